Background: an optimization exercise with open tools, aiming at small area. Do not read the settings as production practice. Where RTL was checked, it was by simulation tests only, not by an equivalence proof against the original. Order is by start time. A run may have started before the one above it ended, and the first run may already hold edits. The series may have gaps, and a smaller design here may also do less where the tests do not look. The RTL of run 1 was laid out without a check of its function. Power is estimated from default activity; no workload was simulated.

--- flow/run.sh ---
#!/bin/bash
# synth_recipe.tcl (not shown) runs the flow's synth.tcl, then flattens the netlist and writes it again
# the make line also repeats each setting of config.mk as NAME=value (left out here)
make -C /OpenROAD-flow-scripts/flow DESIGN_CONFIG=/design/flow/config.mk WORK_HOME=/design/flow/orfs CLKGATE_MAP_FILE= SYNTH_SCRIPT=/design/flow/synth_recipe.tcl finish
--- flow/config.mk ---
export PLATFORM = sky130hd
export DESIGN_NAME = of_stage
export DESIGN_NICKNAME = of_stage
export VERILOG_FILES = /design/flow/design.v
export SDC_FILE = /design/flow/constraint.sdc
export NUM_CORES = 4
export LEC_CHECK = 0
export CAP_MARGIN = 20
export CORE_MARGIN = 2
export CORE_UTILIZATION = 40
export SLEW_MARGIN = 20
--- flow/constraint.sdc ---
create_clock -name core_clock -period 5.0 [get_ports {Clk}]
set_input_delay 1.0000 -clock core_clock [delete_from_list [all_inputs] [get_ports {Clk}]]
set_output_delay 1.0000 -clock core_clock [all_outputs]
set_load 0.01 [all_outputs]
--- flow/design.v ---
package risc_pkg;
  localparam int NREG = 16;
  localparam logic [3:0] RA_IDX = 4'd15;
  typedef enum logic [4:0] {
    OP_ADD  = 5'd0,
    OP_SUB  = 5'd1,
    OP_MUL  = 5'd2,
    OP_DIV  = 5'd3,
    OP_MOD  = 5'd4,
    OP_CMP  = 5'd5,
    OP_AND  = 5'd6,
    OP_OR   = 5'd7,
    OP_NOT  = 5'd8,
    OP_MOV  = 5'd9,
    OP_LSL  = 5'd10,
    OP_LSR  = 5'd11,
    OP_ASR  = 5'd12,
    OP_NOP  = 5'd13,
    OP_LD   = 5'd14,
    OP_ST   = 5'd15,
    OP_BEQ  = 5'd16,
    OP_BGT  = 5'd17,
    OP_B    = 5'd18,
    OP_CALL = 5'd19,
    OP_RET  = 5'd20
  } opcode_e;
  typedef enum logic [1:0] {
    MOD_SEXT  = 2'b00,
    MOD_ZEXT  = 2'b01,
    MOD_HIGH  = 2'b10,
    MOD_SEXT2 = 2'b11
  } imm_mod_e;
  localparam int OPC_HI = 31;
  localparam int OPC_LO = 27;
  localparam int I_BIT  = 26;
  localparam int RD_HI  = 25;
  localparam int RD_LO  = 22;
  localparam int RS1_HI = 21;
  localparam int RS1_LO = 18;
  localparam int RS2_HI = 17;
  localparam int RS2_LO = 14;
  localparam int IMM_HI = 17;
  localparam int OFF_HI = 26;
  localparam logic [31:0] NOP_WORD = {OP_NOP, 27'd0};
endpackage
import risc_pkg::*;
module register_file
(
  input  logic        clk,
  input  logic        rst_n,
  input  logic        we,
  input  logic [3:0]  wr_idx,
  input  logic [31:0] wr_data,
  input  logic [3:0]  rd_idx_a,
  input  logic [3:0]  rd_idx_b,
  input  logic [3:0]  rd_idx_c,
  output logic [31:0] rd_data_a,
  output logic [31:0] rd_data_b,
  output logic [31:0] rd_data_c
);
  logic [31:0] regs [NREG];
  always_ff @(posedge clk) begin
    if (!rst_n) begin
      for (int i = 0; i < NREG; i++) begin
        regs[i] <= '0;
      end
    end else if (we) begin
      regs[wr_idx] <= wr_data;
    end
  end
  always_comb begin
    rd_data_a = (we && wr_idx == rd_idx_a) ? wr_data : regs[rd_idx_a];
    rd_data_b = (we && wr_idx == rd_idx_b) ? wr_data : regs[rd_idx_b];
    rd_data_c = (we && wr_idx == rd_idx_c) ? wr_data : regs[rd_idx_c];
  end
endmodule
import risc_pkg::*;
module of_stage
(
  input  logic        Clk,
  input  logic        Rst_n,
  input  logic [31:0] If_pc,
  input  logic [31:0] If_instruction,
  input  logic        If_valid,
  input  logic        IsBranchTaken,
  input  logic        Rw_we,
  input  logic [3:0]  Rw_rd,
  input  logic [31:0] Rw_data,
  output logic        Stall,
  output logic        Of_valid,
  output logic [31:0] Of_pc,
  output logic [31:0] Of_instruction,
  output logic [4:0]  Of_opcode,
  output logic [3:0]  Of_rd,
  output logic [31:0] Of_op1,
  output logic [31:0] Of_op2,
  output logic [31:0] Of_store_val,
  output logic [31:0] Of_branch_target
);
  logic [4:0]  opcode;
  logic        ibit;
  logic [3:0]  rd;
  logic [3:0]  rs1;
  logic [3:0]  rs2;
  logic [17:0] imm;
  logic [26:0] offset;
  logic        is_ret;
  logic        legal;
  logic [3:0]  idx_a;
  logic [31:0] val_a;
  logic [31:0] val_b;
  logic [31:0] val_c;
  logic [31:0] op2_val;
  logic [31:0] target;
  logic        src_hit;
  logic        rd_rs1;
  logic        rd_rs2;
  logic [31:0] imm_val;
  logic        hazard;
  assign opcode = If_instruction[OPC_HI:OPC_LO];
  assign ibit   = If_instruction[I_BIT];
  assign rd     = If_instruction[RD_HI:RD_LO];
  assign rs1    = If_instruction[RS1_HI:RS1_LO];
  assign rs2    = If_instruction[RS2_HI:RS2_LO];
  assign imm    = If_instruction[IMM_HI:0];
  assign offset = If_instruction[OFF_HI:0];
  assign is_ret = (opcode == OP_RET);
  assign legal  = (opcode <= OP_RET);
  assign idx_a = is_ret ? RA_IDX : rs1;
  register_file u_register_file (
    .clk       (Clk),
    .rst_n     (Rst_n),
    .we        (Rw_we),
    .wr_idx    (Rw_rd),
    .wr_data   (Rw_data),
    .rd_idx_a  (idx_a),
    .rd_idx_b  (rs2),
    .rd_idx_c  (rd),
    .rd_data_a (val_a),
    .rd_data_b (val_b),
    .rd_data_c (val_c)
  );
  assign rd_rs1 = ((opcode <= OP_ASR) && opcode != OP_NOT && opcode != OP_MOV) ||
                  opcode == OP_LD || opcode == OP_ST;
  assign rd_rs2 = (opcode <= OP_ASR) && !ibit;
  always_comb begin
    case (imm[17:16])
      MOD_ZEXT: imm_val = {16'h0000, imm[15:0]};
      MOD_HIGH: imm_val = {imm[15:0], 16'h0000};
      default:  imm_val = {{16{imm[15]}}, imm[15:0]};
    endcase
  end
  assign op2_val = ibit ? imm_val : val_b;
  assign target = If_pc + {{3{offset[26]}}, offset, 2'b00};
  always_comb begin
    src_hit = 1'b0;
    hazard  = 1'b0;
    if (rd_rs1 && rs1 == Of_rd)                   src_hit = 1'b1;
    if (rd_rs2 && rs2 == Of_rd)                   src_hit = 1'b1;
    if (opcode == OP_ST && rd == Of_rd)           src_hit = 1'b1;
    if (is_ret && RA_IDX == Of_rd)                src_hit = 1'b1;
    hazard = Of_valid && (Of_opcode == OP_LD) && If_valid && src_hit;
  end
  assign Stall = hazard && !IsBranchTaken;
  always_ff @(posedge Clk) begin
    if (!Rst_n) begin
      Of_valid         <= 1'b0;
      Of_pc            <= '0;
      Of_instruction   <= '0;
      Of_opcode        <= OP_NOP;
      Of_rd            <= '0;
      Of_op1           <= '0;
      Of_op2           <= '0;
      Of_store_val     <= '0;
      Of_branch_target <= '0;
    end else if (IsBranchTaken || hazard) begin
      Of_valid       <= 1'b0;
      Of_opcode      <= OP_NOP;
      Of_instruction <= NOP_WORD;
    end else begin
      Of_valid         <= If_valid && legal;
      Of_pc            <= If_pc;
      Of_instruction   <= If_instruction;
      Of_opcode        <= legal ? opcode : OP_NOP;
      Of_rd            <= rd;
      Of_op1           <= val_a;
      Of_op2           <= op2_val;
      Of_store_val     <= val_c;
      Of_branch_target <= target;
    end
  end
endmodule
==> flow_summary.toml, run 1 <==
[clock_network]
cts_sinks = 712
cts_buffer_depth = 3
hold_buffers = 0
cts_tree = "done"
path_clk_slew_ns = 0.06
cts_resized = 0
htreeDepth = 3
clockRootBuffer = "clkbuf_16"
clk_latency_ns = 0.65
post-cts-setup-buffers = 0
cts_made_buffers = 76

[synth]
synthesis.instances = 3485
synthFlopType = "edfxtp_1"
synthArstFlopShare = 0
syn_area_um2 = 41140
syn_nets = 3622
ys_types = 74
ys_seq_area_frac = 0.4711
yosysWarnings = 2
ys_seq_elements = 712
synth.largest_area_cell = "edfxtp_1"
synth_edf_count = 512
synth_top_area_frac = 0.3737
ys_top_cells_by_area = "edfxtp_1 37%, mux4_2 18%, dfxtp_1 9.7%"
avgSynthCellArea_um2 = 11.80

[timing]
relSlewSlack = 0.1634
fmax_mhz = 229.0
hold_viol_final = 0
worst_pin_slew_ns = 1.255
post-route-period-util = 0.8734
clock_skew_ns = 0.02285
setup_viol = 0
drv_slew = 0
rsz0062_at_grt = "false"
min_period_ns = 4.367
finalSetupTns_ns = 0

[detailed_routing]
drc = 0
wl_mm = 155.8
via_per_inst = 6.240
avgRoutedWirePerCell_um = 30.73
drt_iter0_drc = 4081
drtAntennaViolNets = 0
via_count = 31640
first_pass_iters = 6

[run]
drv_cap = 0

[grt]
grtUsageTotal = 0.2894
grt_antenna_before_repair = 16
grt_pass1_wl_mm = 222.4
grt_pass1_vias = 30800
grt_start_max_net_pins = 184
overflow = 0

[power]
vdd_drop_max_mv = 0.2084
total_power_uw = 15680
leakagePower_uw = 0.01761
p_per_area_nw_per_um2 = 322.3

[critical_path]
worstSetupPathType = "primary input to output pin"
cp_max_fo = 5
worstPathCellList = "clkdlybuf4s50_1 -> nor2_2 -> nor2b_1 -> a2111oi_0 -> nand4_1 -> a31oi_1 -> nor2b_1 -> clkdlybuf4s50_1"
slowest_delay_ns = 0.54
ff2ff_path_depth = 10
timing.rr.end = "Of_opcode[3]"
cpMaxStageDelayCell = "clkdlybuf4s50_1"
r2r_slack_ns = 2.01
critical_path.top_delay_family = "buffers and inverters"
critical_path_buf_inv_count = 2
arrival_ns = 3.37
startpoint_type = "primary input"
endpoint_kind = "output pin"
timing.rr.start = "Of_rd[2]"
required_ns = 4.00

[die]
die-area_um2 = 105400
die_w_um = 324.7
rows = 117
ios = 308
die_y_um = 324.7
initial_core_util = 0.4037
core_um2 = 101900

[place]
dpl_cell_area_um2 = 46080
dp_hpwl_mm = 97.40
gp_congestion = 0.9102
port_buffers = 307

[finish]
layout-drive-gt1-share = 0.1757
layout_common_cells = "526 x and2_1, 512 x edfxtp_1, 485 x nand2_1"
mostFrequentLayoutCell = "and2_1"
fin_nets = 3776
post-route-util = 0.4774
syn2layout_area_growth_pct = 18.24
design_area_um2 = 48640

[worst_hold_path]
hp-class = "flip-flop to flip-flop"
hp-start = "Of_pc[25]"
hold_depth = 2
min_to = "Of_pc[25]"

[run_status]
status = "timing/DRC/antenna clean"
[kinds of logic (layout without fill, tap and decap cells)]
group,count (synthesis),in the layout,share of synthesized area
AOI/OAI and AO/OA,633,633,0.1085
muxes,452,452,0.2077
buffers and inverters,384,599,0.03908
adders and majority gates,32,32,0.009915
other,0,2,0
and+or+nand+nor,1223,1223,0.1533
xor gates and xnor gates,49,49,0.01043
DFF,712,712,0.4711
[synth_stat cells (28+ instances only)]
library cell and n:
nand2_1 487, nor2_1 43, clkbuf_1 256, o221ai_1 32, a211oi_1 95, a32oi_1 30, mux4_2 321, dfxtp_1 200
and2_1 526, a31oi_1 69, a311oi_1 29, mux2i_1 128, xnor2_1 28, buf_2 84, o21ai_0 71, a21boi_1 66
o211a_1 50, edfxtp_1 512, ha_1 31, a21oi_1 110, nor2b_1 36, nand3_1 44
[worst register-to-register path: stages, from the launching register on]
cell and delay, ns:
dfxtp_1 0.68, xnor2_1 0.13, nand4_1 0.10, nor3_1 0.06
a21oi_1 0.16, a31oi_1 0.12, buf_4 0.16, nor2_4 0.13
buf_12 0.40, nand2_1 0.54, a211o_1 0.43
[layout make-up]
type                       instances  area [µm²]
tap                             1368        1712
clock inverter                    38       384.1
fill                            9099       53250
multi-input combinational       2389       20450
sequential                       712       19380
inverter                          12       45.04
clock buffer                     101        2173
timing repair buffer             448        4488
antenna                            2       5.005
[metal layers]
layer / vias to the layer above / track usage / part of all wire
met5: - / 0.004529 / 0.00090
met1: 15920 / 0.3857 / 0.40
met2: 1926 / 0.4521 / 0.45
met3: 361 / 0.07700 / 0.11
li1: 13410 / - / -
met4: 16 / 0.1087 / 0.039
[where the power goes]
| part | leakage [µW] | switching, µW | internal [µW] |
|---|---|---|---|
| registers | 0.00654 | 270 | 6690 |
| clock network | 0.00127 | 2490 | 3430 |
| logic | 0.00980 | 1560 | 1240 |
[registers in the layout, indices dropped and copies added (netlist names)]
register	count
Of_instruction	32
Of_rd	4
Of_opcode	5
u_register_file.regs	512
Of_valid	1
Of_op1	32
Of_op2	32
Of_pc	32
Of_store_val	32
Of_branch_target	30
[worst max-delay path by stage]
| stage | start | endpoint | slack, ns | cells after the start |
|---|---|---|---|---|
| final | If_instruction[28] | Stall | 0.63 | 8 |
| after detailed placement | If_instruction[0] | Of_branch_target[28] | 0.33 | 13 |
| after global routing | If_instruction[27] | Stall | 0.47 | 8 |
| after floorplan | Rst_n | u_register_file.regs[1][0] | 0.40 | 5 |
| after CTS | If_instruction[28] | Stall | 0.62 | 8 |
| after global placement | If_instruction[0] | Of_branch_target[28] | 0.35 | 13 |
[metrics by stage]
| stage | setup slack (ns) | cells | hold WS [ns] |
|---|---|---|---|
| 4_1_cts | 0.6244 | 5068 | 0.4522 |
| 5_1_grt | 0.4745 | 5069 | 0.4643 |
| 3_5_place_dp | 0.3310 | 4929 | 0.4442 |
| 2_1_floorplan | 0.3972 | 3485 | 0.4750 |
| 6_report | 0.6331 | 5070 | 0.4501 |
| 3_3_place_gp | 0.3537 | 4929 | 0.4386 |
==> inputs of run 2 (changes only) <==
==> flow/design.v (replaced) <==
package risc_pkg;
  localparam int NREG = 16;
  localparam logic [3:0] RA_IDX = 4'd15;
  typedef enum logic [4:0] {
    OP_ADD  = 5'd0,
    OP_SUB  = 5'd1,
    OP_MUL  = 5'd2,
    OP_DIV  = 5'd3,
    OP_MOD  = 5'd4,
    OP_CMP  = 5'd5,
    OP_AND  = 5'd6,
    OP_OR   = 5'd7,
    OP_NOT  = 5'd8,
    OP_MOV  = 5'd9,
    OP_LSL  = 5'd10,
    OP_LSR  = 5'd11,
    OP_ASR  = 5'd12,
    OP_NOP  = 5'd13,
    OP_LD   = 5'd14,
    OP_ST   = 5'd15,
    OP_BEQ  = 5'd16,
    OP_BGT  = 5'd17,
    OP_B    = 5'd18,
    OP_CALL = 5'd19,
    OP_RET  = 5'd20
  } opcode_e;
  typedef enum logic [1:0] {
    MOD_SEXT  = 2'b00,
    MOD_ZEXT  = 2'b01,
    MOD_HIGH  = 2'b10,
    MOD_SEXT2 = 2'b11
  } imm_mod_e;
  localparam int OPC_HI = 31;
  localparam int OPC_LO = 27;
  localparam int I_BIT  = 26;
  localparam int RD_HI  = 25;
  localparam int RD_LO  = 22;
  localparam int RS1_HI = 21;
  localparam int RS1_LO = 18;
  localparam int RS2_HI = 17;
  localparam int RS2_LO = 14;
  localparam int IMM_HI = 17;
  localparam int OFF_HI = 26;
  localparam logic [31:0] NOP_WORD = {OP_NOP, 27'd0};
endpackage
import risc_pkg::*;
module register_file
(
  input  logic        clk,
  input  logic        rst_n,
  input  logic        we,
  input  logic [3:0]  wr_idx,
  input  logic [31:0] wr_data,
  input  logic [3:0]  rd_idx_a,
  input  logic [3:0]  rd_idx_b,
  input  logic [3:0]  rd_idx_c,
  output logic [31:0] rd_data_a,
  output logic [31:0] rd_data_b,
  output logic [31:0] rd_data_c
);
  logic [NREG-1:0][31:0] regs;
  logic [31:0] wdata;
  assign wdata = rst_n ? wr_data : '0;
  always_ff @(posedge clk) begin
    for (int i = 0; i < NREG; i++) begin
      if (!rst_n || (we && wr_idx == 4'(i))) regs[i] <= wdata;
    end
  end
  rf_read16 u_rd_a (.r(regs), .s(rd_idx_a), .o(rd_data_a));
  rf_read16 u_rd_b (.r(regs), .s(rd_idx_b), .o(rd_data_b));
  rf_read16 u_rd_c (.r(regs), .s(rd_idx_c), .o(rd_data_c));
endmodule
module rf_read16
(
  input  logic [NREG-1:0][31:0] r,
  input  logic [3:0]            s,
  output logic [31:0]           o
);
  always_comb begin
    o = '0;
    for (int k = 0; k < NREG; k++)
      o = o | (r[k] & {32{s == 4'(k)}});
  end
endmodule
import risc_pkg::*;
module of_stage
(
  input  logic        Clk,
  input  logic        Rst_n,
  input  logic [31:0] If_pc,
  input  logic [31:0] If_instruction,
  input  logic        If_valid,
  input  logic        IsBranchTaken,
  input  logic        Rw_we,
  input  logic [3:0]  Rw_rd,
  input  logic [31:0] Rw_data,
  output logic        Stall,
  output logic        Of_valid,
  output logic [31:0] Of_pc,
  output logic [31:0] Of_instruction,
  output logic [4:0]  Of_opcode,
  output logic [3:0]  Of_rd,
  output logic [31:0] Of_op1,
  output logic [31:0] Of_op2,
  output logic [31:0] Of_store_val,
  output logic [31:0] Of_branch_target
);
  logic [4:0]  opcode;
  logic        ibit;
  logic [3:0]  rd;
  logic [3:0]  rs1;
  logic [3:0]  rs2;
  logic        legal;
  logic        rd_rs1;
  logic        rd_rs2;
  logic        src_hit;
  logic        hazard;
  assign opcode = If_instruction[OPC_HI:OPC_LO];
  assign ibit   = If_instruction[I_BIT];
  assign rd     = If_instruction[RD_HI:RD_LO];
  assign rs1    = If_instruction[RS1_HI:RS1_LO];
  assign rs2    = If_instruction[RS2_HI:RS2_LO];
  assign legal  = (opcode <= OP_RET);
  assign rd_rs1 = ((opcode <= OP_ASR) && opcode != OP_NOT && opcode != OP_MOV) ||
                  opcode == OP_LD || opcode == OP_ST;
  assign rd_rs2 = (opcode <= OP_ASR) && !ibit;
  always_comb begin
    src_hit = 1'b0;
    if (rd_rs1 && rs1 == Of_rd)             src_hit = 1'b1;
    if (rd_rs2 && rs2 == Of_rd)             src_hit = 1'b1;
    if (opcode == OP_ST && rd == Of_rd)     src_hit = 1'b1;
    if (opcode == OP_RET && RA_IDX == Of_rd) src_hit = 1'b1;
  end
  assign hazard = Of_valid && (Of_opcode == OP_LD) && If_valid && src_hit;
  assign Stall  = hazard && !IsBranchTaken;
  logic        valid_q;
  logic [31:0] pc_q;
  logic [31:0] instr_q;
  always_ff @(posedge Clk) begin
    valid_q <= Rst_n && !IsBranchTaken && !hazard && If_valid && legal;
    pc_q    <= If_pc;
    instr_q <= If_instruction;
  end
  logic [4:0]  q_opcode;
  logic        q_ibit;
  logic [17:0] q_imm;
  logic [3:0]  idx_a;
  logic [31:0] val_a;
  logic [31:0] val_b;
  logic [31:0] val_c;
  logic [31:0] imm_val;
  assign q_opcode = instr_q[OPC_HI:OPC_LO];
  assign q_ibit   = instr_q[I_BIT];
  assign q_imm    = instr_q[IMM_HI:0];
  assign idx_a = (q_opcode == OP_RET) ? RA_IDX : instr_q[RS1_HI:RS1_LO];
  register_file u_register_file (
    .clk       (Clk),
    .rst_n     (Rst_n),
    .we        (Rw_we),
    .wr_idx    (Rw_rd),
    .wr_data   (Rw_data),
    .rd_idx_a  (idx_a),
    .rd_idx_b  (instr_q[RS2_HI:RS2_LO]),
    .rd_idx_c  (instr_q[RD_HI:RD_LO]),
    .rd_data_a (val_a),
    .rd_data_b (val_b),
    .rd_data_c (val_c)
  );
  always_comb begin
    case (q_imm[17:16])
      MOD_ZEXT: imm_val = {16'h0000, q_imm[15:0]};
      MOD_HIGH: imm_val = {q_imm[15:0], 16'h0000};
      default:  imm_val = {{16{q_imm[15]}}, q_imm[15:0]};
    endcase
  end
  assign Of_valid         = valid_q;
  assign Of_pc            = pc_q;
  assign Of_instruction   = instr_q;
  assign Of_opcode        = q_opcode;
  assign Of_rd            = instr_q[RD_HI:RD_LO];
  assign Of_op1           = val_a;
  assign Of_op2           = q_ibit ? imm_val : val_b;
  assign Of_store_val     = val_c;
  assign Of_branch_target = pc_q + {{3{instr_q[OFF_HI]}}, instr_q[OFF_HI:0], 2'b00};
endmodule
==> run 2 against run 1 <==
The layout now fails its checks (negative setup slack). Power is 13% lower. Critical path type is now flip-flop to output pin. Cell area fell by 23%. Largest power group unchanged. Critical path depth shrank 1. Setup slack lost 0.85 ns. First-iteration DRC count grew 75%. Utilization grew 4.2 points. Combinational power is 11% lower.
==> flow_summary.toml, run 2 <==
[clock_network]
cts_tree = "done"
htreeDepth = 3
clockRootBuffer = "clkbuf_16"
cts_sinks = 577
cts_buffer_depth = 3
path_clk_slew_ns = 0.06
cts_made_buffers = 67
hold_buffers = 0
clk_latency_ns = 0.62

[die]
core_um2 = 71850
die_y_um = 273.9
die_w_um = 273.9
initial_core_util = 0.4056
ios = 308
die-area_um2 = 75040
rows = 98

[synth]
syn_nets = 2559
yosys-top-cells-count = "512 x edfxtp_1, 262 x a22oi_1, 145 x a221oi_1, 134 x clkbuf_1, 133 x a22o_1"
syn_area_um2 = 29150
synthesis.instances = 2420
synth_top_area_frac = 0.5275
ys_seq_area_frac = 0.5721
synthArstFlopShare = 0
yosys.cell_count.top_type = "edfxtp_1"
ys_types = 79
synthFlopType = "edfxtp_1"
ys_seq_elements = 577
synth.largest_area_cell = "edfxtp_1"
avgSynthCellArea_um2 = 12.04
synth_edf_count = 512
yosysWarnings = 3
ys_top_cells_by_area = "edfxtp_1 53%, a22oi_1 6.7%, dfxtp_1 4.5%"

[detailed_routing]
first_pass_iters = 13
via_count = 29510
wl_mm = 173.0
drc = 0
via_per_inst = 7.698
avgRoutedWirePerCell_um = 45.13
drt_iter0_drc = 7136
drtAntennaViolNets = 0

[power]
p_sw_uw = 4051
leakagePower_uw = 0.01294
internal_power_uw = 9649
p_per_area_nw_per_um2 = 367.2
vdd_drop_max_mv = 0.3303
switching_share = 0.2957
pwr-share-clk = 0.368
p_comb_frac = 0.181
seqPwrFrac = 0.451

[run_status]
status = "failed layout checks"
violations = "negative setup slack"

[grt]
use_met2 = 0.6382
grtUsageMet3 = 0.1812
grt.busiest_layer = "met2"
grt_start_max_net_pins = 50
use_met1 = 0.5568
grt_pass1_vias = 28090
overflow = 0
grt_antenna_before_repair = 10
grt_pass1_wl_mm = 231.2
grtUsageTotal = 0.4493

[finish]
layout-drive-gt1-share = 0.1602
largest_register_ffs = 512
mostFrequentLayoutCell = "edfxtp_1"
fin_nets = 2968
syn2layout_area_growth_pct = 28.00
post-route-util = 0.5192
reg.largest.list = "u_register_file.regs x512, instr_q x32, pc_q x32"
fill_cells = 6135
fin_cells = 3834
layout_common_cells = "512 x edfxtp_1, 306 x clkdlybuf4s50_1, 262 x a22oi_1"
top_register = "u_register_file.regs"
design_area_um2 = 37310

[timing]
setup_viol = 13
rsz0062_at_grt = "true"
layout_setup_ws_ns = -0.2169
post-route-period-util = 1.043
worst_pin_slew_ns = 1.302
drv_slew = 0
clock_skew_ns = 0.007446
fmax_mhz = 191.7
min_period_ns = 5.217
hold_viol_final = 0
relSlewSlack = 0.1312

[worst_hold_path]
hp-class = "flip-flop to flip-flop"

[critical_path]
arrival_ns = 4.22
slowest_delay_ns = 1.06
cp_max_fo = 14
startpoint_type = "flip-flop"
cpMaxStageDelayCell = "nor2_2"
endpoint_kind = "output pin"
required_ns = 4.00
worstPathCellList = "nor2_2 -> nand3_1 -> buf_4 -> o22a_1 -> and3_1 -> nand2_1 -> clkdlybuf4s50_1"
worstSetupPathType = "flip-flop to output pin"

[place]
dp_cells = 3706
port_buffers = 307
dp_hpwl_mm = 110.5
gp_congestion = 1.045
dpl_cell_area_um2 = 34960

[run]
drv_cap = 0
==> run 2: timing repair <==
| item | in CTS | in global routing |
|---|---|---|
| pin swaps | 0 | 2 |
| cloned | 0 | 0 |
| setup endpoints to repair | 11 | 36 |
| setup buffers | 0 | 4 |
| resized for setup | 11 | 20 |
==> run 2: layout make-up <==
class	instances	area [µm²]	share of cell area
Sequential cell	577	16700	0.4476
Multi-Input combinational cell	1622	11910	0.3192
Timing Repair Buffer	543	5218	0.1399
Clock buffer	80	1799	0.04823
Tap cell	950	1189	0.03186
Clock inverter	38	411.6	0.01103
Inverter	18	67.56	0.001811
Antenna cell	6	15.01	0.0004025
==> run 2: logic make-up (layout without fill, tap and decap cells) <==
family | count (synthesis) | in the layout | synth area share
and+or+nand+nor | 522 | 522 | 0.09075
buffers and inverters | 221 | 679 | 0.03207
DFF | 577 | 577 | 0.5721
muxes | 83 | 83 | 0.02979
other | 0 | 6 | 0
xor gates and xnor gates | 32 | 32 | 0.009616
AOI/OAI and AO/OA | 951 | 951 | 0.2508
adders and majority gates | 34 | 34 | 0.01485
==> run 2: metrics by stage <==
step                hold WS, ns   TNS (ns)  power (µW)  setup slack [ns]
floorplan                0.6304          0        7090            0.7302
global placement         0.6341          0        8611            0.1060
detailed placement       0.6252          0        8585            0.1407
CTS                      0.6468          0       13580         0.0009375
global route             0.6915  -0.002509       13980         -0.002509
finish                   0.6400     -1.153       13700           -0.2169
==> run 2: power by group through the flow <==
stage | Sequential [µW] | Combinational (µW) | Clock [µW]
after floorplan | 6060 | 1030 | 0
after global placement | 6240 | 2370 | 0
after detailed placement | 6220 | 2360 | 0
after CTS | 6130 | 2380 | 5070
after global routing | 6180 | 2530 | 5270
final | 6170 | 2480 | 5050
==> run 2: path summary, 6_finish.rpt <==
check             slack, ns         from  depth (start not counted)   endpoint
hold reg to reg        0.64      valid_q                          3    valid_q
hold / removal         0.64      valid_q                          3    valid_q
setup reg to reg       2.11  instr_q[25]                          6    valid_q
setup / recovery      -0.22  instr_q[20]                          7  Of_op1[2]
==> run 2: worst max-delay path, delay by kind of cell (launching register included) <==
family / cells / cell delay [ns]
DFF: 1 / 0.47
AOI/OAI and AO/OA: 1 / 0.16
and+or+nand+nor: 4 / 2.00
buffers and inverters: 2 / 0.94
==> run 2: layer usage <==
metal  vias up  part of all wire
met2      3403              0.41
met4        14             0.086
li1      10920                 -
met1     14180              0.35
met5         -            0.0010
met3       998              0.16
==> inputs of run 3 (changes only) <==
--- a/flow/design.v
+++ b/flow/design.v
@@ -45,43 +45,127 @@
 endpackage
 import risc_pkg::*;
+module rf_aoi222 (
+  input  logic a1, a2, b1, b2, c1, c2,
+  output logic y
+);
+  assign y = ~((a1 & a2) | (b1 & b2) | (c1 & c2));
+endmodule
+module rf_aoi21 (
+  input  logic a1, a2, b1,
+  output logic y
+);
+  assign y = ~((a1 & a2) | b1);
+endmodule
+module rf_nand2 (
+  input  logic a, b,
+  output logic y
+);
+  assign y = ~(a & b);
+endmodule
+module rf_and3 (
+  input  logic a, b, c,
+  output logic y
+);
+  assign y = a & b & c;
+endmodule
+module rf_nand4 (
+  input  logic a, b, c, d,
+  output logic y
+);
+  assign y = ~(a & b & c & d);
+endmodule
+module rf_bit16x (
+  input  logic [15:0] d,
+  input  logic [15:0] s,
+  input  logic        x,
+  output logic        o
+);
+  logic [5:0] n;
+  logic       m;
+  for (genvar g = 0; g < 5; g++) begin : g_aoi
+    rf_aoi222 u (.a1(d[3*g]), .a2(s[3*g]), .b1(d[3*g+1]), .b2(s[3*g+1]),
+                 .c1(d[3*g+2]), .c2(s[3*g+2]), .y(n[g]));
+  end
+  rf_aoi21 u_last (.a1(d[15]), .a2(s[15]), .b1(x), .y(n[5]));
+  rf_and3  u_m    (.a(n[0]), .b(n[1]), .c(n[2]), .y(m));
+  rf_nand4 u_o    (.a(m), .b(n[3]), .c(n[4]), .d(n[5]), .y(o));
+endmodule
+module rf_bit16 (
+  input  logic [15:0] d,
+  input  logic [15:0] s,
+  output logic        o
+);
+  logic [5:0] n;
+  logic       m;
+  for (genvar g = 0; g < 5; g++) begin : g_aoi
+    rf_aoi222 u (.a1(d[3*g]), .a2(s[3*g]), .b1(d[3*g+1]), .b2(s[3*g+1]),
+                 .c1(d[3*g+2]), .c2(s[3*g+2]), .y(n[g]));
+  end
+  rf_nand2 u_last (.a(d[15]), .b(s[15]), .y(n[5]));
+  rf_and3  u_m    (.a(n[0]), .b(n[1]), .c(n[2]), .y(m));
+  rf_nand4 u_o    (.a(m), .b(n[3]), .c(n[4]), .d(n[5]), .y(o));
+endmodule
 module register_file
 (
-  input  logic        clk,
-  input  logic        rst_n,
-  input  logic        we,
-  input  logic [3:0]  wr_idx,
-  input  logic [31:0] wr_data,
-  input  logic [3:0]  rd_idx_a,
-  input  logic [3:0]  rd_idx_b,
-  input  logic [3:0]  rd_idx_c,
-  output logic [31:0] rd_data_a,
-  output logic [31:0] rd_data_b,
-  output logic [31:0] rd_data_c
-);
-  logic [NREG-1:0][31:0] regs;
-  logic [31:0] wdata;
-  assign wdata = rst_n ? wr_data : '0;
-  always_ff @(posedge clk) begin
-    for (int i = 0; i < NREG; i++) begin
-      if (!rst_n || (we && wr_idx == 4'(i))) regs[i] <= wdata;
-    end
-  end
-  rf_read16 u_rd_a (.r(regs), .s(rd_idx_a), .o(rd_data_a));
-  rf_read16 u_rd_b (.r(regs), .s(rd_idx_b), .o(rd_data_b));
-  rf_read16 u_rd_c (.r(regs), .s(rd_idx_c), .o(rd_data_c));
-endmodule
-module rf_read16
-(
-  input  logic [NREG-1:0][31:0] r,
-  input  logic [3:0]            s,
-  output logic [31:0]           o
-);
-  always_comb begin
-    o = '0;
-    for (int k = 0; k < NREG; k++)
-      o = o | (r[k] & {32{s == 4'(k)}});
+  input  logic [NREG-1:0][31:0] regs,
+  input  logic [NREG-1:0]       sel_a,
+  input  logic [NREG-1:0]       sel_b,
+  input  logic [NREG-1:0]       sel_c,
+  input  logic [31:0]           x_b,
+  output logic [31:0]           rd_data_a,
+  output logic [31:0]           rd_data_b,
+  output logic [31:0]           rd_data_c
+);
+  for (genvar j = 0; j < 32; j++) begin : g_bit
+    logic [NREG-1:0] col;
+    for (genvar k = 0; k < NREG; k++) begin : g_col
+      assign col[k] = regs[k][j];
+    end
+    rf_bit16  u_a (.d(col), .s(sel_a), .o(rd_data_a[j]));
+    rf_bit16x u_b (.d(col), .s(sel_b), .x(x_b[j]), .o(rd_data_b[j]));
+    rf_bit16  u_c (.d(col), .s(sel_c), .o(rd_data_c[j]));
   end
 endmodule
 import risc_pkg::*;
+module bk_add #(parameter int N = 30, parameter int L = 5) (
+  input  logic [N-1:0] a,
+  input  logic [N-1:0] b,
+  output logic [N-1:0] s
+);
+  logic [N-1:0] g0, p0;
+  logic [N-1:0] g [2*L+1];
+  logic [N-1:0] p [2*L+1];
+  assign g0 = a & b;
+  assign p0 = a ^ b;
+  assign g[0] = g0;
+  assign p[0] = p0;
+  for (genvar l = 0; l < L; l++) begin : g_up
+    for (genvar i = 0; i < N; i++) begin : g_i
+      if ((i % (2 << l)) == (2 << l) - 1) begin : g_c
+        assign g[l+1][i] = g[l][i] | (p[l][i] & g[l][i - (1 << l)]);
+        assign p[l+1][i] = p[l][i] & p[l][i - (1 << l)];
+      end else begin : g_p
+        assign g[l+1][i] = g[l][i];
+        assign p[l+1][i] = p[l][i];
+      end
+    end
+  end
+  for (genvar m = 0; m < L; m++) begin : g_dn
+    localparam int l = L - 1 - m;
+    for (genvar i = 0; i < N; i++) begin : g_i
+      if (i >= (3 << l) - 1 && ((i - ((3 << l) - 1)) % (2 << l)) == 0) begin : g_c
+        assign g[L+m+1][i] = g[L+m][i] | (p[L+m][i] & g[L+m][i - (1 << l)]);
+        assign p[L+m+1][i] = p[L+m][i] & p[L+m][i - (1 << l)];
+      end else begin : g_p
+        assign g[L+m+1][i] = g[L+m][i];
+        assign p[L+m+1][i] = p[L+m][i];
+      end
+    end
+  end
+  assign s[0] = p0[0];
+  for (genvar i = 1; i < N; i++) begin : g_s
+    assign s[i] = p0[i] ^ g[2*L][i-1];
+  end
+endmodule
 module of_stage
 (
@@ -106,4 +190,12 @@
   output logic [31:0] Of_branch_target
 );
+  logic [NREG-1:0][31:0] regs;
+  logic [31:0]           wdata;
+  assign wdata = Rst_n ? Rw_data : '0;
+  always_ff @(posedge Clk) begin
+    for (int i = 0; i < NREG; i++) begin
+      if (!Rst_n || (Rw_we && Rw_rd == 4'(i))) regs[i] <= wdata;
+    end
+  end
   logic [4:0]  opcode;
   logic        ibit;
@@ -127,7 +219,7 @@
   always_comb begin
     src_hit = 1'b0;
-    if (rd_rs1 && rs1 == Of_rd)             src_hit = 1'b1;
-    if (rd_rs2 && rs2 == Of_rd)             src_hit = 1'b1;
-    if (opcode == OP_ST && rd == Of_rd)     src_hit = 1'b1;
+    if (rd_rs1 && rs1 == Of_rd)              src_hit = 1'b1;
+    if (rd_rs2 && rs2 == Of_rd)              src_hit = 1'b1;
+    if (opcode == OP_ST && rd == Of_rd)      src_hit = 1'b1;
     if (opcode == OP_RET && RA_IDX == Of_rd) src_hit = 1'b1;
   end
@@ -142,29 +234,29 @@
     instr_q <= If_instruction;
   end
-  logic [4:0]  q_opcode;
-  logic        q_ibit;
-  logic [17:0] q_imm;
-  logic [3:0]  idx_a;
-  logic [31:0] val_a;
-  logic [31:0] val_b;
-  logic [31:0] val_c;
-  logic [31:0] imm_val;
+  logic [4:0]      q_opcode;
+  logic            q_ibit;
+  logic [17:0]     q_imm;
+  logic [3:0]      idx_a;
+  logic [3:0]      idx_b;
+  logic [3:0]      idx_c;
+  logic [NREG-1:0] sel_a;
+  logic [NREG-1:0] sel_b;
+  logic [NREG-1:0] sel_c;
+  logic [31:0]     imm_val;
   assign q_opcode = instr_q[OPC_HI:OPC_LO];
   assign q_ibit   = instr_q[I_BIT];
   assign q_imm    = instr_q[IMM_HI:0];
-  assign idx_a = (q_opcode == OP_RET) ? RA_IDX : instr_q[RS1_HI:RS1_LO];
-  register_file u_register_file (
-    .clk       (Clk),
-    .rst_n     (Rst_n),
-    .we        (Rw_we),
-    .wr_idx    (Rw_rd),
-    .wr_data   (Rw_data),
-    .rd_idx_a  (idx_a),
-    .rd_idx_b  (instr_q[RS2_HI:RS2_LO]),
-    .rd_idx_c  (instr_q[RD_HI:RD_LO]),
-    .rd_data_a (val_a),
-    .rd_data_b (val_b),
-    .rd_data_c (val_c)
-  );
+  logic q_ret;
+  assign q_ret = (q_opcode == OP_RET);
+  assign idx_a = instr_q[RS1_HI:RS1_LO];
+  assign idx_b = instr_q[RS2_HI:RS2_LO];
+  assign idx_c = instr_q[RD_HI:RD_LO];
+  always_comb begin
+    for (int k = 0; k < NREG; k++) begin
+      sel_a[k] = (k == RA_IDX) ? (q_ret || idx_a == 4'(k)) : (!q_ret && idx_a == 4'(k));
+      sel_b[k] = (idx_b == 4'(k)) && !q_ibit;
+      sel_c[k] = (idx_c == 4'(k));
+    end
+  end
   always_comb begin
     case (q_imm[17:16])
@@ -174,4 +266,14 @@
     endcase
   end
+  register_file u_register_file (
+    .regs      (regs),
+    .sel_a     (sel_a),
+    .sel_b     (sel_b),
+    .sel_c     (sel_c),
+    .x_b       (q_ibit ? imm_val : '0),
+    .rd_data_a (Of_op1),
+    .rd_data_b (Of_op2),
+    .rd_data_c (Of_store_val)
+  );
   assign Of_valid         = valid_q;
   assign Of_pc            = pc_q;
@@ -179,7 +281,9 @@
   assign Of_opcode        = q_opcode;
   assign Of_rd            = instr_q[RD_HI:RD_LO];
-  assign Of_op1           = val_a;
-  assign Of_op2           = q_ibit ? imm_val : val_b;
-  assign Of_store_val     = val_c;
-  assign Of_branch_target = pc_q + {{3{instr_q[OFF_HI]}}, instr_q[OFF_HI:0], 2'b00};
-endmodule
+  assign Of_branch_target[1:0] = pc_q[1:0];
+  bk_add #(.N(30), .L(5)) u_target (
+    .a (pc_q[31:2]),
+    .b ({{3{instr_q[OFF_HI]}}, instr_q[OFF_HI:0]}),
+    .s (Of_branch_target[31:2])
+  );
+endmodule
==> flow/flow/run.sh (new file) <==
#!/bin/bash
# The standard layout (standard.sh: the ORFS flow and settings) with two
# changes to how the layout is made:
#  - each input and output port gets a sky130_fd_sc_hd__buf_1 as its buffer;
#  - the clock tree uses clkbuf_8 buffers under a clkbuf_16 root, with sink
#    clusters of up to 14 flip-flops and no dummy loads.
# The full output of the ORFS run is in standard.log; ORFS keeps each step's
# log under orfs/logs/.
set -euo pipefail
bash standard.sh \
  "BUFFER_PORTS_ARGS=-buffer_cell sky130_fd_sc_hd__buf_1" \
  "CTS_ARGS=-sink_clustering_enable -repair_clock_nets -dont_use_dummy_load -root_buf sky130_fd_sc_hd__clkbuf_16 -buf_list sky130_fd_sc_hd__clkbuf_8 -sink_clustering_size 14 -sink_clustering_max_diameter 60" \
  finish > standard.log 2>&1
==> flow/standard.sh (new file) <==
#!/bin/bash
# synth_recipe.tcl (not shown) runs the flow's synth.tcl, then flattens the netlist and writes it again
# the make line also repeats each setting of config.mk as NAME=value (left out here)
make -C /OpenROAD-flow-scripts/flow DESIGN_CONFIG=/design/flow/config.mk WORK_HOME=/design/flow/orfs CLKGATE_MAP_FILE= SYNTH_SCRIPT=/design/flow/synth_recipe.tcl "${@:-finish}"
--- a/flow/config.mk
+++ b/flow/config.mk
@@ -8,4 +8,7 @@
 export CAP_MARGIN = 20
 export CORE_MARGIN = 2
-export CORE_UTILIZATION = 40
+export CORE_UTILIZATION = 45
+export SETUP_SLACK_MARGIN = 0.3
 export SLEW_MARGIN = 20
+export SYNTH_HIERARCHICAL = 1
+export SYNTH_MINIMUM_KEEP_SIZE = 0
removed: flow/run.sh
==> run 3 against run 2 <==
Now clean on timing, DRC and antenna. Utilization is 0.63 points higher. Sequential cell count stayed put. Critical path depth is 1 higher. Non-clock buffer count is 149 lower. Cell area is 20% lower. Clock skew is 0.0032 ns lower. First-iteration DRC count is 3.2% lower. Synthesized area is 11% lower. Die area is 21% lower. Critical path type unchanged. Highest routed layer unchanged.
==> flow_summary.toml, run 3 <==
[run_status]
status = "timing/DRC/antenna clean"

[timing]
fmax_mhz = 212.8
drv_slew = 0
post-route-period-util = 0.9399
finalSetupTns_ns = 0
setup_viol = 0
worst_pin_slew_ns = 1.203
clock_skew_ns = 0.004229
rsz0062_at_grt = "false"
min_period_ns = 4.700
hold_viol_final = 0
relSlewSlack = 0.1978

[die]
die-area_um2 = 59460
rows = 87
die_y_um = 243.8
die_w_um = 243.8
initial_core_util = 0.4573
ios = 308
core_um2 = 56600

[synth]
yosysWarnings = 10
synthArstFlopShare = 0
synth_edf_count = 512
ys_seq_area_frac = 0.6442
synth.largest_area_cell = "edfxtp_1"
avgSynthCellArea_um2 = 14.95
syn_nets = 1882
synthesis.instances = 1731
synthFlopType = "edfxtp_1"
syn_area_um2 = 25880
ys_top_cells_by_area = "edfxtp_1 59%, a222oi_1 19%, dfxtp_1 5.0%"
yosys-top-cells-count = "512 x edfxtp_1, 480 x a222oi_1, 100 x and3_1, 100 x nand4_1, 97 x nand2_1"
yosys.cell_count.top_type = "edfxtp_1"
ys_types = 55
ys_seq_elements = 577
synth_top_area_frac = 0.5940

[critical_path]
r2r_slack_ns = 2.76
cp_max_fo = 19
endpoint_kind = "output pin"
timing.rr.start = "instr_q[23]"
timing.rr.end = "valid_q"
worstSetupPathType = "flip-flop to output pin"
required_ns = 4.00
arrival_ns = 3.70
startpoint_type = "flip-flop"
ff2ff_path_depth = 4

[finish]
layout-drive-gt1-share = 0.1123
top_register = "regs"
mostFrequentLayoutCell = "edfxtp_1"
design_area_um2 = 29750
fin_nets = 2299
multi_input_area_um2 = 9320
syn2layout_area_growth_pct = 14.92
post-route-util = 0.5255
reg.largest.list = "regs x512, instr_q x32, pc_q x32"
layout_common_cells = "512 x edfxtp_1, 480 x a222oi_1, 306 x buf_1"
regArea_um2 = 16680
fill_cells = 4814
largest_register_ffs = 512

[grt]
grt_pass1_wl_mm = 155.5
grt_antenna_before_repair = 3
grt_start_max_net_pins = 50
grt_pass1_vias = 22180
grtUsageTotal = 0.3637
overflow = 0

[clock_network]
cts_buffer_depth = 3
clk_latency_ns = 0.58
path_clk_slew_ns = 0.09
clockRootBuffer = "clkbuf_16"
cts_tree = "done"
htreeDepth = 2
cts_made_buffers = 52
post-cts-setup-buffers = 0
cts_sinks = 577

[detailed_routing]
avgRoutedWirePerCell_um = 38.79
drc = 0
via_per_inst = 8.000
drt_iter0_drc = 6905
via_count = 23230
drtAntennaViolNets = 0
wl_mm = 112.6
first_pass_iters = 17

[place]
port_buffers = 307
dp_hpwl_mm = 65.22
gp_congestion = 0.8861
dpl_cell_area_um2 = 28970

[worst_hold_path]
min_to = "instr_q[3]"
hp-start = "If_instruction[3]"
hold_depth = 1
hp-class = "primary input to flip-flop"

[run]
drv_cap = 0

[power]
total_power_uw = 10120
vdd_drop_max_mv = 0.2137
leakagePower_uw = 0.009435
p_per_area_nw_per_um2 = 340.1
==> run 3: cell count changes in the layout (fill, tap and decap cells not counted), sizes merged, moves of 40 or more <==
cell	change
a21oi	-40
nor2	-83
a221oi	-146
buf	+156
nand4	+47
a22oi	-261
clkdlybuf4s50	-306
nand3	-88
and3	+80
a22o	-136
mux2i	-62
o21ai	-62
a222oi	+426
==> run 3: where the power goes <==
part           switching (µW)  internal [µW]  leakage [µW]
Sequential                344           5710       0.00551
Clock                    1580           1020      0.000400
Combinational            1010            448       0.00352
Total                    2940           7180       0.00943
==> run 3: kinds of logic after synthesis <==
group	count (synthesis)	share of synthesized area
adder cells (fa/ha/maj)	46	0.02659
AND/OR/NAND/NOR	430	0.09286
buffers and inverters	60	0.01102
AO/OA/AOI/OAI	591	0.2162
flip-flops	577	0.6442
XOR/XNOR	27	0.009135
==> run 3: worst max-delay path by stage <==
stage                            from                    to  slack, ns
after global placement    instr_q[10]  Of_branch_target[31]       1.06
final                     instr_q[29]             Of_op1[7]       0.30
after global routing      instr_q[15]  Of_branch_target[31]       0.31
after detailed placement  instr_q[15]  Of_branch_target[31]       1.04
after floorplan           instr_q[22]       Of_store_val[0]       0.48
after CTS                 instr_q[15]  Of_branch_target[31]       0.43
==> run 3: layout make-up <==
class                   instances  area share
flip-flops and latches        577      0.5607
multi-input cells            1094      0.3133
repair buffers                394     0.06452
well taps                     756     0.03180
clock buffers                  52     0.02595
inverters                      29    0.003659
diodes                          1  0.00008413
==> run 3: repair_timing <==
action	CTS	global route
resized for setup	0	3
endpoints found under the setup margin	0	8
hold buffers	0	0
==> run 3: worst max-delay path, stage by stage, from the launching register on <==
cell and delay [ns]:
dfxtp_1 0.33, nor4b_1 0.16, buf_4 0.17, a211oi_1 0.27, and3_1 0.97, buf_4 0.54, a222oi_1 0.19, nand4_1 0.29
buf_1 0.19
==> run 3: metrics by stage <==
stage                     setup slack, ns  std cells  hold WS [ns]
final                              0.3004       2903        0.4851
after global routing               0.3095       2902        0.4843
after CTS                          0.4270       2902        0.4773
after detailed placement            1.037       2850        0.5744
after global placement              1.063       2847        0.5773
after floorplan                    0.4817       1731        0.5799
==> run 3: modules after synthesis, one instance, submodules excluded, a selection <==
module / times used / flip-flops and latches
rf_aoi21: 32 / 0
rf_nand2: 64 / 0
rf_nand4: 96 / 0
of_stage: 1 / 577
rf_and3: 96 / 0
rf_aoi222: 480 / 0
==> run 3: metal layers <==
layer	vias up	part of all wire	global-route usage
li1	8939	-	-
met1	11300	0.34	0.4682
met2	2518	0.43	0.5488
met3	467	0.17	0.1290
met4	6	0.054	0.1713
met5	-	0.00038	0.003268
==> inputs of run 4 (changes only) <==
--- a/flow/design.v
+++ b/flow/design.v
@@ -51,9 +51,9 @@
   assign y = ~((a1 & a2) | (b1 & b2) | (c1 & c2));
 endmodule
-module rf_aoi21 (
-  input  logic a1, a2, b1,
-  output logic y
-);
-  assign y = ~((a1 & a2) | b1);
+module rf_and4 (
+  input  logic a, b, c, d,
+  output logic y
+);
+  assign y = a & b & c & d;
 endmodule
 module rf_nand2 (
@@ -78,5 +78,5 @@
   input  logic [15:0] d,
   input  logic [15:0] s,
-  input  logic        x,
+  input  logic        x_n,
   output logic        o
 );
@@ -87,6 +87,6 @@
                  .c1(d[3*g+2]), .c2(s[3*g+2]), .y(n[g]));
   end
-  rf_aoi21 u_last (.a1(d[15]), .a2(s[15]), .b1(x), .y(n[5]));
-  rf_and3  u_m    (.a(n[0]), .b(n[1]), .c(n[2]), .y(m));
+  rf_nand2 u_last (.a(d[15]), .b(s[15]), .y(n[5]));
+  rf_and4  u_m    (.a(n[0]), .b(n[1]), .c(n[2]), .d(x_n), .y(m));
   rf_nand4 u_o    (.a(m), .b(n[3]), .c(n[4]), .d(n[5]), .y(o));
 endmodule
@@ -112,5 +112,5 @@
   input  logic [NREG-1:0]       sel_b,
   input  logic [NREG-1:0]       sel_c,
-  input  logic [31:0]           x_b,
+  input  logic [31:0]           x_b_n,
   output logic [31:0]           rd_data_a,
   output logic [31:0]           rd_data_b,
@@ -123,5 +123,5 @@
     end
     rf_bit16  u_a (.d(col), .s(sel_a), .o(rd_data_a[j]));
-    rf_bit16x u_b (.d(col), .s(sel_b), .x(x_b[j]), .o(rd_data_b[j]));
+    rf_bit16x u_b (.d(col), .s(sel_b), .x_n(x_b_n[j]), .o(rd_data_b[j]));
     rf_bit16  u_c (.d(col), .s(sel_c), .o(rd_data_c[j]));
   end
@@ -271,5 +271,5 @@
     .sel_b     (sel_b),
     .sel_c     (sel_c),
-    .x_b       (q_ibit ? imm_val : '0),
+    .x_b_n     (q_ibit ? ~imm_val : '1),
     .rd_data_a (Of_op1),
     .rd_data_b (Of_op2),
==> run 4 against run 3 <==
Sequential cell count did not move. Fmax fell by 1.8%. Cell area fell by 0.76%. Critical endpoint is now Of_op2[8]. Largest power group unchanged. Highest routed layer is now met4.
==> flow_summary.toml, run 4 <==
[synth]
synthesis.instances = 1736
synth_edf_count = 512
synthArstFlopShare = 0
ys_types = 59
synth_top_area_frac = 0.5955
syn_area_um2 = 25820
yosys.cell_count.top_type = "edfxtp_1"
yosys-top-cells-count = "512 x edfxtp_1, 480 x a222oi_1, 144 x nand2_1, 98 x nand4_1"
synth-compound-area-share = 0.2068
avgSynthCellArea_um2 = 14.87
synthAdderAreaFrac = 0.02665
ys_top_cells_by_area = "edfxtp_1 60%, a222oi_1 19%, dfxtp_1 5.0%"
synth_xor_area_frac = 0.009159
yosys.area_share.simple = 0.09978
synth.largest_area_cell = "edfxtp_1"
muxShareOfSynthArea = 0
synth_comb_area_leader = "compound AO/OA/AOI/OAI gates"
syn_nets = 1887
ys_seq_elements = 577
synthFlopType = "edfxtp_1"
ys_seq_area_frac = 0.6459
yosysWarnings = 10

[clock_network]
cts_resized = 0
clockRootBuffer = "clkbuf_16"
cts_sinks = 577
path_clk_slew_ns = 0.09
hold_buffers = 0
htreeDepth = 2
cts_buffer_depth = 3
cts_made_buffers = 50
clk_latency_ns = 0.58
cts_tree = "done"
post-cts-setup-buffers = 0

[detailed_routing]
avgRoutedWirePerCell_um = 36.63
via_count = 22730
first_pass_iters = 17
drtAntennaViolNets = 0
via_per_inst = 7.824
wl_mm = 106.4
drt_iter0_drc = 6387
drc = 0

[critical_path]
cp_max_fo = 24
startpoint_type = "flip-flop"
endpoint_kind = "output pin"
worstSetupPathType = "flip-flop to output pin"
required_ns = 4.00
arrival_ns = 3.79
r2r_slack_ns = 3.14

[grt]
grt_pass1_vias = 22040
grt_start_max_net_pins = 50
overflow = 0
grtUsageTotal = 0.3446
grt_antenna_before_repair = 1
grt_pass1_wl_mm = 148.7

[timing]
drv_slew = 0
min_period_ns = 4.785
post-route-period-util = 0.9571
relSlewSlack = 0.1874
hold_viol_final = 0
layout_setup_ws_ns = 0.2146
clock_skew_ns = 0.01008
fmax_mhz = 209.0
setup_viol = 0
finalSetupTns_ns = 0
worst_pin_slew_ns = 1.218
rsz0062_at_grt = "true"

[die]
die-area_um2 = 59310
die_y_um = 243.5
initial_core_util = 0.4561
ios = 308
rows = 87
die_w_um = 243.5
core_um2 = 56600

[finish]
reg.largest.list = "regs x512, instr_q x32, pc_q x32"
fin_cells = 2905
fin_nets = 2301
mostFrequentLayoutCell = "edfxtp_1"
layout_common_cells = "512 x edfxtp_1, 480 x a222oi_1, 306 x buf_1"
largest_register_ffs = 512
syn2layout_area_growth_pct = 14.34
layout-drive-gt1-share = 0.1006
top_register = "regs"

[run_status]
status = "timing/DRC/antenna clean"

[place]
dp_hpwl_mm = 61.63
port_buffers = 307
pre_cts_ws_ns = 0.9606
gp_congestion = 0.8939
dp_cells = 2853

[run]
drv_cap = 0

[power]
vdd_drop_max_mv = 0.2163
leakagePower_uw = 0.009343
p_per_area_nw_per_um2 = 338.5

[worst_hold_path]
hp-class = "primary input to flip-flop"
-- run 4: cell count changes after synthesis, moves of 12 or more --
cell     delta
nand2_1    +47
nor2_1     +12
and2_1     -21
a21oi_1    -16
and3_1     -35
a21o_1     +15
and4_1     +32
a21oi_2    -32
-- run 4: where the power goes --
group | total (µW) | switching [µW] | leakage (µW) | internal, µW
Sequential | 6030 | 325 | 0.00551 | 5700
Combinational | 1420 | 987 | 0.00345 | 436
Clock | 2540 | 1550 | 0.000385 | 990
Total | 9990 | 2860 | 0.00934 | 7130
-- run 4: path summary, 6_finish.rpt --
check,start,endpoint,cells past startpoint
worst min-delay path,If_pc[6],pc_q[6],1
worst min register to register,instr_q[27],valid_q,4
worst max-delay path,instr_q[16],Of_op2[8],9
worst max register to register,instr_q[24],valid_q,4
-- run 4: kinds of logic (layout without fill, tap and decap cells) --
kind of cell    Yosys count  in the layout
xor+xnor                 27             27
compound gates          557            557
flops                   577            577
fa+ha+maj                46             46
buf+inv                  61            473
simple gates            468            468
other cells               0              1
-- run 4: worst max-delay path: stages (launching register included) --
cell and delay [ns]:
dfxtp_1 0.38, inv_1 0.11, ha_1 0.14, nand2b_1 0.18, nor3_2 0.95, buf_4 0.57, a222oi_1 0.19, and4_1 0.23
nand4_1 0.25, buf_1 0.19
-- run 4: per-stage QoR --
stage | hold slack, ns | utilization | cell area (µm²) | total power [µW]
after floorplan | 0.6430 | - | 25820 | 6791
after global placement | 0.6415 | 0.5081 | 28760 | 7452
after detailed placement | 0.6502 | 0.5081 | 28760 | 7499
after CTS | 0.4972 | 0.5212 | 29500 | 9936
after global routing | 0.5079 | 0.5215 | 29520 | 10270
final | 0.5051 | 0.5215 | 29520 | 9992
-- run 4: layout make-up --
cell class,instances,area (µm²)
flip-flops and latches,577,16680
fillers,4836,27080
inverters,29,108.9
well taps,756,945.9
clock buffers,50,744.5
diodes,1,2.502
repair buffers,394,1826
multi-input cells,1098,9215
-- run 4: modules after synthesis, one instance, submodules excluded, excerpt --
module	flip-flops and latches	cells inside	times used	cell area [µm²]
rf_nand2	0	1	96	3.754
rf_and4	0	1	32	8.758
of_stage	577	829	1	18150
rf_aoi222	0	1	480	10.01
rf_nand4	0	1	96	6.256
rf_and3	0	1	64	6.256
-- run 4: per-layer routing --
metal,vias to the layer above,routed length (µm),track usage
li1,8941,-,-
met1,11040,37330,0.4581
met2,2409,45930,0.5127
met3,342,18650,0.1180
met4,0,4504,0.1523
met5,-,0,0
==> inputs of run 5 (changes only) <==
--- a/flow/design.v
+++ b/flow/design.v
@@ -75,4 +75,117 @@
   assign y = ~(a & b & c & d);
 endmodule
+module rf_inv (
+  input  logic a,
+  output logic y
+);
+  assign y = ~a;
+endmodule
+module rf_nand3 (
+  input  logic a, b, c,
+  output logic y
+);
+  assign y = ~(a & b & c);
+endmodule
+module rf_nor2 (
+  input  logic a, b,
+  output logic y
+);
+  assign y = ~(a | b);
+endmodule
+module rf_oai21 (
+  input  logic a1, a2, b1,
+  output logic y
+);
+  assign y = ~((a1 | a2) & b1);
+endmodule
+module rf_aoi21 (
+  input  logic a1, a2, b1,
+  output logic y
+);
+  assign y = ~((a1 & a2) | b1);
+endmodule
+module rf_aoi21b (
+  input  logic a1, a2, b1_n,
+  output logic y
+);
+  assign y = ~((a1 & a2) | ~b1_n);
+endmodule
+module rf_oai21b (
+  input  logic a1, a2, b1_n,
+  output logic y
+);
+  assign y = ~((a1 | a2) & ~b1_n);
+endmodule
+module rf_xor2 (
+  input  logic a, b,
+  output logic y
+);
+  assign y = a ^ b;
+endmodule
+module rf_xnor2 (
+  input  logic a, b,
+  output logic y
+);
+  assign y = ~(a ^ b);
+endmodule
+module rf_dec16 (
+  input  logic [3:0]  idx,
+  input  logic        en,
+  output logic [15:0] sel
+);
+  logic [3:0] idx_n;
+  logic [3:0] lo_n;
+  logic [3:0] hi_n;
+  for (genvar b = 0; b < 4; b++) begin : g_inv
+    rf_inv u (.a(idx[b]), .y(idx_n[b]));
+  end
+  for (genvar m = 0; m < 4; m++) begin : g_pre
+    rf_nand2 u_lo (.a(m[0] ? idx[0] : idx_n[0]), .b(m[1] ? idx[1] : idx_n[1]), .y(lo_n[m]));
+    rf_nand3 u_hi (.a(m[0] ? idx[2] : idx_n[2]), .b(m[1] ? idx[3] : idx_n[3]), .c(en),
+                   .y(hi_n[m]));
+  end
+  for (genvar k = 0; k < 16; k++) begin : g_out
+    rf_nor2 u (.a(lo_n[k % 4]), .b(hi_n[k / 4]), .y(sel[k]));
+  end
+endmodule
+module rf_dec16n (
+  input  logic [3:0]  idx,
+  output logic [15:0] sel
+);
+  logic [3:0] idx_n;
+  logic [3:0] lo_n;
+  logic [3:0] hi_n;
+  for (genvar b = 0; b < 4; b++) begin : g_inv
+    rf_inv u (.a(idx[b]), .y(idx_n[b]));
+  end
+  for (genvar m = 0; m < 4; m++) begin : g_pre
+    rf_nand2 u_lo (.a(m[0] ? idx[0] : idx_n[0]), .b(m[1] ? idx[1] : idx_n[1]), .y(lo_n[m]));
+    rf_nand2 u_hi (.a(m[0] ? idx[2] : idx_n[2]), .b(m[1] ? idx[3] : idx_n[3]), .y(hi_n[m]));
+  end
+  for (genvar k = 0; k < 16; k++) begin : g_out
+    rf_nor2 u (.a(lo_n[k % 4]), .b(hi_n[k / 4]), .y(sel[k]));
+  end
+endmodule
+module rf_wdec16 (
+  input  logic [3:0]  idx,
+  input  logic        we,
+  input  logic        rst_n,
+  output logic [15:0] en
+);
+  logic [3:0] idx_n;
+  logic [3:0] lo_n;
+  logic [3:0] hi_n;
+  for (genvar b = 0; b < 4; b++) begin : g_inv
+    rf_inv u (.a(idx[b]), .y(idx_n[b]));
+  end
+  for (genvar m = 0; m < 4; m++) begin : g_pre
+    rf_nand2 u_lo (.a(m[0] ? idx[0] : idx_n[0]), .b(m[1] ? idx[1] : idx_n[1]), .y(lo_n[m]));
+    rf_nand3 u_hi (.a(m[0] ? idx[2] : idx_n[2]), .b(m[1] ? idx[3] : idx_n[3]), .c(we),
+                   .y(hi_n[m]));
+  end
+  for (genvar k = 0; k < 16; k++) begin : g_out
+    rf_oai21 u (.a1(lo_n[k % 4]), .a2(hi_n[k / 4]), .b1(rst_n), .y(en[k]));
+  end
+endmodule
 module rf_bit16x (
   input  logic [15:0] d,
@@ -128,43 +241,194 @@
 endmodule
 import risc_pkg::*;
-module bk_add #(parameter int N = 30, parameter int L = 5) (
-  input  logic [N-1:0] a,
-  input  logic [N-1:0] b,
-  output logic [N-1:0] s
-);
-  logic [N-1:0] g0, p0;
-  logic [N-1:0] g [2*L+1];
-  logic [N-1:0] p [2*L+1];
-  assign g0 = a & b;
-  assign p0 = a ^ b;
-  assign g[0] = g0;
-  assign p[0] = p0;
-  for (genvar l = 0; l < L; l++) begin : g_up
-    for (genvar i = 0; i < N; i++) begin : g_i
-      if ((i % (2 << l)) == (2 << l) - 1) begin : g_c
-        assign g[l+1][i] = g[l][i] | (p[l][i] & g[l][i - (1 << l)]);
-        assign p[l+1][i] = p[l][i] & p[l][i - (1 << l)];
-      end else begin : g_p
-        assign g[l+1][i] = g[l][i];
-        assign p[l+1][i] = p[l][i];
-      end
-    end
-  end
-  for (genvar m = 0; m < L; m++) begin : g_dn
-    localparam int l = L - 1 - m;
-    for (genvar i = 0; i < N; i++) begin : g_i
-      if (i >= (3 << l) - 1 && ((i - ((3 << l) - 1)) % (2 << l)) == 0) begin : g_c
-        assign g[L+m+1][i] = g[L+m][i] | (p[L+m][i] & g[L+m][i - (1 << l)]);
-        assign p[L+m+1][i] = p[L+m][i] & p[L+m][i - (1 << l)];
-      end else begin : g_p
-        assign g[L+m+1][i] = g[L+m][i];
-        assign p[L+m+1][i] = p[L+m][i];
-      end
-    end
-  end
-  assign s[0] = p0[0];
-  for (genvar i = 1; i < N; i++) begin : g_s
-    assign s[i] = p0[i] ^ g[2*L][i-1];
-  end
+module tgt_add (
+  input  logic [29:0] a,
+  input  logic [29:0] b,
+  output logic [29:0] s
+);
+  logic g1, g2, p1, g3, p2, g4, p3, g5;
+  logic p4, g6, p5, g7, p6, g8, p7, g9;
+  logic p8, g10, p9, g11, p10, g12, p11, g13;
+  logic p12, g14, p13, g15, p14, g16, p15, g17;
+  logic p16, g18, p17, g19, p18, g20, p19, g21;
+  logic p20, g22, p21, g23, p22, g24, p23, g25;
+  logic p24, g26, p25, g27, p26, g28, p27, g29;
+  logic p28, g30, p29, G1, n1, G2, G3, P1;
+  logic G4, G5, G6, P2, n2, G7, G8, G9;
+  logic P3, G10, P4, G11, n3, G12, G13, P5;
+  logic G14, G15, G16, P6, G17, P7, G18, n4;
+  logic G19, G20, P8, G21, G22, G23, P9, G24;
+  logic P10, G25, P11, G26, G27, G28, P12, n5;
+  logic G29, G30, G31, P13, G32, P14, G33, n6;
+  logic G34, G35, P15, G36, G37, G38, P16, G39;
+  logic P17, G40, P18, G41, G42, G43, P19, n7;
+  logic G44, G45, G46, P20, G47, P21, G48, n8;
+  logic G49;
+  rf_nand2 u1 (.a(a[0]), .b(b[0]), .y(g1));
+  rf_nand2 u2 (.a(a[1]), .b(b[1]), .y(g2));
+  rf_xnor2 u3 (.a(a[1]), .b(b[1]), .y(p1));
+  rf_nand2 u4 (.a(a[2]), .b(b[2]), .y(g3));
+  rf_xnor2 u5 (.a(a[2]), .b(b[2]), .y(p2));
+  rf_nand2 u6 (.a(a[3]), .b(b[3]), .y(g4));
+  rf_xnor2 u7 (.a(a[3]), .b(b[3]), .y(p3));
+  rf_nand2 u8 (.a(a[4]), .b(b[4]), .y(g5));
+  rf_xnor2 u9 (.a(a[4]), .b(b[4]), .y(p4));
+  rf_nand2 u10 (.a(a[5]), .b(b[5]), .y(g6));
+  rf_xnor2 u11 (.a(a[5]), .b(b[5]), .y(p5));
+  rf_nand2 u12 (.a(a[6]), .b(b[6]), .y(g7));
+  rf_xnor2 u13 (.a(a[6]), .b(b[6]), .y(p6));
+  rf_nand2 u14 (.a(a[7]), .b(b[7]), .y(g8));
+  rf_xnor2 u15 (.a(a[7]), .b(b[7]), .y(p7));
+  rf_nand2 u16 (.a(a[8]), .b(b[8]), .y(g9));
+  rf_xnor2 u17 (.a(a[8]), .b(b[8]), .y(p8));
+  rf_nand2 u18 (.a(a[9]), .b(b[9]), .y(g10));
+  rf_xnor2 u19 (.a(a[9]), .b(b[9]), .y(p9));
+  rf_nand2 u20 (.a(a[10]), .b(b[10]), .y(g11));
+  rf_xnor2 u21 (.a(a[10]), .b(b[10]), .y(p10));
+  rf_nand2 u22 (.a(a[11]), .b(b[11]), .y(g12));
+  rf_xnor2 u23 (.a(a[11]), .b(b[11]), .y(p11));
+  rf_nand2 u24 (.a(a[12]), .b(b[12]), .y(g13));
+  rf_xnor2 u25 (.a(a[12]), .b(b[12]), .y(p12));
+  rf_nand2 u26 (.a(a[13]), .b(b[13]), .y(g14));
+  rf_xnor2 u27 (.a(a[13]), .b(b[13]), .y(p13));
+  rf_nand2 u28 (.a(a[14]), .b(b[14]), .y(g15));
+  rf_xnor2 u29 (.a(a[14]), .b(b[14]), .y(p14));
+  rf_nand2 u30 (.a(a[15]), .b(b[15]), .y(g16));
+  rf_xnor2 u31 (.a(a[15]), .b(b[15]), .y(p15));
+  rf_nand2 u32 (.a(a[16]), .b(b[16]), .y(g17));
+  rf_xnor2 u33 (.a(a[16]), .b(b[16]), .y(p16));
+  rf_nand2 u34 (.a(a[17]), .b(b[17]), .y(g18));
+  rf_xnor2 u35 (.a(a[17]), .b(b[17]), .y(p17));
+  rf_nand2 u36 (.a(a[18]), .b(b[18]), .y(g19));
+  rf_xnor2 u37 (.a(a[18]), .b(b[18]), .y(p18));
+  rf_nand2 u38 (.a(a[19]), .b(b[19]), .y(g20));
+  rf_xnor2 u39 (.a(a[19]), .b(b[19]), .y(p19));
+  rf_nand2 u40 (.a(a[20]), .b(b[20]), .y(g21));
+  rf_xnor2 u41 (.a(a[20]), .b(b[20]), .y(p20));
+  rf_nand2 u42 (.a(a[21]), .b(b[21]), .y(g22));
+  rf_xnor2 u43 (.a(a[21]), .b(b[21]), .y(p21));
+  rf_nand2 u44 (.a(a[22]), .b(b[22]), .y(g23));
+  rf_xnor2 u45 (.a(a[22]), .b(b[22]), .y(p22));
+  rf_nand2 u46 (.a(a[23]), .b(b[23]), .y(g24));
+  rf_xnor2 u47 (.a(a[23]), .b(b[23]), .y(p23));
+  rf_nand2 u48 (.a(a[24]), .b(b[24]), .y(g25));
+  rf_xnor2 u49 (.a(a[24]), .b(b[24]), .y(p24));
+  rf_nand2 u50 (.a(a[25]), .b(b[25]), .y(g26));
+  rf_xnor2 u51 (.a(a[25]), .b(b[25]), .y(p25));
+  rf_nand2 u52 (.a(a[26]), .b(b[26]), .y(g27));
+  rf_xnor2 u53 (.a(a[26]), .b(b[26]), .y(p26));
+  rf_nand2 u54 (.a(a[27]), .b(b[27]), .y(g28));
+  rf_xnor2 u55 (.a(a[27]), .b(b[27]), .y(p27));
+  rf_nand2 u56 (.a(a[28]), .b(b[28]), .y(g29));
+  rf_xnor2 u57 (.a(a[28]), .b(b[28]), .y(p28));
+  rf_nand2 u58 (.a(a[29]), .b(b[29]), .y(g30));
+  rf_xnor2 u59 (.a(a[29]), .b(b[29]), .y(p29));
+  rf_xor2 u60 (.a(a[0]), .b(b[0]), .y(s[0]));
+  rf_xor2 u61 (.a(p1), .b(g1), .y(s[1]));
+  rf_oai21 u62 (.a1(p1), .a2(g1), .b1(g2), .y(G1));
+  rf_xnor2 u63 (.a(p2), .b(G1), .y(s[2]));
+  rf_inv u64 (.a(G1), .y(n1));
+  rf_oai21 u65 (.a1(p2), .a2(n1), .b1(g3), .y(G2));
+  rf_xnor2 u66 (.a(p3), .b(G2), .y(s[3]));
+  rf_oai21 u67 (.a1(p3), .a2(g3), .b1(g4), .y(G3));
+  rf_nor2 u68 (.a(p3), .b(p2), .y(P1));
+  rf_aoi21 u69 (.a1(P1), .a2(G1), .b1(G3), .y(G4));
+  rf_xor2 u70 (.a(p4), .b(G4), .y(s[4]));
+  rf_oai21 u71 (.a1(p4), .a2(G4), .b1(g5), .y(G5));
+  rf_xnor2 u72 (.a(p5), .b(G5), .y(s[5]));
+  rf_oai21 u73 (.a1(p5), .a2(g5), .b1(g6), .y(G6));
+  rf_nor2 u74 (.a(p5), .b(p4), .y(P2));
+  rf_inv u75 (.a(G4), .y(n2));
+  rf_aoi21 u76 (.a1(P2), .a2(n2), .b1(G6), .y(G7));
+  rf_xor2 u77 (.a(p6), .b(G7), .y(s[6]));
+  rf_oai21 u78 (.a1(p6), .a2(G7), .b1(g7), .y(G8));
+  rf_xnor2 u79 (.a(p7), .b(G8), .y(s[7]));
+  rf_oai21 u80 (.a1(p7), .a2(g7), .b1(g8), .y(G9));
+  rf_nor2 u81 (.a(p7), .b(p6), .y(P3));
+  rf_aoi21 u82 (.a1(P3), .a2(G6), .b1(G9), .y(G10));
+  rf_nand2 u83 (.a(P3), .b(P2), .y(P4));
+  rf_oai21 u84 (.a1(P4), .a2(G4), .b1(G10), .y(G11));
+  rf_xnor2 u85 (.a(p8), .b(G11), .y(s[8]));
+  rf_inv u86 (.a(G11), .y(n3));
+  rf_oai21 u87 (.a1(p8), .a2(n3), .b1(g9), .y(G12));
+  rf_xnor2 u88 (.a(p9), .b(G12), .y(s[9]));
+  rf_oai21 u89 (.a1(p9), .a2(g9), .b1(g10), .y(G13));
+  rf_nor2 u90 (.a(p9), .b(p8), .y(P5));
+  rf_aoi21 u91 (.a1(P5), .a2(G11), .b1(G13), .y(G14));
+  rf_xor2 u92 (.a(p10), .b(G14), .y(s[10]));
+  rf_oai21 u93 (.a1(p10), .a2(G14), .b1(g11), .y(G15));
+  rf_xnor2 u94 (.a(p11), .b(G15), .y(s[11]));
+  rf_oai21 u95 (.a1(p11), .a2(g11), .b1(g12), .y(G16));
+  rf_nor2 u96 (.a(p11), .b(p10), .y(P6));
+  rf_aoi21 u97 (.a1(P6), .a2(G13), .b1(G16), .y(G17));
+  rf_nand2 u98 (.a(P6), .b(P5), .y(P7));
+  rf_oai21 u99 (.a1(P7), .a2(n3), .b1(G17), .y(G18));
+  rf_xnor2 u100 (.a(p12), .b(G18), .y(s[12]));
+  rf_inv u101 (.a(G18), .y(n4));
+  rf_oai21 u102 (.a1(p12), .a2(n4), .b1(g13), .y(G19));
+  rf_xnor2 u103 (.a(p13), .b(G19), .y(s[13]));
+  rf_oai21 u104 (.a1(p13), .a2(g13), .b1(g14), .y(G20));
+  rf_nor2 u105 (.a(p13), .b(p12), .y(P8));
+  rf_aoi21 u106 (.a1(P8), .a2(G18), .b1(G20), .y(G21));
+  rf_xor2 u107 (.a(p14), .b(G21), .y(s[14]));
+  rf_oai21 u108 (.a1(p14), .a2(G21), .b1(g15), .y(G22));
+  rf_xnor2 u109 (.a(p15), .b(G22), .y(s[15]));
+  rf_oai21 u110 (.a1(p15), .a2(g15), .b1(g16), .y(G23));
+  rf_nor2 u111 (.a(p15), .b(p14), .y(P9));
+  rf_aoi21 u112 (.a1(P9), .a2(G20), .b1(G23), .y(G24));
+  rf_nand2 u113 (.a(P9), .b(P8), .y(P10));
+  rf_oai21 u114 (.a1(P10), .a2(G17), .b1(G24), .y(G25));
+  rf_nor2 u115 (.a(P10), .b(P7), .y(P11));
+  rf_aoi21 u116 (.a1(P11), .a2(G11), .b1(G25), .y(G26));
+  rf_xor2 u117 (.a(p16), .b(G26), .y(s[16]));
+  rf_oai21 u118 (.a1(p16), .a2(G26), .b1(g17), .y(G27));
+  rf_xnor2 u119 (.a(p17), .b(G27), .y(s[17]));
+  rf_oai21 u120 (.a1(p17), .a2(g17), .b1(g18), .y(G28));
+  rf_nor2 u121 (.a(p17), .b(p16), .y(P12));
+  rf_inv u122 (.a(G26), .y(n5));
+  rf_aoi21 u123 (.a1(P12), .a2(n5), .b1(G28), .y(G29));
+  rf_xor2 u124 (.a(p18), .b(G29), .y(s[18]));
+  rf_oai21 u125 (.a1(p18), .a2(G29), .b1(g19), .y(G30));
+  rf_xnor2 u126 (.a(p19), .b(G30), .y(s[19]));
+  rf_oai21 u127 (.a1(p19), .a2(g19), .b1(g20), .y(G31));
+  rf_nor2 u128 (.a(p19), .b(p18), .y(P13));
+  rf_aoi21 u129 (.a1(P13), .a2(G28), .b1(G31), .y(G32));
+  rf_nand2 u130 (.a(P13), .b(P12), .y(P14));
+  rf_oai21 u131 (.a1(P14), .a2(G26), .b1(G32), .y(G33));
+  rf_xnor2 u132 (.a(p20), .b(G33), .y(s[20]));
+  rf_inv u133 (.a(G33), .y(n6));
+  rf_oai21 u134 (.a1(p20), .a2(n6), .b1(g21), .y(G34));
+  rf_xnor2 u135 (.a(p21), .b(G34), .y(s[21]));
+  rf_oai21 u136 (.a1(p21), .a2(g21), .b1(g22), .y(G35));
+  rf_nor2 u137 (.a(p21), .b(p20), .y(P15));
+  rf_aoi21 u138 (.a1(P15), .a2(G33), .b1(G35), .y(G36));
+  rf_xor2 u139 (.a(p22), .b(G36), .y(s[22]));
+  rf_oai21 u140 (.a1(p22), .a2(G36), .b1(g23), .y(G37));
+  rf_xnor2 u141 (.a(p23), .b(G37), .y(s[23]));
+  rf_oai21 u142 (.a1(p23), .a2(g23), .b1(g24), .y(G38));
+  rf_nor2 u143 (.a(p23), .b(p22), .y(P16));
+  rf_aoi21 u144 (.a1(P16), .a2(G35), .b1(G38), .y(G39));
+  rf_nand2 u145 (.a(P16), .b(P15), .y(P17));
+  rf_oai21 u146 (.a1(P17), .a2(G32), .b1(G39), .y(G40));
+  rf_nor2 u147 (.a(P17), .b(P14), .y(P18));
+  rf_aoi21 u148 (.a1(P18), .a2(n5), .b1(G40), .y(G41));
+  rf_xor2 u149 (.a(p24), .b(G41), .y(s[24]));
+  rf_oai21 u150 (.a1(p24), .a2(G41), .b1(g25), .y(G42));
+  rf_xnor2 u151 (.a(p25), .b(G42), .y(s[25]));
+  rf_oai21 u152 (.a1(p25), .a2(g25), .b1(g26), .y(G43));
+  rf_nor2 u153 (.a(p25), .b(p24), .y(P19));
+  rf_inv u154 (.a(G41), .y(n7));
+  rf_aoi21 u155 (.a1(P19), .a2(n7), .b1(G43), .y(G44));
+  rf_xor2 u156 (.a(p26), .b(G44), .y(s[26]));
+  rf_oai21 u157 (.a1(p26), .a2(G44), .b1(g27), .y(G45));
+  rf_xnor2 u158 (.a(p27), .b(G45), .y(s[27]));
+  rf_oai21 u159 (.a1(p27), .a2(g27), .b1(g28), .y(G46));
+  rf_nor2 u160 (.a(p27), .b(p26), .y(P20));
+  rf_aoi21 u161 (.a1(P20), .a2(G43), .b1(G46), .y(G47));
+  rf_nand2 u162 (.a(P20), .b(P19), .y(P21));
+  rf_oai21 u163 (.a1(P21), .a2(G41), .b1(G47), .y(G48));
+  rf_xnor2 u164 (.a(p28), .b(G48), .y(s[28]));
+  rf_inv u165 (.a(G48), .y(n8));
+  rf_oai21 u166 (.a1(p28), .a2(n8), .b1(g29), .y(G49));
+  rf_xnor2 u167 (.a(p29), .b(G49), .y(s[29]));
 endmodule
 module of_stage
@@ -193,7 +457,9 @@
   logic [31:0]           wdata;
   assign wdata = Rst_n ? Rw_data : '0;
+  logic [NREG-1:0]       wen;
+  rf_wdec16 u_wdec (.idx(Rw_rd), .we(Rw_we), .rst_n(Rst_n), .en(wen));
   always_ff @(posedge Clk) begin
     for (int i = 0; i < NREG; i++) begin
-      if (!Rst_n || (Rw_we && Rw_rd == 4'(i))) regs[i] <= wdata;
+      if (wen[i]) regs[i] <= wdata;
     end
   end
@@ -240,7 +506,4 @@
   logic [3:0]      idx_b;
   logic [3:0]      idx_c;
-  logic [NREG-1:0] sel_a;
-  logic [NREG-1:0] sel_b;
-  logic [NREG-1:0] sel_c;
   logic [31:0]     imm_val;
   assign q_opcode = instr_q[OPC_HI:OPC_LO];
@@ -252,11 +515,12 @@
   assign idx_b = instr_q[RS2_HI:RS2_LO];
   assign idx_c = instr_q[RD_HI:RD_LO];
-  always_comb begin
-    for (int k = 0; k < NREG; k++) begin
-      sel_a[k] = (k == RA_IDX) ? (q_ret || idx_a == 4'(k)) : (!q_ret && idx_a == 4'(k));
-      sel_b[k] = (idx_b == 4'(k)) && !q_ibit;
-      sel_c[k] = (idx_c == 4'(k));
-    end
-  end
+  logic [NREG-1:0] sel_a;
+  logic [NREG-1:0] sel_a_rs1;
+  logic [NREG-1:0] sel_b;
+  logic [NREG-1:0] sel_c;
+  rf_dec16 u_dec_a (.idx(idx_a), .en(!q_ret),  .sel(sel_a_rs1));
+  rf_dec16 u_dec_b (.idx(idx_b), .en(!q_ibit), .sel(sel_b));
+  rf_dec16n u_dec_c (.idx(idx_c), .sel(sel_c));
+  assign sel_a = {q_ret || idx_a == RA_IDX, sel_a_rs1[14:0]};
   always_comb begin
     case (q_imm[17:16])
@@ -282,5 +546,5 @@
   assign Of_rd            = instr_q[RD_HI:RD_LO];
   assign Of_branch_target[1:0] = pc_q[1:0];
-  bk_add #(.N(30), .L(5)) u_target (
+  tgt_add u_target (
     .a (pc_q[31:2]),
     .b ({{3{instr_q[OFF_HI]}}, instr_q[OFF_HI:0]}),
==> run 5 against run 4 <==
Clock skew is 0.0061 ns higher. Sequential power about the same. Global-route usage increased by 1.1 points. Die area decreased by 0.99%. Combinational power about the same. Still clean on timing, DRC and antenna. Register-to-register slack improved by 0.31 ns. Largest cell class unchanged. Power grew 1.1%. Clock power grew 3%. Critical path type unchanged. Wire length increased by 3.2%. Fmax increased by 4.9%. Synthesized cell count increased by 2.2%. Worst hold slack worse by 0.0042 ns.
==> flow_summary.toml, run 5 <==
[run_status]
status = "timing/DRC/antenna clean"

[critical_path]
critical_path.top_delay_family = "flip-flops"
slowest_delay_ns = 0.77
r2r_slack_ns = 3.45
startpoint_type = "flip-flop"
worstSetupPathType = "flip-flop to output pin"
timing.rr.start = "instr_q[25]"
worstPathCellList = "inv_1 -> nand3_1 -> nor2_2 -> buf_4 -> a222oi_1 -> and4_1 -> nand4_1 -> buf_1"
timing.rr.end = "valid_q"
endpoint_kind = "output pin"
critical_path_buf_inv_count = 3
cp_max_fo = 32
required_ns = 4.00
arrival_ns = 3.56
cpMaxStageDelayCell = "dfxtp_1"
ff2ff_path_depth = 4

[worst_hold_path]
hp-class = "primary input to flip-flop"
hp-start = "If_instruction[0]"
hold_depth = 1
min_to = "instr_q[0]"

[grt]
grt_antenna_before_repair = 4
grt_pass1_vias = 22070
grt_pass1_wl_mm = 152.1
grtUsageTotal = 0.3560
grt_start_max_net_pins = 50
overflow = 0

[die]
core_um2 = 56280
initial_core_util = 0.4542
die-area_um2 = 58720
ios = 308
rows = 87
die_y_um = 242.3
die_w_um = 242.3

[timing]
finalSetupTns_ns = 0
clock_skew_ns = 0.01622
rsz0062_at_grt = "false"
worst_hold_slack_ns = 0.5009
min_period_ns = 4.560
drv_slew = 0
worst_pin_slew_ns = 1.190
hold_viol_final = 0
fmax_mhz = 219.3
setup_viol = 0
post-route-period-util = 0.9119
relSlewSlack = 0.2056
layout_setup_ws_ns = 0.4403

[finish]
design_area_um2 = 29280
syn2layout_area_growth_pct = 14.56
mostFrequentLayoutCell = "edfxtp_1"
top_register = "regs"
largest_register_ffs = 512
fin_nets = 2299
reg.largest.list = "regs x512, instr_q x32, pc_q x32"
layout_common_cells = "512 x edfxtp_1, 480 x a222oi_1, 306 x buf_1"
layout-drive-gt1-share = 0.09954

[clock_network]
clockRootBuffer = "clkbuf_16"
cts_tree = "done"
clk_latency_ns = 0.58
cts_made_buffers = 52
cts_sinks = 577
cts_resized = 0
htreeDepth = 2
hold_buffers = 0
cts_buffer_depth = 3
post-cts-setup-buffers = 0
path_clk_slew_ns = 0.09

[synth]
syn_nets = 1882
avgSynthCellArea_um2 = 14.40
synthesis.instances = 1775
yosysWarnings = 7
syn_area_um2 = 25560

[place]
dpl_cell_area_um2 = 28450
port_buffers = 307
gp_congestion = 0.8945
pre_cts_ws_ns = 1.192
dp_hpwl_mm = 63.73

[detailed_routing]
drt_iter0_drc = 6374
drtAntennaViolNets = 0
via_per_inst = 7.763
first_pass_iters = 15
via_count = 22880
drc = 0
wl_mm = 109.8
avgRoutedWirePerCell_um = 37.26

[power]
leakagePower_uw = 0.009061
total_power_uw = 10100
vdd_drop_max_mv = 0.2553
p_per_area_nw_per_um2 = 344.8

[run]
drv_cap = 0
[run 5: cell types whose count changed in the layout (fill, tap and decap cells not counted), moves of 13 or more]
cell	delta
xnor2_1	+50
o21ai_1	+31
ha_1	-29
nand2_1	+29
nand2b_1	-18
nor2_2	+18
a21o_1	-17
fa_1	-15
buf_4	-14
a21oi_2	+13
nor3_2	-13
[run 5: metal layers]
layer  GRT usage  vias up  routed length, µm
met5           0        -                 23
met1      0.4403    11250              37580
met4      0.1799        4               5768
met3      0.1162      383              16570
li1            -     9028                  -
met2      0.5603     2217              49860
[run 5: power by group]
part           internal, µW  switching, µW  leakage, µW
Sequential             5700            337      0.00551
Clock                  1020           1580     0.000400
Combinational           442           1000      0.00315
[run 5: how the worst max path moves through the flow]
stage	slack (ns)	cells past startpoint	from	endpoint
2_1_floorplan	1.66	7	instr_q[29]	Of_op1[0]
3_3_place_gp	0.45	8	instr_q[16]	Of_op2[18]
3_5_place_dp	1.19	8	instr_q[26]	Of_op2[29]
4_1_cts	0.57	8	instr_q[26]	Of_op2[29]
5_1_grt	0.35	8	instr_q[26]	Of_op2[29]
6_report	0.44	8	instr_q[26]	Of_op2[29]
[run 5: per-stage QoR]
stage / instances / utilization
after floorplan: 1775 / -
after global placement: 2891 / 0.5052
after detailed placement: 2892 / 0.5056
after CTS: 2944 / 0.5193
after global routing: 2946 / 0.5203
final: 2947 / 0.5203
[run 5: area by class of cell]
cell class | count | area (µm²)
inverters | 29 | 108.9
multi-input cells | 1148 | 8957
fillers | 4759 | 27000
well taps | 756 | 945.9
flip-flops and latches | 577 | 16680
clock buffers | 52 | 772.0
diodes | 1 | 2.502
repair buffers | 384 | 1819
==> inputs of run 6 (changes only) <==
==> flow/flow/run.sh (replaced) <==
#!/bin/bash
# The standard layout (standard.sh: the ORFS flow and settings) with two
# changes to how the layout is made:
#  - each input and output port gets a sky130_fd_sc_hd__buf_1 as its buffer;
#  - the clock tree uses clkbuf_8 buffers (root included), with sink
#    clusters of up to 14 flip-flops and no dummy loads.
# The full output of the ORFS run is in standard.log; ORFS keeps each step's
# log under orfs/logs/.
set -euo pipefail
bash standard.sh \
  "BUFFER_PORTS_ARGS=-buffer_cell sky130_fd_sc_hd__buf_1" \
  "CTS_ARGS=-sink_clustering_enable -repair_clock_nets -dont_use_dummy_load -root_buf sky130_fd_sc_hd__clkbuf_8 -buf_list sky130_fd_sc_hd__clkbuf_8 -sink_clustering_size 14 -sink_clustering_max_diameter 60" \
  finish > standard.log 2>&1
--- a/flow/config.mk
+++ b/flow/config.mk
@@ -6,9 +6,9 @@
 export NUM_CORES = 4
 export LEC_CHECK = 0
-export CAP_MARGIN = 20
+export CAP_MARGIN = 10
 export CORE_MARGIN = 2
 export CORE_UTILIZATION = 45
 export SETUP_SLACK_MARGIN = 0.3
-export SLEW_MARGIN = 20
+export SLEW_MARGIN = 10
 export SYNTH_HIERARCHICAL = 1
 export SYNTH_MINIMUM_KEEP_SIZE = 0
==> run 6 against run 5 <==
Critical path type unchanged. Sequential cell count unchanged. Worst hold slack got worse by 0.11 ns. Wire length decreased by 0.11%. Register-to-register slack improved by 0.02 ns. Die area unchanged. Power decreased by 1.0%. Count of clock-buffer cells in the layout unchanged. Largest power group unchanged. Clock skew increased by 0.00068 ns. Still clean. Highest routed layer unchanged.
==> flow_summary.toml, run 6 <==
[critical_path]
arrival_ns = 3.65
startpoint_type = "flip-flop"
cp_max_fo = 20
required_ns = 4.00
slowest_delay_ns = 0.86
ff2ff_path_depth = 4
worstSetupPathType = "flip-flop to output pin"
endpoint_kind = "output pin"
cpMaxStageDelayCell = "nor2_2"
worstPathCellList = "nor4b_1 -> nand2_1 -> nand3_1 -> nor2_2 -> buf_4 -> a222oi_1 -> nand4_1 -> buf_1"

[place]
gp_congestion = 0.8945
dp_cells = 2892
port_buffers = 307
pre_cts_ws_ns = 1.192
dp_hpwl_mm = 63.73

[finish]
fin_cells = 2946
mostFrequentLayoutCell = "edfxtp_1"
fill_cells = 4777
top_register = "regs"
syn2layout_area_growth_pct = 14.21
layout_common_cells = "512 x edfxtp_1, 480 x a222oi_1, 306 x buf_1"
reg.largest.list = "regs x512, instr_q x32, pc_q x32"
fin_nets = 2298
multi_input_area_um2 = 8965
largest_register_ffs = 512
layout-drive-gt1-share = 0.1010
regArea_um2 = 16680

[timing]
setup_viol = 0
post-route-period-util = 0.9308
min_period_ns = 4.654
worst_hold_slack_ns = 0.3887
relSlewSlack = 0.1652
drv_slew = 0
rsz0062_at_grt = "false"
hold_viol_final = 0
fmax_mhz = 214.9
layout_setup_ws_ns = 0.3460
clock_skew_ns = 0.01690
finalSetupTns_ns = 0
worst_pin_slew_ns = 1.247

[clock_network]
path_clk_slew_ns = 0.09
htreeDepth = 2
clk_latency_ns = 0.69
cts_made_buffers = 52
cts_buffer_depth = 3
cts_sinks = 577
cts_tree = "done"
clockRootBuffer = "clkbuf_8"

[synth]
yosysWarnings = 7
synthesis.instances = 1775
syn_area_um2 = 25560
syn_nets = 1882
avgSynthCellArea_um2 = 14.40

[detailed_routing]
via_count = 22830
drc = 0
wl_mm = 109.7
via_per_inst = 7.748
avgRoutedWirePerCell_um = 37.23
drt_iter0_drc = 6263
drtAntennaViolNets = 0
first_pass_iters = 15

[power]
total_power_uw = 9995
p_per_area_nw_per_um2 = 342.4
leakagePower_uw = 0.009021
vdd_drop_max_mv = 0.2552

[die]
initial_core_util = 0.4542
die_y_um = 242.3
die-area_um2 = 58720
ios = 308
rows = 87
core_um2 = 56280
die_w_um = 242.3

[worst_hold_path]
hold_depth = 1
hp-class = "primary input to flip-flop"

[grt]
grtUsageMet3 = 0.1161
grt_pass1_wl_mm = 152.1
grt.busiest_layer = "met2"
use_met2 = 0.5594
grt_pass1_vias = 22110
grtUsageTotal = 0.3561
grt_start_max_net_pins = 50
grt_antenna_before_repair = 6
use_met1 = 0.4415
overflow = 0

[run_status]
status = "timing/DRC/antenna clean"

[run]
drv_cap = 0
==> run 6: worst paths after layout <==
kind | slack, ns | end | start
setup / recovery | 0.35 | Of_op1[24] | instr_q[29]
hold / removal | 0.39 | instr_q[0] | If_instruction[0]
setup reg to reg | 3.47 | valid_q | instr_q[25]
hold reg to reg | 0.70 | valid_q | valid_q
==> run 6: metrics by stage <==
| step | area [µm²] | utilization |
|---|---|---|
| finish | 29190 | 0.5187 |
| floorplan | 25560 | - |
| global route | 29190 | 0.5187 |
| detailed placement | 28450 | 0.5056 |
| CTS | 29170 | 0.5183 |
| global placement | 28430 | 0.5052 |
==> run 6: area by class of cell <==
class,instances,share of cell area
flip-flops and latches,577,0.5715
clock buffers,52,0.02452
multi-input cells,1148,0.3071
diodes,1,0.00008572
inverters,29,0.003729
repair buffers,383,0.06069
well taps,756,0.03240
==> run 6: critical path, delay by kind of cell, from the launching register on <==
kind                   cells  cell delay, ns
AOI/OAI and AO/OA          1            0.22
DFF                        1            0.34
and+or+nand+nor            5            1.62
buffers and inverters      2            0.75
==> run 6: report_power, final <==
| group | switching, µW | internal (µW) | leakage [µW] |
|---|---|---|---|
| clock | 1590 | 925 | 0.000374 |
| combinational | 1000 | 438 | 0.00313 |
| sequential | 337 | 5710 | 0.00551 |
==> run 6: what timing repair did <==
action | in CTS | in global routing
setup buffers | 0 | 1
endpoints found under the hold margin | 0 | 0
resized for setup | 0 | 5
setup endpoints to repair | 0 | 2
hold buffers | 0 | 0
==> run 6: layer usage <==
layer  part of all wire  up-vias
met4              0.051        6
met3               0.15      386
li1                   -     9028
met2               0.46     2210
met1               0.34    11200
met5            0.00036        -

afterwards: timing with drivers on the ports:
The results above use ideal ports. As a check the final layouts listed here were re-extracted and re-timed, cells and wires unchanged.
Step 1, drivers: a clkbuf_16 drives Clk and a buf_2 each remaining input, both assumed.
Step 2 moves the port delays by t, midway between the first and last clock arrival at a register: inputs arrive t later, outputs are due t later. That takes back most of the time a late clock gives input paths.
a / b / c = ideal / step 1 / step 2; a / b = the first two.
run	t (ns)	slack for setup (ns)	slew at the worst register clock pin (ns)	worst data-port slew with drivers (ns)
run 1	0.714	0.633 / 0.606 / 0.260	0.07 / 0.07	0.14
run 2	0.700	-0.217 / -0.288 / 0.412	0.07 / 0.07	0.07
run 3	0.637	0.300 / 0.241 / 0.878	0.10 / 0.10	0.15
run 4	0.631	0.215 / 0.157 / 0.788	0.10 / 0.10	0.06
run 5	0.631	0.440 / 0.377 / 1.008	0.10 / 0.10	0.08
run 6	0.736	0.346 / 0.286 / 1.022	0.10 / 0.10	0.07
For run 1, which loses most, drivers alone change the setup slack by -0.027 ns; drivers and shift together by -0.373 ns.
